From an optimization exercise on the open Yosys and OpenROAD flow, aimed at small area; shortcuts taken in it are not production practice.
In this exercise RTL edits were held to simulation tests only and were not proved equivalent to the original.
Runs are listed by start time; runs that overlapped did not see each other's results, and the first one shown may already differ from the original design.
Some runs may be left out. An edit can pass the tests and still lose a function that they never use.
No activity file was given, so power comes from the tool's default toggle rates.

### design.v
package rpc_phy_pkg;
  localparam int BUS_W = 32;
  localparam int DB_W = 16;
  localparam int WORD_W_DEF = 256;
  localparam int MASK_W = 64;
  localparam logic [1:0] OP_WRITE = 2'b01;
  localparam logic [1:0] OP_READ  = 2'b10;
  typedef struct packed {
    logic [1:0]  op;
    logic [3:0]  words_m1;
    logic [25:0] addr;
  } rpc_cmd_t;
  typedef union packed {
    logic [BUS_W-1:0] raw;
    rpc_cmd_t         cmd;
  } rpc_slot_u;
  typedef enum logic [1:0] {
    TYPE_CMD  = 2'b00,
    TYPE_DATA = 2'b01,
    TYPE_MASK = 2'b10
  } rpc_type_e;
endpackage
`timescale 1ns/100ps
module rpc_phy_ctrl #(
  parameter int WORD_W = rpc_phy_pkg::WORD_W_DEF
) (
  input  logic                   clk_0_i,
  input  logic                   rst_ni,
  input  rpc_phy_pkg::rpc_slot_u cmd_i,
  input  logic                   cmd_valid_i,
  output logic                   cmd_ready_o,
  input  logic                   word_done_i,
  output logic                   cmd_load_o,
  output logic                   data_ready_o,
  output logic                   mask_sel_o,
  output rpc_phy_pkg::rpc_type_e type_sel_o,
  output logic [2:0]             slot_sel_o,
  output logic                   rd_active_o,
  output logic                   rd_last_word_o,
  output logic                   cs_no,
  output logic                   stb_o,
  output logic                   db_oe_o
);
  localparam int SLOTS = WORD_W / rpc_phy_pkg::BUS_W;
  localparam logic [2:0] SLOT_LAST = 3'(SLOTS - 1);
  localparam logic [2:0] ST_IDLE    = 3'd0;
  localparam logic [2:0] ST_CMD     = 3'd1;
  localparam logic [2:0] ST_MASK    = 3'd2;
  localparam logic [2:0] ST_WR_DATA = 3'd3;
  localparam logic [2:0] ST_RD_WAIT = 3'd4;
  logic [2:0] state_q, state_d;
  logic [1:0] op_q, op_d;
  logic [3:0] cnt_q, cnt_d;
  logic [2:0] slot_q, slot_d;
  logic       mask_q, mask_d;
  logic       rd_fin_q, rd_fin_d;
  logic       accept;
  logic       slot_wrap;
  assign cmd_ready_o = (state_q == ST_IDLE);
  assign accept      = cmd_valid_i & cmd_ready_o;
  assign cmd_load_o  = accept;
  assign slot_wrap   = (slot_q == SLOT_LAST);
  always_comb begin
    state_d  = state_q;
    op_d     = op_q;
    cnt_d    = cnt_q;
    slot_d   = slot_q;
    mask_d   = mask_q;
    rd_fin_d = rd_fin_q;
    case (state_q)
      ST_IDLE: begin
        if (accept) begin
          op_d     = cmd_i.cmd.op;
          cnt_d    = cmd_i.cmd.words_m1;
          slot_d   = '0;
          mask_d   = 1'b0;
          rd_fin_d = 1'b0;
          state_d  = ST_CMD;
        end
      end
      ST_CMD: begin
        if (op_q == rpc_phy_pkg::OP_WRITE) begin
          state_d = ST_MASK;
        end else if (op_q == rpc_phy_pkg::OP_READ) begin
          state_d = ST_RD_WAIT;
        end else begin
          state_d = ST_IDLE;
        end
      end
      ST_MASK: begin
        mask_d = ~mask_q;
        if (mask_q) begin
          state_d = ST_WR_DATA;
        end
      end
      ST_WR_DATA: begin
        slot_d = slot_wrap ? 3'd0 : slot_q + 3'd1;
        if (slot_wrap) begin
          if (cnt_q == 4'd0) begin
            state_d = ST_IDLE;
          end else begin
            cnt_d = cnt_q - 4'd1;
          end
        end
      end
      ST_RD_WAIT: begin
        if (rd_fin_q) begin
          state_d = ST_IDLE;
        end else if (word_done_i) begin
          if (cnt_q == 4'd0) begin
            rd_fin_d = 1'b1;
          end else begin
            cnt_d = cnt_q - 4'd1;
          end
        end
      end
      default: begin
        state_d = ST_IDLE;
      end
    endcase
  end
  always_ff @(posedge clk_0_i or negedge rst_ni) begin
    if (!rst_ni) begin
      state_q  <= ST_IDLE;
      op_q     <= 2'b00;
      cnt_q    <= 4'd0;
      slot_q   <= 3'd0;
      mask_q   <= 1'b0;
      rd_fin_q <= 1'b0;
    end else begin
      state_q  <= state_d;
      op_q     <= op_d;
      cnt_q    <= cnt_d;
      slot_q   <= slot_d;
      mask_q   <= mask_d;
      rd_fin_q <= rd_fin_d;
    end
  end
  assign cs_no   = (state_q == ST_IDLE);
  assign stb_o   = (state_q == ST_CMD);
  assign db_oe_o = (state_q == ST_CMD) || (state_q == ST_MASK) || (state_q == ST_WR_DATA);
  assign data_ready_o = ((state_q == ST_MASK) && !mask_q) ||
                        ((state_q == ST_WR_DATA) && slot_wrap && (cnt_q != 4'd0));
  always_comb begin
    case (state_q)
      ST_MASK:    type_sel_o = rpc_phy_pkg::TYPE_MASK;
      ST_WR_DATA: type_sel_o = rpc_phy_pkg::TYPE_DATA;
      default:    type_sel_o = rpc_phy_pkg::TYPE_CMD;
    endcase
  end
  assign slot_sel_o     = slot_q;
  assign mask_sel_o     = mask_q;
  assign rd_active_o    = (state_q == ST_RD_WAIT) && !rd_fin_q;
  assign rd_last_word_o = (state_q == ST_RD_WAIT) && (cnt_q == 4'd0);
endmodule
`timescale 1ns/100ps
module rpc_wr_path #(
  parameter int WORD_W = rpc_phy_pkg::WORD_W_DEF
) (
  input  logic                           clk_0_i,
  input  logic                           rst_ni,
  input  rpc_phy_pkg::rpc_slot_u         cmd_i,
  input  logic [rpc_phy_pkg::MASK_W-1:0] mask_i,
  input  logic [WORD_W-1:0]              data_i,
  input  logic                           cmd_load_i,
  input  logic                           word_load_i,
  input  rpc_phy_pkg::rpc_type_e         type_sel_i,
  input  logic [2:0]                     slot_sel_i,
  input  logic                           mask_sel_i,
  output logic [rpc_phy_pkg::BUS_W-1:0]  db_o
);
  localparam int BW = rpc_phy_pkg::BUS_W;
  localparam int HW = rpc_phy_pkg::DB_W;
  rpc_phy_pkg::rpc_slot_u         cmd_q;
  logic [rpc_phy_pkg::MASK_W-1:0] mask_q;
  logic [WORD_W-1:0]              word_q;
  logic [BW-1:0]                  mask_slot;
  logic [BW-1:0]                  data_slot;
  always_ff @(posedge clk_0_i or negedge rst_ni) begin
    if (!rst_ni) begin
      cmd_q <= '0;
    end else if (cmd_load_i) begin
      cmd_q <= cmd_i;
    end
  end
  always_ff @(posedge clk_0_i) begin
    if (cmd_load_i) begin
      mask_q <= mask_i;
    end
  end
  always_ff @(posedge clk_0_i) begin
    if (word_load_i) begin
      word_q <= data_i;
    end
  end
  always_comb begin
    if (mask_sel_i) begin
      mask_slot = {mask_q[32 +: HW], mask_q[48 +: HW]};
    end else begin
      mask_slot = {mask_q[0 +: HW], mask_q[16 +: HW]};
    end
    data_slot = {word_q[int'(slot_sel_i) * BW +: HW],
                 word_q[int'(slot_sel_i) * BW + HW +: HW]};
  end
  always_comb begin
    case (type_sel_i)
      rpc_phy_pkg::TYPE_MASK: db_o = mask_slot;
      rpc_phy_pkg::TYPE_DATA: db_o = data_slot;
      default:                db_o = cmd_q.raw;
    endcase
  end
endmodule
`timescale 1ns/100ps
module rpc_rd_path #(
  parameter int WORD_W = rpc_phy_pkg::WORD_W_DEF
) (
  input  logic                          clk_0_i,
  input  logic                          rst_ni,
  input  logic [rpc_phy_pkg::BUS_W-1:0] db_i,
  input  logic                          rd_valid_i,
  input  logic                          rd_active_i,
  input  logic                          rd_last_word_i,
  output logic                          word_done_o,
  output logic [WORD_W-1:0]             data_o,
  output logic                          data_valid_o,
  output logic                          data_last_o
);
  localparam int BW = rpc_phy_pkg::BUS_W;
  localparam int SLOTS = WORD_W / BW;
  localparam logic [2:0] SLOT_LAST = 3'(SLOTS - 1);
  logic [2:0]        slot_q;
  logic [WORD_W-1:0] asm_q, asm_d;
  logic [WORD_W-1:0] data_q;
  logic              valid_q;
  logic              last_q;
  logic              take;
  assign take        = rd_valid_i & rd_active_i;
  assign word_done_o = take && (slot_q == SLOT_LAST);
  always_comb begin
    asm_d = asm_q;
    if (take) begin
      asm_d[int'(slot_q) * BW +: BW] = db_i;
    end
  end
  always_ff @(posedge clk_0_i or negedge rst_ni) begin
    if (!rst_ni) begin
      slot_q <= 3'd0;
    end else if (take) begin
      slot_q <= (slot_q == SLOT_LAST) ? 3'd0 : slot_q + 3'd1;
    end
  end
  always_ff @(posedge clk_0_i) begin
    asm_q <= asm_d;
  end
  always_ff @(posedge clk_0_i) begin
    if (word_done_o) begin
      data_q <= asm_d;
    end
  end
  always_ff @(posedge clk_0_i or negedge rst_ni) begin
    if (!rst_ni) begin
      valid_q <= 1'b0;
      last_q  <= 1'b0;
    end else begin
      valid_q <= word_done_o;
      last_q  <= word_done_o & rd_last_word_i;
    end
  end
  assign data_o       = data_q;
  assign data_valid_o = valid_q;
  assign data_last_o  = last_q;
endmodule
`timescale 1ns/100ps
module rpc_phy_top #(
  parameter int WORD_W = rpc_phy_pkg::WORD_W_DEF
) (
  input  logic                          clk_0_i,
  input  logic                          rst_ni,
  input  rpc_phy_pkg::rpc_slot_u        cmd_i,
  input  logic                          cmd_valid_i,
  output logic                          cmd_ready_o,
  input  logic [WORD_W-1:0]             data_i,
  input  logic [rpc_phy_pkg::MASK_W-1:0] mask_i,
  output logic                          data_ready_o,
  input  logic [rpc_phy_pkg::BUS_W-1:0] db_i,
  input  logic                          rd_valid_i,
  output logic [WORD_W-1:0]             data_o,
  output logic                          data_valid_o,
  output logic                          data_last_o,
  output logic                          cs_no,
  output logic                          stb_o,
  output logic                          db_oe_o,
  output logic [rpc_phy_pkg::BUS_W-1:0] db_o
);
  logic                   cmd_load;
  logic                   mask_sel;
  logic [2:0]             slot_sel;
  rpc_phy_pkg::rpc_type_e type_sel;
  logic word_done;
  logic rd_active;
  logic rd_last_word;
  rpc_phy_ctrl #(
    .WORD_W (WORD_W)
  ) u_ctrl (
    .clk_0_i        (clk_0_i),
    .rst_ni         (rst_ni),
    .cmd_i          (cmd_i),
    .cmd_valid_i    (cmd_valid_i),
    .cmd_ready_o    (cmd_ready_o),
    .word_done_i    (word_done),
    .cmd_load_o     (cmd_load),
    .data_ready_o   (data_ready_o),
    .mask_sel_o     (mask_sel),
    .type_sel_o     (type_sel),
    .slot_sel_o     (slot_sel),
    .rd_active_o    (rd_active),
    .rd_last_word_o (rd_last_word),
    .cs_no          (cs_no),
    .stb_o          (stb_o),
    .db_oe_o        (db_oe_o)
  );
  rpc_wr_path #(
    .WORD_W (WORD_W)
  ) u_wr_path (
    .clk_0_i     (clk_0_i),
    .rst_ni      (rst_ni),
    .cmd_i       (cmd_i),
    .mask_i      (mask_i),
    .data_i      (data_i),
    .cmd_load_i  (cmd_load),
    .word_load_i (data_ready_o),
    .type_sel_i  (type_sel),
    .slot_sel_i  (slot_sel),
    .mask_sel_i  (mask_sel),
    .db_o        (db_o)
  );
  rpc_rd_path #(
    .WORD_W (WORD_W)
  ) u_rd_path (
    .clk_0_i        (clk_0_i),
    .rst_ni         (rst_ni),
    .db_i           (db_i),
    .rd_valid_i     (rd_valid_i),
    .rd_active_i    (rd_active),
    .rd_last_word_i (rd_last_word),
    .word_done_o    (word_done),
    .data_o         (data_o),
    .data_valid_o   (data_valid_o),
    .data_last_o    (data_last_o)
  );
endmodule
### run.sh
#!/bin/bash
# synth_recipe.tcl (not shown) runs the flow's synth.tcl, then flattens the netlist and writes it again
# the make line also repeats each setting of config.mk as NAME=value (left out here)
make -C /OpenROAD-flow-scripts/flow DESIGN_CONFIG=/design/flow/config.mk WORK_HOME=/design/flow/orfs CLKGATE_MAP_FILE= SYNTH_SCRIPT=/design/flow/synth_recipe.tcl finish
### config.mk
export PLATFORM = sky130hd
export DESIGN_NAME = rpc_phy_top
export DESIGN_NICKNAME = rpc_phy_top
export VERILOG_FILES = /design/flow/design.v
export SDC_FILE = /design/flow/constraint.sdc
export NUM_CORES = 4
export LEC_CHECK = 0
export CAP_MARGIN = 20
export CORE_MARGIN = 2
export CORE_UTILIZATION = 40
export SLEW_MARGIN = 20
### constraint.sdc
create_clock -name core_clock -period 6.0 [get_ports {clk_0_i}]
set_input_delay 1.2000 -clock core_clock [delete_from_list [all_inputs] [get_ports {clk_0_i}]]
set_output_delay 1.2000 -clock core_clock [all_outputs]
set_load 0.01 [all_outputs]
==> key figures, run 1 <==
Run status
  – Status: complete, no violations

Timing
  – Hold Violations, Final: 0
  – Pins over their slew limit: 0
  – Worst Clk Skew: 38.01 ps
  – Worst-margin pin slew: 970.5 ps
  – Setup Viol. Count Final: 0
  – Max_slew headroom: 0.3530
  – Fin crit period: about 5400 ps
  – Post-route worst setup slack: 604.1 ps
  – Achievable Freq: approximately 190 MHz
  – Period utilization: 0.8993
  – RSZ-0062 raised after global routing: no
  – Worst hold slack: 459.9 ps

Critical path
  – CP Capture Type: output pin
  – CP peak stage delay: between 700 and 800 ps
  – Worst path slowest cell: nand2b_2
  – Worst reg-to-reg path cell count: 7
  – Worst Path Required: about 4800 ps
  – Worst r2r dst: u_wr_path.word_q[37]$_DFFE_PP_
  – Worst setup endpoint: db_o[21]
  – FF-to-FF Start: u_ctrl.slot_q[0]$_DFFE_PN0P_
  – Total stage count of the critical path: 7
  – Startpoint Class: flip-flop
  – CP top delay family: simple AND/OR/NAND/NOR gates
  – WP buf/inv: 3
  – Critical Path Source: u_ctrl.state_q[1]$_DFFE_PN0P_
  – FF-to-FF setup slack: ~2300 ps
  – Critical path class: reg2out
  – CP Cell Sequence: inv_1 -> or3_1 -> ha_1 -> buf_4 -> nand2b_2 -> o221ai_1 -> clkdlybuf4s50_1
  – CP arrival: roughly 4200 ps
  – CP max FO: 34

Synthesis
  – Compound-Gate Fraction of Synth Area: 0.08070
  – Number of flops mapped to enable cells by yosys: 576
  – Xor-xnor portion of the synthesized cell area: 0
  – Count of cell types in the netlist: 55
  – Simple logic cell fraction of the synthesized area: 0.04275
  – Post-synth ARST share: 0.05562
  – Top FF cell, synth: edfxtp_1
  – Largest family of logic cells by synthesized area: compound AO/OA/AOI/OAI gates
  – Register bit total from synthesis: between 800 and 900
  – Mux contribution to synthesized area: 0.08033
  – Syn Std Cell Area: just over 30,000 sq um
  – Syn. warnings: 3
  – Post-Synthesis Cells: between 1.5k and 2k
  – Sequential-to-total area share from yosys stat: 0.7746
  – Syn Nets: ~2.1k
  – Synth Area per Inst: roughly 17 sq um
  – Adder-Cell Fraction of Synth Area: 0.004918

Clock network
  – Clock Sinks: between 800 and 900
  – Post-CTS setup buffer count: 0
  – CTS tree: done
  – Clock latency (worst-skew pair): 660 ps
  – Post-cts sizing count: 0
  – Clk buf depth: 3
  – Root buf cell: clkbuf_16
  – # hold bufs at CTS: 0
  – H-tree Lvls: 3
  – TritonCTS Buffers: a little under 90
  – Clock-pin slew on the worst setup and hold paths: ~60 ps

Routing
  – Final ANT Viol Nets: 0
  – DR pass1 iterations: 5
  – Routed wire length: between 80,000 and 90,000 um
  – DR WL/cell: 25.11 um
  – Routed vias: approximately 18k
  – Via-per-instance ratio: 5.217
  – Iteration-0 DRC Markers: 1,436
  – Post-detailed-route DRC marker count: 0

Worst hold path
  – Hold Path Class: reg2reg
  – Startpoint of the worst hold path: u_rd_path.asm_q[144]$_DFF_P_

Floorplan
  – Area of the core: between 70,000 and 80,000 sq um
  – Die area: roughly 79,000 sq um
  – I/O pins: 683
  – Die height: 280.3 um
  – Initial Utilization: 0.4033
  – DIE WIDTH: between 200 and 300 um
  – Row Count: ~100

Global routing
  – Total Routing Usage GR: 0.2206
  – Total grt overflow: 0
  – GR Util met1: 0.2656
  – First-pass GRT wire length: between 100,000 and 150,000 um
  – Number of global-route vias before repair: 18.94k
  – Initial antenna violation count: 25
  – Met3 usage: 0.06795
  – M2 GR Usage: 0.3795
  – Most Crowded Layer GR: met2
  – Largest net degree at the start of global routing: between 150 and 200

Layout
  – Area growth syn-to-layout: 35.30%
  – Layout cell share with drive strength beyond 1: 0.1082
  – Final net count: ~2.8k

Placement
  – GPL Wtd Cong: around 0.85
  – Setup WS pre-CTS: approximately 1300 ps
  – Port buffer count: about 680
  – Detail Placement HPWL: 63,870 um

Power
  – Leak pwr: ~14 nW
  – Pwr per Cell Area: between 400 and 500 nW/um^2
  – Maximum vdd drop: 389.9 uV

Job
  – Max Cap Violations: 0
[layout make-up]
cell class / count / area [sq um]
fillers: 6025 / 34390
flip-flops and latches: 881 / 23660
repair buffers: 714 / 7103
multi-input cells: 747 / 6401
clock buffers: 133 / 2515
well taps: 978 / 1224
clock inverters: 34 / 311.5
inverters: 15 / 58.81
diodes: 14 / 35.03
[how the worst min path moves through the flow]
stage | endpoint | slack [ps] | cells after the start
floorplan | u_rd_path.asm_q[128]$_DFF_P_ | 430 | 1
global placement | u_rd_path.asm_q[128]$_DFF_P_ | 440 | 1
global route | u_rd_path.asm_q[147]$_DFF_P_ | 470 | 1
finish | u_rd_path.asm_q[144]$_DFF_P_ | 460 | 1
detailed placement | u_rd_path.asm_q[144]$_DFF_P_ | 450 | 1
CTS | u_rd_path.asm_q[144]$_DFF_P_ | 460 | 1
[sequential cells by signal, summed over array words and instances, names as in the netlist]
name,count
u_ctrl.cnt_q,4
u_ctrl.op_q,2
u_rd_path.valid_q,1
u_rd_path.last_q,1
u_ctrl.rd_fin_q,1
u_rd_path.asm_q,256
u_rd_path.data_q,256
u_wr_path.cmd_q,30
u_rd_path.slot_q,3
u_ctrl.slot_q,3
u_wr_path.mask_q,64
u_ctrl.mask_q,1
u_wr_path.word_q,256
u_ctrl.state_q,3
[stage by stage]
stage | power [W] | utilization | std cells | cell area [sq um] | TNS [ps]
6_report | 0.01788 | 0.5457 | 3516 | 41310 | 0
5_1_grt | 0.01866 | 0.5456 | 3514 | 41300 | 0
4_1_cts | 0.01802 | 0.5452 | 3502 | 41270 | 0
3_5_place_dp | 0.01271 | 0.5078 | 3335 | 38440 | 0
3_3_place_gp | 0.01258 | 0.5078 | 3335 | 38440 | 0
2_1_floorplan | 0.01087 | - | 1749 | 30540 | -163.9
[power breakdown]
| part | switching (W) | internal [W] | leakage, nW | total (W) |
|---|---|---|---|---|
| Sequential | 0.000496 | 0.00775 | 7.65 | 0.00825 |
| Combinational | 0.00248 | 0.00184 | 5.26 | 0.00432 |
| Clock | 0.00233 | 0.00298 | 1.39 | 0.00531 |
[placed cells by master, fill, tap and decap left out, drive strengths merged, types with 4 or more instances in the layout]
cell type      Yosys  routed
nor3               4       4
o221ai            32      32
o2bb2ai           65      65
buf               40      33
dfrtp             49      49
nand4              4       4
ha                12      12
edfxtp           576     576
nor2b             33      33
a22o             159     159
clkinv             2      31
nand3b             4       4
dfxtp            256     256
mux2i             65      65
clkbuf            66     133
a21oi              4       4
o21ai             13      13
nand2            170     170
nor2              41      41
diode              0      14
clkdlybuf4s50      0     681
mux2              32      32
nand2b             5       5
inv               13      17
mux4              64      64
[kinds of logic (layout without fill, tap and decap cells)]
family,after synthesis,count (layout)
and+or+nand+nor,285,285
AOI/OAI and AO/OA,289,289
other,0,14
buffers and inverters,121,896
adders and majority gates,12,12
muxes,161,161
DFF,881,881
[routing by layer]
layer | part of all wire | wire [um]
met2 | 0.50 | 44350
met3 | 0.091 | 8042
met4 | 0.025 | 2229
met1 | 0.38 | 33560
met5 | 0.0011 | 100
[synth_stat cells, types with 2 or more instances]
master / instances / area [sq um]
a21oi_1: 3 / 15.01
buf_2: 24 / 120.1
mux2i_1: 65 / 650.6
or3_1: 3 / 18.77
clkbuf_1: 66 / 247.7
nand3b_1: 3 / 22.52
ha_1: 12 / 150.1
and3_1: 2 / 12.51
o211ai_1: 2 / 15.01
o21ai_0: 13 / 65.06
nor4_2: 2 / 25.02
nand4b_1: 2 / 17.52
nand4_1: 4 / 25.02
mux2_1: 6 / 67.56
and2_1: 3 / 18.77
clkinv_1: 2 / 7.510
mux2_2: 26 / 292.8
o2bb2ai_1: 65 / 569.3
a22o_1: 159 / 1393
edfxtp_1: 576 / 17300
nand2b_1: 5 / 31.28
dfrtp_1: 49 / 1226
buf_4: 7 / 52.55
nand2_1: 170 / 638.1
nor3b_1: 2 / 15.01
a221oi_1: 3 / 26.28
o31ai_1: 2 / 15.01
nor3_1: 3 / 15.01
o221ai_1: 32 / 280.3
buf_1: 9 / 33.78
nor2b_1: 33 / 206.5
dfxtp_1: 256 / 5125
a2bb2oi_1: 2 / 17.52
inv_1: 13 / 48.80
nor2_1: 40 / 150.1
nand3_1: 3 / 15.01
mux4_2: 64 / 1441
==> run 2: changes to the inputs <==
==> design.v (replaced) <==
package rpc_phy_pkg;
  localparam int BUS_W = 32;
  localparam int DB_W = 16;
  localparam int WORD_W_DEF = 256;
  localparam int MASK_W = 64;
  localparam logic [1:0] OP_WRITE = 2'b01;
  localparam logic [1:0] OP_READ  = 2'b10;
  typedef struct packed {
    logic [1:0]  op;
    logic [3:0]  words_m1;
    logic [25:0] addr;
  } rpc_cmd_t;
  typedef union packed {
    logic [BUS_W-1:0] raw;
    rpc_cmd_t         cmd;
  } rpc_slot_u;
  typedef enum logic [1:0] {
    TYPE_CMD  = 2'b00,
    TYPE_DATA = 2'b01,
    TYPE_MASK = 2'b10
  } rpc_type_e;
endpackage
`timescale 1ns/100ps
module rpc_phy_ctrl (
  input  logic        clk_0_i,
  input  logic        rst_ni,
  input  logic [31:0] cmd_i,
  input  logic        cmd_valid_i,
  input  logic        rd_valid_i,
  output logic        cmd_ready_o,
  output logic        data_ready_o,
  output logic        data_valid_o,
  output logic        data_last_o,
  output logic        cs_no,
  output logic        stb_o,
  output logic        db_oe_o,
  output logic        idle_o,
  output logic        load_o,
  output logic        shift_o,
  output logic        hold_o,
  output logic        hold_lo_o,
  output logic        sel_c_o
);
  logic       stb_q;    
  logic       wr_q;     
  logic       rd_q;     
  logic       m1_q;     
  logic       m2_q;     
  logic       valid_q;
  logic       last_q;   
  logic [2:0] slot_q;   
  logic [3:0] cnt_q;    
  logic idle, accept, wd, rd_act, take, slot_end, word_end, cnt_zero;
  assign idle     = ~(stb_q | wr_q | rd_q);
  assign accept   = idle & cmd_valid_i;
  assign wd       = wr_q & ~stb_q & ~m1_q & ~m2_q;
  assign rd_act   = rd_q & ~stb_q & ~last_q;
  assign take     = rd_act & rd_valid_i;
  assign slot_end = (slot_q == 3'd7);
  assign cnt_zero = (cnt_q == 4'd0);
  assign word_end = (wd | take) & slot_end;
  always_ff @(posedge clk_0_i or negedge rst_ni) begin
    if (!rst_ni) begin
      stb_q   <= 1'b0;
      wr_q    <= 1'b0;
      rd_q    <= 1'b0;
      m1_q    <= 1'b0;
      m2_q    <= 1'b0;
      valid_q <= 1'b0;
      last_q  <= 1'b0;
      slot_q  <= 3'd0;
    end else begin
      stb_q   <= accept;
      wr_q    <= (accept & (cmd_i[31:30] == rpc_phy_pkg::OP_WRITE)) |
                 (wr_q & ~(wd & slot_end & cnt_zero));
      rd_q    <= (accept & (cmd_i[31:30] == rpc_phy_pkg::OP_READ)) |
                 (rd_q & ~last_q);
      m1_q    <= stb_q & wr_q;
      m2_q    <= m1_q;
      valid_q <= take & slot_end;
      last_q  <= take & slot_end & cnt_zero;
      if (wd | take) slot_q <= slot_q + 3'd1;
    end
  end
  always_ff @(posedge clk_0_i) begin
    if (accept) begin
      cnt_q <= cmd_i[29:26];
    end else if (word_end) begin
      cnt_q <= cnt_q - 4'd1;
    end
  end
  assign cmd_ready_o  = idle;
  assign cs_no        = idle;
  assign stb_o        = stb_q;
  assign db_oe_o      = stb_q | wr_q;
  assign data_ready_o = m1_q | (wd & slot_end & ~cnt_zero);
  assign data_valid_o = valid_q;
  assign data_last_o  = last_q;
  assign idle_o    = idle;
  assign load_o    = data_ready_o;
  assign shift_o   = (wd | take) & ~data_ready_o;
  assign hold_o    = ~(data_ready_o | wd | take);
  assign hold_lo_o = hold_o & ~idle;
  assign sel_c_o   = stb_q | m2_q;
endmodule
`timescale 1ns/100ps
module rpc_wr_path (
  input  logic        clk_0_i,
  input  logic [31:0] cmd_i,
  input  logic        idle_i,
  input  logic        sel_c_i,
  input  logic [63:0] lo_i,
  output logic [31:0] db_o
);
  localparam int HW = rpc_phy_pkg::DB_W;
  logic [31:0] c_q;
  always_ff @(posedge clk_0_i) begin
    c_q <= ({32{idle_i}} & cmd_i) | ({32{~idle_i}} & {lo_i[32 +: HW], lo_i[48 +: HW]});
  end
  assign db_o = ({32{sel_c_i}} & c_q) | ({32{~sel_c_i}} & {lo_i[0 +: HW], lo_i[HW +: HW]});
endmodule
`timescale 1ns/100ps
module rpc_rd_path #(
  parameter int WORD_W = rpc_phy_pkg::WORD_W_DEF
) (
  input  logic                           clk_0_i,
  input  logic [rpc_phy_pkg::BUS_W-1:0]  db_i,
  input  logic [WORD_W-1:0]              data_i,
  input  logic [rpc_phy_pkg::MASK_W-1:0] mask_i,
  input  logic                           idle_i,
  input  logic                           load_i,
  input  logic                           shift_i,
  input  logic                           hold_i,
  input  logic                           hold_lo_i,
  output logic [WORD_W-1:0]              word_o
);
  localparam int BW = rpc_phy_pkg::BUS_W;
  localparam int MW = rpc_phy_pkg::MASK_W;
  logic [WORD_W-1:0] word_q, word_d, up;
  assign up = {db_i, word_q[WORD_W-1:BW]};
  always_comb begin
    word_d = ({WORD_W{load_i}} & data_i) | ({WORD_W{shift_i}} & up) |
             ({WORD_W{hold_i}} & word_q);
    word_d[MW-1:0] = ({MW{load_i}} & data_i[MW-1:0]) | ({MW{shift_i}} & up[MW-1:0]) |
                     ({MW{hold_lo_i}} & word_q[MW-1:0]) | ({MW{idle_i}} & mask_i);
  end
  always_ff @(posedge clk_0_i) begin
    word_q <= word_d;
  end
  assign word_o = word_q;
endmodule
`timescale 1ns/100ps
module rpc_phy_top #(
  parameter int WORD_W = rpc_phy_pkg::WORD_W_DEF
) (
  input  logic                          clk_0_i,
  input  logic                          rst_ni,
  input  rpc_phy_pkg::rpc_slot_u        cmd_i,
  input  logic                          cmd_valid_i,
  output logic                          cmd_ready_o,
  input  logic [WORD_W-1:0]             data_i,
  input  logic [rpc_phy_pkg::MASK_W-1:0] mask_i,
  output logic                          data_ready_o,
  input  logic [rpc_phy_pkg::BUS_W-1:0] db_i,
  input  logic                          rd_valid_i,
  output logic [WORD_W-1:0]             data_o,
  output logic                          data_valid_o,
  output logic                          data_last_o,
  output logic                          cs_no,
  output logic                          stb_o,
  output logic                          db_oe_o,
  output logic [rpc_phy_pkg::BUS_W-1:0] db_o
);
  logic idle, load, shift, hold, hold_lo, sel_c;
  logic [WORD_W-1:0] word;
  rpc_phy_ctrl u_ctrl (
    .clk_0_i      (clk_0_i),
    .rst_ni       (rst_ni),
    .cmd_i        (cmd_i.raw),
    .cmd_valid_i  (cmd_valid_i),
    .rd_valid_i   (rd_valid_i),
    .cmd_ready_o  (cmd_ready_o),
    .data_ready_o (data_ready_o),
    .data_valid_o (data_valid_o),
    .data_last_o  (data_last_o),
    .cs_no        (cs_no),
    .stb_o        (stb_o),
    .db_oe_o      (db_oe_o),
    .idle_o       (idle),
    .load_o       (load),
    .shift_o      (shift),
    .hold_o       (hold),
    .hold_lo_o    (hold_lo),
    .sel_c_o      (sel_c)
  );
  rpc_rd_path #(
    .WORD_W (WORD_W)
  ) u_rd_path (
    .clk_0_i   (clk_0_i),
    .db_i      (db_i),
    .data_i    (data_i),
    .mask_i    (mask_i),
    .idle_i    (idle),
    .load_i    (load),
    .shift_i   (shift),
    .hold_i    (hold),
    .hold_lo_i (hold_lo),
    .word_o    (word)
  );
  rpc_wr_path u_wr_path (
    .clk_0_i (clk_0_i),
    .cmd_i   (cmd_i.raw),
    .idle_i  (idle),
    .sel_c_i (sel_c),
    .lo_i    (word[63:0]),
    .db_o    (db_o)
  );
  assign data_o = word;
endmodule
==> run 2 against run 1 <==
  * Area after synthesis decreased by 59%
  * Synthesized cell count decreased by 35%
  * The flow now stops in I/O pin placement
==> key figures, run 2 <==
Run status
  – Status: did not finish
  – Stopped at: I/O pin placement
  – Tool Error: [ERROR PPL-0024] Number of IO pins (683) exceeds maximum number of available positions (646). Increase the die perimeter from 720.58um to 928.88um.

Synthesis
  – Ranking of synthesized cells by area: dfxtp_1, a221o_1, nor2b_1, mux2_2, nand2_1
  – Number of flops mapped to enable cells by yosys: 4 (-99%)
  – Register bit total from synthesis: 302 (-66%)
  – Sequential-to-total area share from yosys stat: 0.4944 (-0.2802)
  – Top FF cell, synth: dfxtp_1
  – Cell taking the most area after synthesis: dfxtp_1
  – Syn Std Cell Area: 12,410 sq um (-59%)
  – Commonest cells in the netlist: dfxtp_1, a221o_1, nor2b_1
  – Post-synth ARST share: 0.03311 (-0.02251)
  – Synth Area per Inst: 10.91 sq um (-38%)
  – Count of cell types in the netlist: 38 (-31%)
  – Post-Synthesis Cells: 1,138 (-35%)
  – Syn. warnings: 3 (unchanged)
  – Most common cell in the synthesized netlist: dfxtp_1
  – Syn Nets: 1,529 (-29%)
  – Share of the synthesized area in the top cell type: 0.4646 (-0.1020)

Floorplan
  – Initial Utilization: 0.4057 (+0.002406)
  – Die height: 180.1 um (-36%)
  – DIE WIDTH: 180.1 um (-36%)
  – Row Count: 64 (-37%)
run 2: cell families after synthesis:
logic type / Yosys count / share of synthesized area
flops: 302 / 0.4944
fa+ha+maj: 3 / 0.003025
simple gates: 312 / 0.1408
buf+inv: 120 / 0.04133
xor+xnor: 3 / 0.002118
mux: 66 / 0.05988
compound gates: 332 / 0.2584
==> run 3: changes to the inputs <==
--- a/config.mk
+++ b/config.mk
@@ -8,4 +8,4 @@
 export CAP_MARGIN = 20
-export CORE_MARGIN = 2
-export CORE_UTILIZATION = 40
+export CORE_AREA = 2 2 238 238
+export DIE_AREA = 0 0 240 240
 export SLEW_MARGIN = 20
==> run 3 against run 2 <==
  * Now clean on timing, DRC and antenna
  * Synthesized cell count did not move
  * Area after synthesis did not move
==> key figures, run 3 <==
Global routing
  – Total Routing Usage GR: 0.1828
  – Number of global-route vias before repair: roughly 12k
  – Total grt overflow: 0
  – Initial antenna violation count: 3
  – First-pass GRT wire length: between 70,000 and 80,000 um
  – Largest net degree at the start of global routing: 119

Routing
  – Iteration-0 DRC Markers: 1,047
  – DR pass1 iterations: 7
  – Final ANT Viol Nets: 0
  – Routed wire length: roughly 56,000 um
  – Routed vias: 12.30k
  – DR WL/cell: about 22 um
  – Via-per-instance ratio: 4.852
  – Post-detailed-route DRC marker count: 0

Synthesis
  – Synth Area per Inst: 10.91 sq um (unchanged)
  – Number of flops mapped to enable cells by yosys: 4 (unchanged)
  – Syn. warnings: 3 (unchanged)
  – Ranking of synthesized cells by area: dfxtp_1, a221o_1, nor2b_1, mux2_2, nand2_1
  – Cell taking the most area after synthesis: dfxtp_1
  – Share of the synthesized area in the top cell type: 0.4646 (unchanged)
  – Syn Nets: 1,529 (unchanged)
  – Sequential-to-total area share from yosys stat: 0.4944 (unchanged)
  – Count of cell types in the netlist: 38 (unchanged)
  – Most common cell in the synthesized netlist: dfxtp_1
  – Commonest cells in the netlist: dfxtp_1, a221o_1, nor2b_1
  – Register bit total from synthesis: 302 (unchanged)
  – Post-Synthesis Cells: 1,138 (unchanged)
  – Post-synth ARST share: 0.03311 (unchanged)
  – Syn Std Cell Area: 12,410 sq um (unchanged)
  – Top FF cell, synth: dfxtp_1

Timing
  – Worst Clk Skew: 14.14 ps
  – Period utilization: 0.6679
  – Hold Violations, Final: 0
  – TNS Setup: 0 ps
  – Setup Viol. Count Final: 0
  – RSZ-0062 raised after global routing: no
  – Achievable Freq: approximately 250 MHz
  – Max_slew headroom: 0.3951
  – Pins over their slew limit: 0
  – Fin crit period: ~4000 ps
  – Worst-margin pin slew: just over 900 ps

Floorplan
  – Area of the core: 55,090 sq um
  – Die height: 240 um (+33%)
  – Die area: between 50,000 and 60,000 sq um
  – I/O pins: roughly 700
  – DIE WIDTH: 240 um (+33%)
  – Row Count: 86 (+34%)
  – Initial Utilization: 0.2253 (-0.1805)

Layout
  – Layout Cells excl Fill: around 2.5k
  – Largest regs: u_rd_path.word_q x256, u_wr_path.c_q x32, u_ctrl.cnt_q x4
  – Fillers: 5,514
  – Most frequent cells in the layout: clkdlybuf4s50_1, dfxtp_1, a221o_1
  – Core Util, Final: 0.3816
  – Biggest register: u_rd_path.word_q
  – Final net count: about 2.2k
  – Antenna Cells: 0
  – Max FFs per register: ~260
  – Area growth syn-to-layout: 69.38%
  – Layout cell share with drive strength beyond 1: 0.08277
  – Most common cell after layout, fill and taps aside: clkdlybuf4s50_1

Critical path
  – CP Capture Type: output pin
  – CP arrival: 2810 ps
  – Worst Path Required: between 4000 and 5000 ps
  – CP max FO: 33
  – Critical path class: reg2out
  – Startpoint Class: flip-flop

Clock network
  – CTS tree: done
  – Post-CTS setup buffer count: 0
  – Clk buf depth: 3
  – Clock-pin slew on the worst setup and hold paths: around 60 ps
  – Clock latency (worst-skew pair): about 540 ps
  – Clock Sinks: 302
  – Post-cts sizing count: 0
  – H-tree Lvls: 2
  – Root buf cell: clkbuf_16
  – # hold bufs at CTS: 0
  – TritonCTS Buffers: 36

Job
  – Max Cap Violations: 0

Power
  – Internal power: a little over 0.007 W
  – Pwr per Cell Area: between 500 and 600 nW/um^2
  – Sw frac: 0.3744
  – Logic pwr share: 0.480
  – Maximum vdd drop: between 500 and 600 uV
  – Net Sw Power: about 0.0043 W
  – Clk pwr share: 0.184
  – Leak pwr: ~8 nW
  – Sequential share of power: 0.337

Run status
  – Status: complete, no violations

Placement
  – Cells after DPL: around 2.5k
  – Detail Placement HPWL: about 41,000 um
  – GPL Wtd Cong: ~0.82
  – Port buffer count: 682

Worst hold path
  – Hold Path Class: reg2reg
## run 3: path summary, 6_finish.rpt
check                      slack [ps]  depth (start not counted)                        start                       endpoint
setup / recovery                 1990                          7    u_ctrl.cnt_q[0]$_DFFE_PP_                   data_ready_o
hold / removal                    450                          2  u_rd_path.word_q[3]$_DFF_P_    u_rd_path.word_q[3]$_DFF_P_
setup reg to reg                 2490                          8    u_ctrl.cnt_q[0]$_DFFE_PP_  u_rd_path.word_q[124]$_DFF_P_
hold reg to reg                   450                          2  u_rd_path.word_q[3]$_DFF_P_    u_rd_path.word_q[3]$_DFF_P_
max in group asynchronous        4630                          1                       rst_ni          u_ctrl.m1_q$_DFF_PN0_
min in group asynchronous        1000                          1                       rst_ni        u_ctrl.last_q$_DFF_PN0_
## run 3: layout make-up
cell class / count / area, sq um / share of cell area
inverters: 8 / 30.03 / 0.001428
flip-flops and latches: 302 / 6140 / 0.2921
well taps: 748 / 935.9 / 0.04452
repair buffers: 701 / 7019 / 0.3339
clock buffers: 55 / 1064 / 0.05059
multi-input cells: 716 / 5792 / 0.2755
clock inverters: 6 / 41.29 / 0.001964
## run 3: through the flow
step                      area [sq um]  setup WS, ps  power, W  hold WS [ps]
after CTS                        21020          1920   0.01156         450.0
after detailed placement         19920          2494  0.009392         440.7
final                            21020          1992   0.01145         448.6
after global placement           19920          2517  0.009304         436.0
after global routing             21020          1860   0.01208         463.6
after floorplan                  12410          2939  0.006444         452.8
## run 3: layer usage
metal  vias to the layer above  share of wire  global-route usage
met5                         -              0                   0
met4                         0          0.030             0.06136
met3                        76          0.081             0.04891
met2                       570           0.48              0.3087
met1                      5911           0.41              0.2242
li1                       5747              -                   -
## run 3: logic make-up after synthesis
kind of cell / synth area share
buffers and inverters: 0.04133
AO/OA/AOI/OAI: 0.2584
XOR/XNOR: 0.002118
flip-flops: 0.4944
adder cells (fa/ha/maj): 0.003025
multiplexers: 0.05988
AND/OR/NAND/NOR: 0.1408
## run 3: critical path, cell delays in order (launching register included)
cell	delay [ps]
edfxtp_1	410
inv_1	80
ha_1	190
or3b_1	510
a21oi_4	200
inv_1	50
buf_4	280
clkdlybuf4s50_1	540
## run 3: power by group through the flow
stage / Combinational (W) / Clock (W) / Sequential [W]
after detailed placement: 0.00551 / 0 / 0.00388
after floorplan: 0.00259 / 0 / 0.00386
after global routing: 0.00588 / 0.00224 / 0.00396
final: 0.00549 / 0.00210 / 0.00385
after global placement: 0.00546 / 0 / 0.00385
after CTS: 0.00554 / 0.00217 / 0.00385
==> run 4: changes to the inputs <==
==> flow/run.sh (new file) <==
#!/bin/bash
# The standard layout, with the smallest buffer for the port buffers
set -euo pipefail
bash standard.sh BUFFER_PORTS_ARGS="-buffer_cell sky130_fd_sc_hd__buf_1" finish > standard.log 2>&1
==> standard.sh (new file) <==
#!/bin/bash
# synth_recipe.tcl (not shown) runs the flow's synth.tcl, then flattens the netlist and writes it again
# the make line also repeats each setting of config.mk as NAME=value (left out here)
make -C /OpenROAD-flow-scripts/flow DESIGN_CONFIG=/design/flow/config.mk WORK_HOME=/design/flow/orfs CLKGATE_MAP_FILE= SYNTH_SCRIPT=/design/flow/synth_recipe.tcl "${@:-finish}"
removed: run.sh
==> run 4 against run 3 <==
  * Hold slack got worse by 4.7 ps
  * Combinational power decreased by 23%
  * Still clean on timing, DRC and antenna
  * Die area unchanged
  * Largest cell class is now registers
  * Largest power group unchanged
  * Clock power about the same
  * Via count increased by 1.7%
==> key figures, run 4 <==
Layout
  – Final net count: 2,151 (-0.23%)
  – Biggest register: u_rd_path.word_q
  – Most frequent cells in the layout: buf_1, dfxtp_1, a221o_1
  – Layout cell share with drive strength beyond 1: 0.08399 (+0.001213)
  – Core Util, Final: 0.3048 (-0.07681)
  – Max FFs per register: 256 (unchanged)
  – Largest regs: u_rd_path.word_q x256, u_wr_path.c_q x32, u_ctrl.cnt_q x4
  – Most common cell after layout, fill and taps aside: buf_1
  – Area growth syn-to-layout: 35.29%

Synthesis
  – Syn. warnings: 3 (unchanged)
  – Synth Area per Inst: 10.91 sq um (unchanged)
  – Count of cell types in the netlist: 38 (unchanged)
  – Mux contribution to synthesized area: 0.05989 (unchanged)
  – Commonest cells in the netlist: dfxtp_1, a221o_1, nor2b_1
  – Ranking of synthesized cells by area: dfxtp_1, a221o_1, nor2b_1, mux2_2, nand2_1
  – Syn Nets: 1,529 (unchanged)
  – Adder-Cell Fraction of Synth Area: 0.003024 (unchanged)
  – Compound-Gate Fraction of Synth Area: 0.2584 (unchanged)
  – Register bit total from synthesis: 302 (unchanged)
  – Sequential-to-total area share from yosys stat: 0.4944 (unchanged)
  – Most common cell in the synthesized netlist: dfxtp_1
  – Share of the synthesized area in the top cell type: 0.4646 (unchanged)
  – Post-synth ARST share: 0.03311 (unchanged)
  – Cell taking the most area after synthesis: dfxtp_1
  – Top FF cell, synth: dfxtp_1
  – Largest family of logic cells by synthesized area: compound AO/OA/AOI/OAI gates
  – Syn Std Cell Area: 12,410 sq um (unchanged)
  – Post-Synthesis Cells: 1,138 (unchanged)
  – Simple logic cell fraction of the synthesized area: 0.1408 (unchanged)
  – Number of flops mapped to enable cells by yosys: 4 (unchanged)
  – Xor-xnor portion of the synthesized cell area: 0.002117 (unchanged)

Routing
  – Iteration-0 DRC Markers: 1,035 (-1.1%)
  – Via-per-instance ratio: 4.934 (+1.7%)
  – Routed vias: 12.52k (+1.7%)
  – Post-detailed-route DRC marker count: 0 (unchanged)
  – DR WL/cell: 19.85 um (-11%)
  – Routed wire length: 50,360 um (-11%)
  – DR pass1 iterations: 8 (+1)
  – Final ANT Viol Nets: 0 (unchanged)

Power
  – Maximum vdd drop: 370.7 uV (-32%)
  – Leak pwr: 6.113 nW (-22%)
  – Pwr per Cell Area: 607.6 nW/um^2 (+12%)

Clock network
  – Clk buf depth: 3 (unchanged)
  – Post-cts sizing count: 0 (unchanged)
  – Root buf cell: clkbuf_16
  – Post-CTS setup buffer count: 0 (unchanged)
  – # hold bufs at CTS: 0 (unchanged)
  – TritonCTS Buffers: 35 (-2.8%)
  – Clock latency (worst-skew pair): 540 ps (about the same)
  – Clock-pin slew on the worst setup and hold paths: 60 ps (about the same)
  – Clock Sinks: 302 (unchanged)
  – CTS tree: done
  – H-tree Lvls: 2 (unchanged)

Timing
  – Pins over their slew limit: 0 (unchanged)
  – Hold Violations, Final: 0 (unchanged)
  – Period utilization: 0.6136 (-0.05435)
  – Max_slew headroom: 0.3417 (-0.05341)
  – Worst-margin pin slew: 987.5 ps (+80.12 ps)
  – Achievable Freq: 271.6 MHz (+8.9%)
  – Fin crit period: 3682 ps (-326.1 ps)
  – Setup Viol. Count Final: 0 (unchanged)
  – Worst Clk Skew: 23.81 ps (+9.671 ps)
  – RSZ-0062 raised after global routing: no
  – TNS Setup: 0 ps (unchanged)

Critical path
  – Startpoint Class: flip-flop
  – Critical path class: reg2out
  – Critical Path Source: u_ctrl.cnt_q[0]$_DFFE_PP_
  – FF-to-FF Start: u_ctrl.stb_q$_DFF_PN0_
  – Worst Path Required: 4800 ps (about the same)
  – CP arrival: 2480 ps (-330 ps)
  – CP Capture Type: output pin
  – CP max FO: 13 (-61%)

Placement
  – GPL Wtd Cong: 0.8721 (+6.1%)
  – Detail Placement HPWL: 36,860 um (-10%)
  – Port buffer count: 682 (unchanged)

Global routing
  – Initial antenna violation count: 5 (+2)
  – First-pass GRT wire length: 70,300 um (-12%)
  – Total grt overflow: 0 (unchanged)
  – Largest net degree at the start of global routing: 161 (+35%)
  – Number of global-route vias before repair: 11.82k (-3.3%)
  – Total Routing Usage GR: 0.1589 (-0.02387)

Floorplan
  – I/O pins: 683 (unchanged)
  – Die height: 240 um (unchanged)
  – Row Count: 86 (unchanged)
  – Area of the core: 55,090 sq um (unchanged)
  – Die area: 57,600 sq um (unchanged)
  – Initial Utilization: 0.2253 (unchanged)
  – DIE WIDTH: 240 um (unchanged)

Run status
  – Status: complete, no violations

Worst hold path
  – Hold Path Class: reg2reg
  – Startpoint of the worst hold path: u_rd_path.word_q[13]$_DFF_P_

Job
  – Max Cap Violations: 0 (unchanged)
[run 4: kinds of logic after synthesis]
logic type               Yosys count
XOR/XNOR                           3
AO/OA/AOI/OAI                    332
multiplexers                      66
adder cells (fa/ha/maj)            3
buffers and inverters            120
AND/OR/NAND/NOR                  312
flip-flops                       302
[run 4: final cells by class]
class	count	area, sq um
Clock inverter	10	90.09
Sequential cell	302	6140
Antenna cell	3	7.507
Multi-Input combinational cell	716	5792
Timing Repair Buffer	697	2730
Fill cell	5881	38300
Inverter	8	30.03
Tap cell	748	935.9
Clock buffer	53	1065
[run 4: worst max-delay path, stage by stage, from the launching register on]
cell      delay (ps)
edfxtp_1         410
inv_1             90
ha_1             170
or3b_1           510
a21oi_4          200
buf_4            260
inv_1            140
buf_1            150
[run 4: path summary, 6_finish.rpt]
kind,cells after the start,slack [ps],endpoint
worst max-delay path,7,2320,data_ready_o
worst min register to register,2,440,u_rd_path.word_q[13]$_DFF_P_
worst min-delay path,2,440,u_rd_path.word_q[13]$_DFF_P_
min in group asynchronous,1,650,u_ctrl.m1_q$_DFF_PN0_
max in group asynchronous,1,4910,u_ctrl.m1_q$_DFF_PN0_
worst max register to register,5,3030,u_rd_path.word_q[154]$_DFF_P_
[run 4: where the power goes]
group          internal [W]  switching, W  total, W
sequential          0.00295      0.000908   0.00386
clock               0.00127      0.000860   0.00213
combinational       0.00180       0.00240   0.00421
[run 4: per-stage QoR]
step / hold slack, ps / cells / instance area [sq um] / total power [W] / setup WS (ps)
after CTS: 445.6 / 2533 / 16750 / 0.01026 / 2097
after global placement: 434.3 / 2470 / 15600 / 0.007966 / 2635
final: 443.8 / 2537 / 16790 / 0.01020 / 2318
after global routing: 467.3 / 2536 / 16790 / 0.01079 / 2076
after floorplan: 452.8 / 1138 / 12410 / 0.006444 / 2939
after detailed placement: 438.8 / 2470 / 15600 / 0.008089 / 2583
[run 4: routing by layer]
layer,wire (um),track usage,up-vias
li1,-,-,5723
met1,21060,0.2011,6030
met2,23570,0.2613,672
met3,4157,0.03869,90
met4,1556,0.05872,2
met5,13,0,-
==> run 5: changes to the inputs <==
--- a/design.v
+++ b/design.v
@@ -36,8 +36,8 @@
   output logic        db_oe_o,
-  output logic        idle_o,
-  output logic        load_o,
-  output logic        shift_o,
-  output logic        hold_o,
-  output logic        hold_lo_o,
-  output logic        sel_c_o
+  output logic        idle_o,      
+  output logic        ld_hi_o,     
+  output logic        sh_hi_o,     
+  output logic        ld_lo_o,     
+  output logic        sh_lo_o,     
+  output logic        m2_o         
 );
@@ -52,11 +52,11 @@
   logic [3:0] cnt_q;    
-  logic idle, accept, wd, rd_act, take, slot_end, word_end, cnt_zero;
-  assign idle     = ~(stb_q | wr_q | rd_q);
-  assign accept   = idle & cmd_valid_i;
-  assign wd       = wr_q & ~stb_q & ~m1_q & ~m2_q;
-  assign rd_act   = rd_q & ~stb_q & ~last_q;
-  assign take     = rd_act & rd_valid_i;
-  assign slot_end = (slot_q == 3'd7);
-  assign cnt_zero = (cnt_q == 4'd0);
-  assign word_end = (wd | take) & slot_end;
+  logic idle, accept, wd, rd_act, take, slot_end, cnt_zero, next_word;
+  assign idle      = ~(stb_q | wr_q | rd_q);
+  assign accept    = idle & cmd_valid_i;
+  assign wd        = wr_q & ~stb_q & ~m1_q & ~m2_q;
+  assign rd_act    = rd_q & ~stb_q & ~last_q;
+  assign take      = rd_act & rd_valid_i;
+  assign slot_end  = (slot_q == 3'd7);
+  assign cnt_zero  = (cnt_q == 4'd0);
+  assign next_word = wd & slot_end & ~cnt_zero;
   always_ff @(posedge clk_0_i or negedge rst_ni) begin
@@ -87,3 +87,3 @@
       cnt_q <= cmd_i[29:26];
-    end else if (word_end) begin
+    end else if ((wd | take) & slot_end) begin
       cnt_q <= cnt_q - 4'd1;
@@ -95,11 +95,11 @@
   assign db_oe_o      = stb_q | wr_q;
-  assign data_ready_o = m1_q | (wd & slot_end & ~cnt_zero);
+  assign data_ready_o = m1_q | next_word;
   assign data_valid_o = valid_q;
   assign data_last_o  = last_q;
-  assign idle_o    = idle;
-  assign load_o    = data_ready_o;
-  assign shift_o   = (wd | take) & ~data_ready_o;
-  assign hold_o    = ~(data_ready_o | wd | take);
-  assign hold_lo_o = hold_o & ~idle;
-  assign sel_c_o   = stb_q | m2_q;
+  assign idle_o  = idle;
+  assign ld_hi_o = m1_q | next_word;
+  assign sh_hi_o = stb_q | (wd & ~next_word) | take;
+  assign ld_lo_o = next_word;
+  assign sh_lo_o = stb_q | m1_q | (wd & ~next_word) | take;
+  assign m2_o    = m2_q;
 endmodule
@@ -108,6 +108,5 @@
   input  logic        clk_0_i,
-  input  logic [31:0] cmd_i,
-  input  logic        idle_i,
-  input  logic        sel_c_i,
-  input  logic [63:0] lo_i,
+  input  logic [31:0] data_i,
+  input  logic [31:0] lo_i,
+  output logic [31:0] held_o,
   output logic [31:0] db_o
@@ -115,7 +114,8 @@
   localparam int HW = rpc_phy_pkg::DB_W;
-  logic [31:0] c_q;
+  logic [31:0] held_q;
   always_ff @(posedge clk_0_i) begin
-    c_q <= ({32{idle_i}} & cmd_i) | ({32{~idle_i}} & {lo_i[32 +: HW], lo_i[48 +: HW]});
-  end
-  assign db_o = ({32{sel_c_i}} & c_q) | ({32{~sel_c_i}} & {lo_i[0 +: HW], lo_i[HW +: HW]});
+    held_q <= data_i;
+  end
+  assign held_o = held_q;
+  assign db_o = {lo_i[0 +: HW], lo_i[HW +: HW]};
 endmodule
@@ -128,8 +128,11 @@
   input  logic [WORD_W-1:0]              data_i,
+  input  logic [rpc_phy_pkg::BUS_W-1:0]  cmd_i,
   input  logic [rpc_phy_pkg::MASK_W-1:0] mask_i,
+  input  logic [rpc_phy_pkg::BUS_W-1:0]  held_i,
   input  logic                           idle_i,
-  input  logic                           load_i,
-  input  logic                           shift_i,
-  input  logic                           hold_i,
-  input  logic                           hold_lo_i,
+  input  logic                           ld_hi_i,
+  input  logic                           sh_hi_i,
+  input  logic                           ld_lo_i,
+  input  logic                           sh_lo_i,
+  input  logic                           m2_i,
   output logic [WORD_W-1:0]              word_o
@@ -137,10 +140,23 @@
   localparam int BW = rpc_phy_pkg::BUS_W;
-  localparam int MW = rpc_phy_pkg::MASK_W;
-  logic [WORD_W-1:0] word_q, word_d, up;
-  assign up = {db_i, word_q[WORD_W-1:BW]};
+  localparam int HW = rpc_phy_pkg::DB_W;
+  localparam int CW = BW + rpc_phy_pkg::MASK_W;
+  logic [WORD_W-1:0] word_q, word_d, up, init;
+  logic              hold_lo, hold_mid, hold_top;
+  assign up   = {db_i, word_q[WORD_W-1:BW]};
+  assign init = {{(WORD_W-CW){1'b0}}, mask_i, cmd_i[HW-1:0], cmd_i[BW-1:HW]};
+  assign hold_lo  = ~(idle_i | ld_lo_i | sh_lo_i | m2_i);
+  assign hold_mid = ~(idle_i | ld_hi_i | sh_hi_i);
+  assign hold_top = ~(ld_hi_i | sh_hi_i);
   always_comb begin
-    word_d = ({WORD_W{load_i}} & data_i) | ({WORD_W{shift_i}} & up) |
-             ({WORD_W{hold_i}} & word_q);
-    word_d[MW-1:0] = ({MW{load_i}} & data_i[MW-1:0]) | ({MW{shift_i}} & up[MW-1:0]) |
-                     ({MW{hold_lo_i}} & word_q[MW-1:0]) | ({MW{idle_i}} & mask_i);
+    word_d = ({WORD_W{ld_hi_i}} & data_i) | ({WORD_W{sh_hi_i}} & up) |
+             ({WORD_W{hold_top}} & word_q);
+    word_d[CW-1:BW] = ({(CW-BW){idle_i}} & init[CW-1:BW]) |
+                      ({(CW-BW){ld_hi_i}} & data_i[CW-1:BW]) |
+                      ({(CW-BW){sh_hi_i}} & up[CW-1:BW]) |
+                      ({(CW-BW){hold_mid}} & word_q[CW-1:BW]);
+    word_d[BW-1:0] = ({BW{idle_i}} & init[BW-1:0]) |
+                     ({BW{ld_lo_i}} & data_i[BW-1:0]) |
+                     ({BW{sh_lo_i}} & up[BW-1:0]) |
+                     ({BW{m2_i}} & held_i) |
+                     ({BW{hold_lo}} & word_q[BW-1:0]);
   end
@@ -173,4 +189,5 @@
 );
-  logic idle, load, shift, hold, hold_lo, sel_c;
+  logic idle, ld_hi, sh_hi, ld_lo, sh_lo, m2;
   logic [WORD_W-1:0] word;
+  logic [rpc_phy_pkg::BUS_W-1:0] held;
   rpc_phy_ctrl u_ctrl (
@@ -189,7 +206,7 @@
     .idle_o       (idle),
-    .load_o       (load),
-    .shift_o      (shift),
-    .hold_o       (hold),
-    .hold_lo_o    (hold_lo),
-    .sel_c_o      (sel_c)
+    .ld_hi_o      (ld_hi),
+    .sh_hi_o      (sh_hi),
+    .ld_lo_o      (ld_lo),
+    .sh_lo_o      (sh_lo),
+    .m2_o         (m2)
   );
@@ -198,12 +215,15 @@
   ) u_rd_path (
-    .clk_0_i   (clk_0_i),
-    .db_i      (db_i),
-    .data_i    (data_i),
-    .mask_i    (mask_i),
-    .idle_i    (idle),
-    .load_i    (load),
-    .shift_i   (shift),
-    .hold_i    (hold),
-    .hold_lo_i (hold_lo),
-    .word_o    (word)
+    .clk_0_i (clk_0_i),
+    .db_i    (db_i),
+    .data_i  (data_i),
+    .cmd_i   (cmd_i.raw),
+    .mask_i  (mask_i),
+    .held_i  (held),
+    .idle_i  (idle),
+    .ld_hi_i (ld_hi),
+    .sh_hi_i (sh_hi),
+    .ld_lo_i (ld_lo),
+    .sh_lo_i (sh_lo),
+    .m2_i    (m2),
+    .word_o  (word)
   );
@@ -211,6 +231,5 @@
     .clk_0_i (clk_0_i),
-    .cmd_i   (cmd_i.raw),
-    .idle_i  (idle),
-    .sel_c_i (sel_c),
-    .lo_i    (word[63:0]),
+    .data_i  (data_i[rpc_phy_pkg::BUS_W-1:0]),
+    .lo_i    (word[rpc_phy_pkg::BUS_W-1:0]),
+    .held_o  (held),
     .db_o    (db_o)
==> flow/run.sh (replaced) <==
#!/bin/bash
# The standard layout with three changes:
#  - synthesis is synth_recipe.tcl unchanged except that abc maps the logic with
#    an area-oriented script (flow/area.abc); the flip-flops come from dfflibmap
#    before abc runs, so they are the standard synthesis's registers
#  - port buffers use the smallest buffer, sky130_fd_sc_hd__buf_1
#  - clock tree synthesis takes its buffers from flow/config.mk's CTS settings and
#    inserts no dummy loads
# Every tool's output goes to standard.log here and to the ORFS logs under orfs/.
set -euo pipefail
here=$(pwd)
{
  echo 'proc abc {args} {'
  echo '  set i [lsearch -exact $args -script]'
  echo "  if {\$i >= 0} { lset args [expr {\$i + 1}] $here/flow/area.abc }"
  echo '  yosys abc {*}$args'
  echo '}'
  cat synth_recipe.tcl
} > area_synth.tcl
cts_args="-sink_clustering_enable -repair_clock_nets -dont_use_dummy_load"
cts_args="$cts_args -buf_list ${CTS_BUFS:-sky130_fd_sc_hd__clkbuf_8}"
bash standard.sh SYNTH_SCRIPT="$here/area_synth.tcl" \
  BUFFER_PORTS_ARGS="-buffer_cell sky130_fd_sc_hd__buf_1" \
  CTS_ARGS="$cts_args" finish > standard.log 2>&1
==> flow/area.abc (new file) <==
strash
&get -n
&st
&synch2
&nf -a -R 1000
&put
topo
dnsize -c
==> run 5 against run 4 <==
  * Still clean on timing, DRC and antenna
  * Utilization fell by 3.5 points
  * Maximum frequency fell by 19%
  * Critical path depth fell by 1
  * Synthesized cell count fell by 13%
  * Sequential power rose by 5%
  * Wire length fell by 8.8%
  * Combinational power rose by 15%
==> key figures, run 5 <==
Critical path
  – FF-to-FF Start: u_ctrl.m2_q$_DFF_PN0_
  – Startpoint Class: flip-flop
  – Worst reg-to-reg path cell count: 10 (+5)
  – CP Capture Type: output pin
  – Worst path slowest cell: dfrtp_2
  – CP peak stage delay: 770 ps (+260 ps)
  – CP arrival: 3360 ps (+880 ps)
  – CP max FO: 35 (+22)
  – Worst r2r dst: u_rd_path.word_q[19]$_DFF_P_
  – Worst Path Required: 4800 ps (about the same)
  – FF-to-FF setup slack: 1880 ps (-1150 ps)
  – Critical path class: reg2out
  – CP Cell Sequence: nor4b_4 -> nand2_1 -> a21oi_4 -> buf_4 -> or2_4 -> buf_1

Layout
  – Area growth syn-to-layout: 39.07%
  – Final net count: 2,097 (-2.5%)
  – Core Util, Final: 0.2696 (-0.03518)
  – Largest regs: u_rd_path.word_q x256, u_wr_path.held_q x32, u_ctrl.cnt_q x4
  – Most frequent cells in the layout: buf_1, dfxtp_1, a222oi_1
  – Biggest register: u_rd_path.word_q
  – Most common cell after layout, fill and taps aside: buf_1
  – Layout Cells excl Fill: 2,453 (-3.3%)
  – Layout cell share with drive strength beyond 1: 0.04401 (-0.03997)
  – Max FFs per register: 256 (unchanged)

Clock network
  – Post-CTS setup buffer count: 0 (unchanged)
  – TritonCTS Buffers: 52 (+49%)
  – Clock latency (worst-skew pair): 590 ps (+50 ps)
  – H-tree Lvls: 2 (unchanged)
  – # hold bufs at CTS: 0 (unchanged)
  – Clock-pin slew on the worst setup and hold paths: 50 ps (about the same)
  – Clock Sinks: 302 (unchanged)
  – Post-cts sizing count: 0 (unchanged)
  – Root buf cell: clkbuf_8
  – Clk buf depth: 3 (unchanged)
  – CTS tree: done

Timing
  – RSZ-0062 raised after global routing: no
  – Fin crit period: 4561 ps (+879.3 ps)
  – Worst Clk Skew: 26.70 ps (+2.887 ps)
  – Hold Violations, Final: 0 (unchanged)
  – Max_slew headroom: 0.2809 (-0.06079)
  – Achievable Freq: 219.3 MHz (-19%)
  – Setup Viol. Count Final: 0 (unchanged)
  – Period utilization: 0.7601 (+0.1466)
  – Worst-margin pin slew: 1079 ps (+91.19 ps)
  – Pins over their slew limit: 0 (unchanged)
  – Post-route worst setup slack: 1439 ps (-879.3 ps)

Job
  – Max Cap Violations: 0 (unchanged)

Floorplan
  – Area of the core: 55,090 sq um (unchanged)
  – Die height: 240 um (unchanged)
  – Die area: 57,600 sq um (unchanged)
  – Row Count: 86 (unchanged)
  – DIE WIDTH: 240 um (unchanged)
  – Initial Utilization: 0.1938 (-0.03143)
  – I/O pins: 683 (unchanged)

Routing
  – Post-detailed-route DRC marker count: 0 (unchanged)
  – DR WL/cell: 18.72 um (-5.7%)
  – Routed wire length: 45,910 um (-8.8%)
  – Via-per-instance ratio: 4.837 (-2.0%)
  – Routed vias: 11.87k (-5.2%)
  – DR pass1 iterations: 12 (+4)
  – Iteration-0 DRC Markers: 1,866 (+80%)
  – Final ANT Viol Nets: 0 (unchanged)

Placement
  – Port buffer count: 682 (unchanged)
  – GPL Wtd Cong: 0.9144 (+4.9%)
  – Cells after DPL: 2,400 (-2.8%)
  – Setup WS pre-CTS: 1788 ps (-795.2 ps)
  – Detail Placement HPWL: 33,200 um (-9.9%)

Synthesis
  – Syn Std Cell Area: 10,680 sq um (-14%)
  – Syn Nets: 1,381 (-9.7%)
  – Number of flops mapped to enable cells by yosys: 4 (unchanged)
  – Count of cell types in the netlist: 24 (-37%)
  – Register bit total from synthesis: 302 (unchanged)
  – Share of the synthesized area in the top cell type: 0.5399 (+0.07533)
  – Sequential-to-total area share from yosys stat: 0.5746 (+0.08017)
  – Post-Synthesis Cells: 990 (-13%)
  – Top FF cell, synth: dfxtp_1
  – Syn. warnings: 3 (unchanged)
  – Post-synth ARST share: 0.03311 (unchanged)
  – Synth Area per Inst: 10.79 sq um (-1.1%)
  – Commonest cells in the netlist: dfxtp_1, a222oi_1, nand2_1
  – Cell taking the most area after synthesis: dfxtp_1
  – Most common cell in the synthesized netlist: dfxtp_1
  – Ranking of synthesized cells by area: dfxtp_1, a222oi_1, nand2_1, clkinv_1, dfrtp_1

Worst hold path
  – Hold path depth: 2 (unchanged)
  – Startpoint of the worst hold path: u_rd_path.word_q[100]$_DFF_P_
  – Worst Hold End: u_rd_path.word_q[68]$_DFF_P_
  – Hold Path Class: reg2reg

Power
  – Sequential share of power: 0.388 (+0.009)
  – Clk pwr share: 0.144 (-0.065)
  – Logic pwr share: 0.468 (+0.056)
  – Leak pwr: 5.564 nW (-9.0%)
  – Maximum vdd drop: 388.0 uV (+4.7%)
  – Internal power: 0.005622 W (-6.8%)
  – Pwr per Cell Area: 700.2 nW/um^2 (+15%)
  – Sw frac: 0.4593 (+0.05041)
  – Net Sw Power: 0.004777 W (+15%)

Global routing
  – Total Routing Usage GR: 0.1445 (-0.01441)
  – Initial antenna violation count: 1 (-4)
  – Largest net degree at the start of global routing: 117 (-27%)
  – Total grt overflow: 0 (unchanged)
  – Number of global-route vias before repair: 11.09k (-6.1%)
  – First-pass GRT wire length: 64,110 um (-8.8%)

Run status
  – Status: complete, no violations
[run 5: worst max-delay path, delay by kind of cell (launching register included)]
kind | cells | cell delay [ps]
AND/OR/NAND/NOR | 3 | 1150
buffers and inverters | 2 | 710
flip-flops | 1 | 770
AO/OA/AOI/OAI | 1 | 120
[run 5: worst max-delay path by stage]
stage	start	end	slack, ps	depth (start not counted)
after floorplan	u_ctrl.m2_q$_DFF_PN0_	u_rd_path.word_q[100]$_DFF_P_	-2020	8
after global placement	u_ctrl.m2_q$_DFF_PN0_	u_rd_path.word_q[18]$_DFF_P_	1600	10
after detailed placement	u_ctrl.m2_q$_DFF_PN0_	u_rd_path.word_q[3]$_DFF_P_	1790	10
after CTS	u_ctrl.m2_q$_DFF_PN0_	data_ready_o	1340	6
after global routing	u_ctrl.m2_q$_DFF_PN0_	data_ready_o	1230	6
final	u_ctrl.m2_q$_DFF_PN0_	data_ready_o	1440	6
[run 5: layout make-up]
type                       instances  area [sq um]
fill                            6044         40240
sequential                       302          6137
multi-input combinational        492          3754
timing repair buffer             695          2695
tap                              748         935.9
clock buffer                      52         715.7
inverter                         163         611.8
antenna                            1         2.502
[run 5: routing by layer]
layer / wire, um / share of wire / vias to the layer above / GRT usage
met1: 17340 / 0.38 / 5612 / 0.1653
li1: - / - / 5358 / -
met4: 1270 / 0.028 / 0 / 0.05778
met5: 0 / 0 / - / 0
met3: 4775 / 0.10 / 81 / 0.04191
met2: 22520 / 0.49 / 814 / 0.2521
[run 5: power groups by stage]
| stage | Combinational (W) | Clock [W] | Sequential, W |
|---|---|---|---|
| 6_report | 0.00486 | 0.00150 | 0.00404 |
| 5_1_grt | 0.00536 | 0.00164 | 0.00412 |
| 4_1_cts | 0.00486 | 0.00156 | 0.00402 |
| 3_5_place_dp | 0.00484 | 0 | 0.00404 |
| 3_3_place_gp | 0.00473 | 0 | 0.00400 |
| 2_1_floorplan | 0.00282 | 0 | 0.00419 |
[run 5: per-stage QoR]
stage	area (sq um)	hold slack, ps	TNS, ps	total power, W
after floorplan	10720	439.9	-321050	0.007008
after global placement	14120	438.4	0	0.008730
after detailed placement	14130	448.4	0	0.008880
after CTS	14850	447.8	0	0.01043
after global routing	14850	471.7	0	0.01112
final	14850	443.6	0	0.01040
[run 5: cell families (layout without fill, tap and decap cells)]
| logic type | count (synthesis) | in the layout | share of synthesized area |
|---|---|---|---|
| AOI/OAI and AO/OA | 296 | 296 | 0.2662 |
| DFF | 302 | 302 | 0.5746 |
| muxes | 2 | 2 | 0.002109 |
| adders and majority gates | 3 | 3 | 0.003515 |
| other | 0 | 1 | 0 |
| xor gates and xnor gates | 3 | 3 | 0.002461 |
| buffers and inverters | 196 | 910 | 0.08049 |
| and+or+nand+nor | 188 | 188 | 0.07065 |
==> run 6: changes to the inputs <==
--- a/design.v
+++ b/design.v
@@ -41,3 +41,6 @@
   output logic        sh_lo_o,     
-  output logic        m2_o         
+  output logic        m2_o,        
+  output logic        hold_lo_o,   
+  output logic        hold_mid_o,  
+  output logic        hold_top_o   
 );
@@ -85,7 +88,3 @@
   always_ff @(posedge clk_0_i) begin
-    if (accept) begin
-      cnt_q <= cmd_i[29:26];
-    end else if ((wd | take) & slot_end) begin
-      cnt_q <= cnt_q - 4'd1;
-    end
+    cnt_q <= accept ? cmd_i[29:26] : cnt_q - {3'd0, (wd | take) & slot_end};
   end
@@ -104,2 +103,5 @@
   assign m2_o    = m2_q;
+  assign hold_lo_o  = ~(idle | ld_lo_o | sh_lo_o | m2_q);
+  assign hold_mid_o = ~(idle | ld_hi_o | sh_hi_o);
+  assign hold_top_o = ~(ld_hi_o | sh_hi_o);
 endmodule
@@ -137,2 +139,5 @@
   input  logic                           m2_i,
+  input  logic                           hold_lo_i,
+  input  logic                           hold_mid_i,
+  input  logic                           hold_top_i,
   output logic [WORD_W-1:0]              word_o
@@ -143,11 +148,7 @@
   logic [WORD_W-1:0] word_q, word_d, up, init;
-  logic              hold_lo, hold_mid, hold_top;
   assign up   = {db_i, word_q[WORD_W-1:BW]};
   assign init = {{(WORD_W-CW){1'b0}}, mask_i, cmd_i[HW-1:0], cmd_i[BW-1:HW]};
-  assign hold_lo  = ~(idle_i | ld_lo_i | sh_lo_i | m2_i);
-  assign hold_mid = ~(idle_i | ld_hi_i | sh_hi_i);
-  assign hold_top = ~(ld_hi_i | sh_hi_i);
   always_comb begin
     word_d = ({WORD_W{ld_hi_i}} & data_i) | ({WORD_W{sh_hi_i}} & up) |
-             ({WORD_W{hold_top}} & word_q);
+             ({WORD_W{hold_top_i}} & word_q);
     word_d[CW-1:BW] = ({(CW-BW){idle_i}} & init[CW-1:BW]) |
@@ -155,3 +156,3 @@
                       ({(CW-BW){sh_hi_i}} & up[CW-1:BW]) |
-                      ({(CW-BW){hold_mid}} & word_q[CW-1:BW]);
+                      ({(CW-BW){hold_mid_i}} & word_q[CW-1:BW]);
     word_d[BW-1:0] = ({BW{idle_i}} & init[BW-1:0]) |
@@ -160,3 +161,3 @@
                      ({BW{m2_i}} & held_i) |
-                     ({BW{hold_lo}} & word_q[BW-1:0]);
+                     ({BW{hold_lo_i}} & word_q[BW-1:0]);
   end
@@ -189,3 +190,3 @@
 );
-  logic idle, ld_hi, sh_hi, ld_lo, sh_lo, m2;
+  logic idle, ld_hi, sh_hi, ld_lo, sh_lo, m2, hold_lo, hold_mid, hold_top;
   logic [WORD_W-1:0] word;
@@ -210,3 +211,6 @@
     .sh_lo_o      (sh_lo),
-    .m2_o         (m2)
+    .m2_o         (m2),
+    .hold_lo_o    (hold_lo),
+    .hold_mid_o   (hold_mid),
+    .hold_top_o   (hold_top)
   );
@@ -226,3 +230,6 @@
     .sh_lo_i (sh_lo),
-    .m2_i    (m2),
+    .m2_i       (m2),
+    .hold_lo_i  (hold_lo),
+    .hold_mid_i (hold_mid),
+    .hold_top_i (hold_top),
     .word_o  (word)
==> flow/run.sh (replaced) <==
#!/bin/bash
# The standard layout (standard.sh) with these changes:
#  - synthesis is synth_recipe.tcl unchanged except for abc: it maps the logic
#    with each area-oriented script flow/map*.abc and keeps the smallest result.
#    The flip-flops come from dfflibmap before abc runs, so they are the standard
#    synthesis's registers, with the same names and cell types.
#  - port buffers use the smallest buffer, sky130_fd_sc_hd__buf_1
#  - clock tree synthesis clusters up to 15 flip-flops within 60 um on one
#    sky130_fd_sc_hd__clkbuf_8 and inserts no dummy loads
# Every tool's output goes to standard.log here and to the ORFS logs under orfs/.
set -euo pipefail
here=$(pwd)
scripts=$(ls "$here"/flow/map*.abc | paste -sd' ')
cat > area_synth.tcl <<TCL
proc abc {args} {
  set i [lsearch -exact \$args -script]
  design -save pre_abc
  set best -1
  foreach s {$scripts} {
    design -load pre_abc
    set a \$args
    if {\$i >= 0} { lset a [expr {\$i + 1}] \$s }
    yosys abc {*}\$a
    set st [tee -q -s result.string stat -liberty [lindex \$::env(LIB_FILES) 0]]
    if {![regexp {Chip area for top module [^:]*: ([0-9.]+)} \$st -> area]} {
      regexp {Chip area for module [^:]*: ([0-9.]+)} \$st -> area
    }
    puts "abc script \$s: area \$area"
    if {\$best < 0 || \$area < \$best} { set best \$area; design -save best_abc }
  }
  design -load best_abc
  puts "abc kept area \$best"
}
TCL
cat synth_recipe.tcl >> area_synth.tcl
cts_args="-sink_clustering_enable -repair_clock_nets -dont_use_dummy_load"
cts_args="$cts_args -buf_list sky130_fd_sc_hd__clkbuf_8 -sink_clustering_size 15 -sink_clustering_max_diameter 60"
bash standard.sh SYNTH_SCRIPT="$here/area_synth.tcl" \
  BUFFER_PORTS_ARGS="-buffer_cell sky130_fd_sc_hd__buf_1" \
  CTS_ARGS="$cts_args" finish > standard.log 2>&1
==> flow/map1.abc (new file) <==
strash
&get -n
&st
&synch2
&nf -a -R 1000
&put
topo
==> flow/map2.abc (new file) <==
strash
&get -n
&nf -a -R 1000
&put
topo
==> flow/map3.abc (new file) <==
strash
&get -n
&st
&synch2
&put
amap
topo
dnsize -c
--- a/config.mk
+++ b/config.mk
@@ -8,4 +8,5 @@
 export CAP_MARGIN = 20
-export CORE_AREA = 2 2 238 238
-export DIE_AREA = 0 0 240 240
+export CORE_AREA = 2 2 203 203
+export DIE_AREA = 0 0 205 205
 export SLEW_MARGIN = 20
+export SYNTH_HIERARCHICAL = 1
removed: flow/area.abc
==> run 6 against run 5 <==
  * Combinational power is 1% higher
  * Clock skew is 36 ps higher
  * Still clean
  * Sequential share of layout area is 1.8 points higher
==> key figures, run 6 <==
Synthesis
  – Post-synth ARST share: 0.03311 (unchanged)
  – Syn Std Cell Area: 10,660 sq um (-0.15%)
  – Register bit total from synthesis: 302 (unchanged)
  – Syn Nets: 1,385 (+0.29%)
  – Count of cell types in the netlist: 22 (-8.3%)
  – Sequential-to-total area share from yosys stat: 0.5717 (-0.002878)
  – Share of the synthesized area in the top cell type: 0.5482 (+0.008334)
  – Syn. warnings: 9 (+6)
  – Commonest cells in the netlist: dfxtp_1, a222oi_1, nand2_1
  – Ranking of synthesized cells by area: dfxtp_1, a222oi_1, nand2_1, clkinv_1, buf_4
  – Number of flops mapped to enable cells by yosys: 0 (-4)
  – Most common cell in the synthesized netlist: dfxtp_1
  – Synth Area per Inst: 10.74 sq um (-0.45%)
  – Top FF cell, synth: dfxtp_1
  – Cell taking the most area after synthesis: dfxtp_1
  – Post-Synthesis Cells: 993 (+0.30%)

Run status
  – Status: complete, no violations

Global routing
  – First-pass GRT wire length: 66,990 um (+4.5%)
  – Largest net degree at the start of global routing: 161 (+38%)
  – Total grt overflow: 0 (unchanged)
  – Initial antenna violation count: 1 (unchanged)
  – Number of global-route vias before repair: 10.82k (-2.5%)
  – Total Routing Usage GR: 0.2081 (+0.06362)

Layout
  – Largest regs: u_rd_path.word_q x256, u_wr_path.held_q x32, u_ctrl.cnt_q x4
  – Final net count: 2,072 (-1.2%)
  – Most common cell after layout, fill and taps aside: buf_1
  – Layout cell share with drive strength beyond 1: 0.02801 (-0.01600)
  – Fin area: 14,140 sq um (-4.8%)
  – Max FFs per register: 256 (unchanged)
  – Biggest register: u_rd_path.word_q
  – Area growth syn-to-layout: 32.57%
  – Most frequent cells in the layout: buf_1, dfxtp_1, a222oi_1

Routing
  – Via-per-instance ratio: 5.340 (+10%)
  – DR WL/cell: 21.73 um (+16%)
  – Routed vias: 11.77k (-0.81%)
  – DR pass1 iterations: 10 (-2)
  – Iteration-0 DRC Markers: 2,182 (+17%)
  – Routed wire length: 47,890 um (+4.3%)
  – Final ANT Viol Nets: 0 (unchanged)
  – Post-detailed-route DRC marker count: 0 (unchanged)

Critical path
  – CP arrival: 3350 ps (about the same)
  – Critical path class: reg2out
  – CP Capture Type: output pin
  – Startpoint Class: flip-flop
  – CP max FO: 71 (+100%)
  – Worst Path Required: 4800 ps (about the same)

Clock network
  – Root buf cell: clkbuf_8
  – # hold bufs at CTS: 0 (unchanged)
  – Clock-pin slew on the worst setup and hold paths: 90 ps (+40 ps)
  – Clock latency (worst-skew pair): 590 ps (about the same)
  – TritonCTS Buffers: 27 (-48%)
  – Post-CTS setup buffer count: 0 (unchanged)
  – H-tree Lvls: 1 (-1)
  – CTS tree: done
  – Clk buf depth: 3 (unchanged)
  – Post-cts sizing count: 0 (unchanged)
  – Clock Sinks: 302 (unchanged)

Placement
  – Port buffer count: 682 (unchanged)
  – Placed cell area: 13,760 sq um (-2.6%)
  – Detail Placement HPWL: 35,220 um (+6.1%)
  – GPL Wtd Cong: 0.9581 (+4.8%)
  – Setup WS pre-CTS: 2009 ps (+220.4 ps)

Timing
  – Max_slew headroom: 0.2808 (about the same)
  – Setup Viol. Count Final: 0 (unchanged)
  – Hold Violations, Final: 0 (unchanged)
  – Achievable Freq: 220.0 MHz (+0.34%)
  – TNS Setup: 0 ps (unchanged)
  – Period utilization: 0.7576 (-0.002557)
  – Fin crit period: 4546 ps (-15.34 ps)
  – Worst-margin pin slew: 1079 ps (+0.1310 ps)
  – Worst Clk Skew: 62.39 ps (+35.69 ps)
  – Post-route worst setup slack: 1454 ps (+15.34 ps)
  – RSZ-0062 raised after global routing: no
  – Pins over their slew limit: 0 (unchanged)

Floorplan
  – I/O pins: 683 (unchanged)
  – Row Count: 73 (-15%)
  – Initial Utilization: 0.2678 (+0.07392)
  – Area of the core: 39,820 sq um (-28%)
  – Die height: 205 um (-15%)
  – Die area: 42,030 sq um (-27%)
  – DIE WIDTH: 205 um (-15%)

Power
  – Overall Power: 0.009977 W (-4.1%)
  – Leak pwr: 5.152 nW (-7.4%)
  – Pwr per Cell Area: 705.8 nW/um^2 (+0.80%)
  – Maximum vdd drop: 320.2 uV (-17%)

Job
  – Max Cap Violations: 0 (unchanged)

Worst hold path
  – Hold Path Class: reg2reg
-- run 6: cell count changes in the layout (fill, tap and decap cells not counted), sizes merged, moves of 2 or more --
cell,delta
buf,-2
nand2,+2
dfxtp,+4
clkbuf,-25
edfxtp,-4
-- run 6: per-stage QoR --
stage,utilization,hold WS [ps],instances
2_1_floorplan,-,381.8,993
3_3_place_gp,0.3456,416.2,2176
3_5_place_dp,0.3456,421.2,2176
4_1_cts,0.3549,422.5,2203
5_1_grt,0.3550,443.9,2204
6_report,0.3550,418.4,2204
-- run 6: modules after synthesis, one instance, submodules excluded, a selection --
module,cells,flip-flops and latches,cell area (sq um),copies in the design
rpc_phy_ctrl,65,14,653.1,1
rpc_wr_path,64,32,880.8,1
-- run 6: logic make-up (layout without fill, tap and decap cells) --
family,count (synthesis),after routing,share of synthesized area
AO/OA/AOI/OAI,296,296,0.2670
XOR/XNOR,3,3,0.002465
adder cells (fa/ha/maj),4,4,0.004694
buffers and inverters,198,883,0.08202
flip-flops,302,302,0.5717
multiplexers,2,2,0.002112
other,0,1,0
AND/OR/NAND/NOR,188,188,0.07005
-- run 6: layer usage --
metal | global-route usage | routed length, um | up-vias
met5 | 0 | 0 | -
met4 | 0.05961 | 1421 | 0
met3 | 0.04502 | 4740 | 73
met2 | 0.3631 | 23250 | 750
met1 | 0.2568 | 18470 | 5648
li1 | - | - | 5298
-- run 6: worst max-delay path: stages (launching register included) --
cell and delay, ps:
dfrtp_2 770, nor4b_1 690, nand2_1 200, a21oi_4 150, or2_4 720, buf_1 220
-- run 6: final timing paths --
path | startpoint | end | slack, ps | cells after the start
worst max-delay path | u_ctrl.m2_q$_DFF_PN0_ | data_ready_o | 1450 | 5
worst min-delay path | u_wr_path.held_q[17]$_DFF_P_ | u_rd_path.word_q[17]$_DFF_P_ | 420 | 2
worst max register to register | u_ctrl.m2_q$_DFF_PN0_ | u_rd_path.word_q[74]$_DFF_P_ | 2040 | 7
worst min register to register | u_wr_path.held_q[17]$_DFF_P_ | u_rd_path.word_q[17]$_DFF_P_ | 420 | 2
max in group asynchronous | rst_ni | u_ctrl.m2_q$_DFF_PN0_ | 5070 | 1
min in group asynchronous | rst_ni | u_ctrl.wr_q$_DFF_PN0_ | 540 | 1
-- run 6: report_power, final --
group | internal [W] | switching, W | leakage, nW | total [W]
Clock | 0.000399 | 0.000652 | 0.194 | 0.00105
Combinational | 0.00187 | 0.00306 | 2.37 | 0.00493
Sequential | 0.00306 | 0.000928 | 2.59 | 0.00399
-- run 6: layout make-up --
| type | instances | area (sq um) |
|---|---|---|
| Antenna cell | 1 | 2.502 |
| Clock buffer | 27 | 371.6 |
| Fill cell | 4195 | 25690 |
| Inverter | 163 | 611.8 |
| Multi-Input combinational cell | 493 | 3741 |
| Sequential cell | 302 | 6097 |
| Tap cell | 525 | 656.9 |
| Timing Repair Buffer | 693 | 2655 |
==> run 7: changes to the inputs <==
--- a/design.v
+++ b/design.v
@@ -52,5 +52,5 @@
   logic       valid_q;
-  logic       last_q;   
   logic [2:0] slot_q;   
   logic [3:0] cnt_q;    
+  logic       last;     
   logic idle, accept, wd, rd_act, take, slot_end, cnt_zero, next_word;
@@ -59,3 +59,4 @@
   assign wd        = wr_q & ~stb_q & ~m1_q & ~m2_q;
-  assign rd_act    = rd_q & ~stb_q & ~last_q;
+  assign last      = valid_q & (cnt_q == 4'hf);
+  assign rd_act    = rd_q & ~stb_q & ~last;
   assign take      = rd_act & rd_valid_i;
@@ -72,3 +73,2 @@
       valid_q <= 1'b0;
-      last_q  <= 1'b0;
       slot_q  <= 3'd0;
@@ -79,3 +79,3 @@
       rd_q    <= (accept & (cmd_i[31:30] == rpc_phy_pkg::OP_READ)) |
-                 (rd_q & ~last_q);
+                 (rd_q & ~last);
       m1_q    <= stb_q & wr_q;
@@ -83,3 +83,2 @@
       valid_q <= take & slot_end;
-      last_q  <= take & slot_end & cnt_zero;
       if (wd | take) slot_q <= slot_q + 3'd1;
@@ -96,3 +95,3 @@
   assign data_valid_o = valid_q;
-  assign data_last_o  = last_q;
+  assign data_last_o  = last;
   assign idle_o  = idle;
--- a/config.mk
+++ b/config.mk
@@ -10,2 +10,3 @@
 export DIE_AREA = 0 0 205 205
+export PLACE_DENSITY = 0.75
 export SLEW_MARGIN = 20
==> run 7 against run 6 <==
  * Still clean on timing, DRC and antenna
  * Non-clock buffer count grew 1
  * Critical path depth grew 1
  * Wire length shrank 0.55%
  * Final cell count grew 0.27%
  * Maximum frequency shrank 1.2%
  * Clock power is essentially flat
  * Synthesized cell count grew 0.10%
  * Largest power group is now sequential cells
==> key figures, run 7 <==
Placement
  – Placed cell area: 13,780 sq um (+0.14%)
  – Setup WS pre-CTS: 1696 ps (-313.1 ps)
  – GPL Wtd Cong: 0.9610 (+0.30%)
  – Port buffer count: 682 (unchanged)
  – Detail Placement HPWL: 35,080 um (-0.39%)

Clock network
  – Clock-pin slew on the worst setup and hold paths: 70 ps (-20 ps)
  – Root buf cell: clkbuf_8
  – Clk buf depth: 3 (unchanged)
  – Clock Sinks: 301 (-0.33%)
  – Post-cts sizing count: 0 (unchanged)
  – H-tree Lvls: 1 (unchanged)
  – TritonCTS Buffers: 29 (+7.4%)
  – CTS tree: done
  – Clock latency (worst-skew pair): 600 ps (about the same)
  – # hold bufs at CTS: 0 (unchanged)
  – Post-CTS setup buffer count: 0 (unchanged)

Synthesis
  – Syn. warnings: 9 (unchanged)
  – Count of cell types in the netlist: 27 (+23%)
  – Number of flops mapped to enable cells by yosys: 0 (unchanged)
  – Ranking of synthesized cells by area: dfxtp_1, a222oi_1, nand2_1, clkinv_1, buf_4
  – Syn Std Cell Area: 10,650 sq um (-0.11%)
  – Share of the synthesized area in the top cell type: 0.5488 (+0.0005796)
  – Top FF cell, synth: dfxtp_1
  – Synth Area per Inst: 10.72 sq um (-0.21%)
  – Commonest cells in the netlist: dfxtp_1, a222oi_1, nand2_1
  – Sequential-to-total area share from yosys stat: 0.5700 (-0.001745)
  – Most common cell in the synthesized netlist: dfxtp_1
  – Cell taking the most area after synthesis: dfxtp_1
  – Syn Nets: 1,386 (+0.072%)
  – Post-synth ARST share: 0.02990 (-0.003212)
  – Register bit total from synthesis: 301 (-0.33%)
  – Post-Synthesis Cells: 994 (+0.10%)

Floorplan
  – Initial Utilization: 0.2675 (-0.0002827)
  – Die height: 205 um (unchanged)
  – Area of the core: 39,820 sq um (unchanged)
  – Die area: 42,030 sq um (unchanged)
  – DIE WIDTH: 205 um (unchanged)
  – I/O pins: 683 (unchanged)
  – Row Count: 73 (unchanged)

Job
  – Max Cap Violations: 0 (unchanged)

Worst hold path
  – Hold Path Class: reg2reg

Global routing
  – Largest net degree at the start of global routing: 177 (+9.9%)
  – Total Routing Usage GR: 0.2058 (-0.002250)
  – First-pass GRT wire length: 66,490 um (-0.74%)
  – Total grt overflow: 0 (unchanged)
  – Initial antenna violation count: 4 (+3)
  – Number of global-route vias before repair: 11.13k (+2.9%)

Timing
  – Achievable Freq: 217.3 MHz (-1.2%)
  – Worst Clk Skew: 63.30 ps (+0.9139 ps)
  – Pins over their slew limit: 0 (unchanged)
  – Max_slew headroom: 0.3347 (+0.05397)
  – Fin crit period: 4601 ps (+55.89 ps)
  – RSZ-0062 raised after global routing: no
  – Worst-margin pin slew: 997.9 ps (-80.95 ps)
  – Hold Violations, Final: 0 (unchanged)
  – Period utilization: 0.7669 (+0.009315)
  – Post-route worst setup slack: 1399 ps (-55.89 ps)
  – TNS Setup: 0 ps (unchanged)
  – Setup Viol. Count Final: 0 (unchanged)

Critical path
  – CP max FO: 50 (-30%)
  – Startpoint Class: flip-flop
  – CP Capture Type: output pin
  – CP Cell Sequence: nor4b_1 -> buf_4 -> nand2_1 -> nor2_4 -> or2_4 -> buf_1
  – CP peak stage delay: 740 ps (-30 ps)
  – Worst path slowest cell: dfrtp_2
  – WP buf/inv: 2 (+1)
  – Critical path class: reg2out
  – CP arrival: 3400 ps (+50 ps)
  – CP top delay family: simple AND/OR/NAND/NOR gates
  – Worst Path Required: 4800 ps (about the same)

Routing
  – Post-detailed-route DRC marker count: 0 (unchanged)
  – Routed vias: 11.95k (+1.5%)
  – Via-per-instance ratio: 5.405 (+1.2%)
  – Routed wire length: 47,630 um (-0.55%)
  – Final ANT Viol Nets: 0 (unchanged)
  – DR WL/cell: 21.55 um (-0.82%)
  – Iteration-0 DRC Markers: 2,226 (+2.0%)
  – DR pass1 iterations: 11 (+1)

Power
  – Leak pwr: 5.322 nW (+3.3%)
  – Maximum vdd drop: 272.2 uV (-15%)
  – Internal power: 0.004054 W (-24%)
  – Sequential share of power: 0.498 (+0.098)
  – Sw frac: 0.4063 (-0.05868)
  – Pwr per Cell Area: 481.1 nW/um^2 (-32%)
  – Overall Power: 0.006828 W (-32%)
  – Clk pwr share: 0.159 (+0.054)
  – Net Sw Power: 0.002774 W (-40%)
  – Logic pwr share: 0.343 (-0.151)

Layout
  – Layout cell share with drive strength beyond 1: 0.02973 (+0.001717)
  – Biggest register: u_rd_path.word_q
  – Most frequent cells in the layout: buf_1, dfxtp_1, a222oi_1
  – Largest regs: u_rd_path.word_q x256, u_wr_path.held_q x32, u_ctrl.cnt_q x4
  – Area growth syn-to-layout: 33.23%
  – Fin area: 14,190 sq um (+0.39%)
  – Max FFs per register: 256 (unchanged)
  – Final net count: 2,076 (+0.19%)
  – Most common cell after layout, fill and taps aside: buf_1
  – Fillers: 4,156 (-0.93%)

Run status
  – Status: complete, no violations
[run 7: final timing paths]
kind	slack [ps]	end	cells past startpoint	start
min in group asynchronous	550	u_ctrl.valid_q$_DFF_PN0_	1	rst_ni
min	450	u_ctrl.m2_q$_DFF_PN0_	0	u_ctrl.m1_q$_DFF_PN0_
max in group asynchronous	5020	u_ctrl.m2_q$_DFF_PN0_	1	rst_ni
max reg2reg	1740	u_rd_path.word_q[129]$_DFF_P_	10	u_ctrl.m2_q$_DFF_PN0_
max	1400	data_ready_o	6	u_ctrl.m2_q$_DFF_PN0_
min reg2reg	450	u_ctrl.m2_q$_DFF_PN0_	0	u_ctrl.m1_q$_DFF_PN0_
[run 7: cells by family (layout without fill, tap and decap cells)]
group	after synthesis	in the layout	synth area share
compound gates	295	295	0.2675
xor+xnor	3	3	0.002467
fa+ha+maj	4	4	0.004699
buf+inv	200	888	0.08281
flops	301	301	0.5700
mux	2	2	0.002114
other cells	0	3	0
simple gates	189	189	0.07048
[run 7: layout make-up]
cell class	count	area (sq um)	share of cell area
Multi-Input combinational cell	493	3745	0.2639
Antenna cell	3	7.507	0.0005290
Clock buffer	29	399.1	0.02813
Inverter	165	619.3	0.04364
Sequential cell	301	6072	0.4279
Tap cell	525	656.9	0.04629
Timing Repair Buffer	694	2691	0.1896
[run 7: modules after synthesis, one instance, submodules excluded, a selection]
module | times used | cells inside | cell area (sq um)
rpc_wr_path | 1 | 64 | 880.8
rpc_phy_ctrl | 1 | 66 | 641.9
[run 7: routing by layer]
layer	share of wire	track usage	vias to the layer above
li1	-	-	5317
met2	0.48	0.3544	879
met3	0.11	0.05250	100
met4	0.033	0.06912	4
met1	0.37	0.2490	5646
met5	0.00057	0	-
[run 7: metrics by stage]
| step | cells | util | hold WS, ps |
|---|---|---|---|
| after floorplan | 994 | - | 382.8 |
| after global placement | 2178 | 0.3460 | 440.3 |
| after detailed placement | 2178 | 0.3460 | 439.2 |
| after CTS | 2207 | 0.3561 | 453.8 |
| after global routing | 2209 | 0.3563 | 466.6 |
| final | 2210 | 0.3564 | 445.2 |
[run 7: worst register-to-register path: cells and delay by family (launching register included)]
| family | cells | cell delay [ps] |
|---|---|---|
| and+or+nand+nor | 3 | 950 |
| AOI/OAI and AO/OA | 2 | 1170 |
| buffers and inverters | 5 | 1240 |
| DFF | 1 | 740 |
[run 7: power groups by stage]
stage / registers [W] / logic (W) / clock network [W]
global route: 0.00346 / 0.00257 / 0.00119
detailed placement: 0.00341 / 0.00234 / 0
global placement: 0.00338 / 0.00229 / 0
finish: 0.00340 / 0.00235 / 0.00108
floorplan: 0.00352 / 0.00113 / 0
CTS: 0.00338 / 0.00235 / 0.00112
==> run 8: changes to the inputs <==
--- a/config.mk
+++ b/config.mk
@@ -10,3 +10,2 @@
 export DIE_AREA = 0 0 205 205
-export PLACE_DENSITY = 0.75
 export SLEW_MARGIN = 20
==> run 8 against run 7 <==
  * Sequential power about the same
  * Sequential cell count unchanged
  * Utilization decreased by 0.17 points
  * Wire length decreased by 4.0%
  * Global-route usage decreased by 0.91 points
  * Via count decreased by 2.0%
  * Synthesized cell count unchanged
  * Total power decreased by 2.2%
  * Non-clock buffer count increased by 1
  * Combinational power decreased by 2%
==> key figures, run 8 <==
Synthesis
  – Count of cell types in the netlist: 27 (unchanged)
  – Top FF cell, synth: dfxtp_1
  – Number of flops mapped to enable cells by yosys: 0 (unchanged)
  – Syn Std Cell Area: 10,650 sq um (unchanged)
  – Sequential-to-total area share from yosys stat: 0.5700 (unchanged)
  – Compound-Gate Fraction of Synth Area: 0.2675 (unchanged)
  – Syn. warnings: 9 (unchanged)
  – Share of the synthesized area in the top cell type: 0.5488 (unchanged)
  – Largest family of logic cells by synthesized area: compound AO/OA/AOI/OAI gates
  – Post-Synthesis Cells: 994 (unchanged)
  – Register bit total from synthesis: 301 (unchanged)
  – Post-synth ARST share: 0.02990 (unchanged)
  – Synth Area per Inst: 10.72 sq um (unchanged)
  – Most common cell in the synthesized netlist: dfxtp_1
  – Mux contribution to synthesized area: 0.002114 (unchanged)
  – Commonest cells in the netlist: dfxtp_1, a222oi_1, nand2_1
  – Cell taking the most area after synthesis: dfxtp_1
  – Adder-Cell Fraction of Synth Area: 0.004699 (unchanged)
  – Xor-xnor portion of the synthesized cell area: 0.002467 (unchanged)
  – Ranking of synthesized cells by area: dfxtp_1, a222oi_1, nand2_1, clkinv_1, buf_4
  – Simple logic cell fraction of the synthesized area: 0.07048 (unchanged)
  – Syn Nets: 1,386 (unchanged)

Layout
  – Layout cell share with drive strength beyond 1: 0.02799 (-0.001734)
  – Multi-input logic area: 3745 sq um (unchanged)
  – Area growth syn-to-layout: 32.61%
  – Most frequent cells in the layout: buf_1, dfxtp_1, a222oi_1
  – Largest regs: u_rd_path.word_q x256, u_wr_path.held_q x32, u_ctrl.cnt_q x4
  – Max FFs per register: 256 (unchanged)
  – Most common cell after layout, fill and taps aside: buf_1
  – Register area: 6072 sq um (unchanged)
  – Layout Cells excl Fill: 2,211 (+0.045%)
  – Core Util, Final: 0.3547 (-0.001665)
  – Final net count: 2,073 (-0.14%)
  – Fillers: 4,239 (+2.0%)
  – Biggest register: u_rd_path.word_q

Global routing
  – Number of global-route vias before repair: 10.51k (-5.5%)
  – Total grt overflow: 0 (unchanged)
  – First-pass GRT wire length: 64,040 um (-3.7%)
  – Total Routing Usage GR: 0.1968 (-0.009065)
  – Initial antenna violation count: 7 (+3)
  – Largest net degree at the start of global routing: 161 (-9.0%)

Critical path
  – CP max FO: 43 (-14%)
  – Startpoint Class: flip-flop
  – CP Capture Type: output pin
  – Worst Path Required: 4800 ps (about the same)
  – CP arrival: 3650 ps (+250 ps)
  – Critical path class: reg2out

Placement
  – Port buffer count: 682 (unchanged)
  – Cells after DPL: 2,179 (+0.046%)
  – GPL Wtd Cong: 0.9235 (-3.9%)
  – Detail Placement HPWL: 33,980 um (-3.2%)

Floorplan
  – Initial Utilization: 0.2675 (unchanged)
  – DIE WIDTH: 205 um (unchanged)
  – Die area: 42,030 sq um (unchanged)
  – Area of the core: 39,820 sq um (unchanged)
  – I/O pins: 683 (unchanged)
  – Die height: 205 um (unchanged)
  – Row Count: 73 (unchanged)

Routing
  – DR pass1 iterations: 13 (+2)
  – Routed wire length: 45,720 um (-4.0%)
  – WL met1: 18,000 um (+2.1%)
  – Routed vias: 11.70k (-2.0%)
  – Metal2 WL: 21,940 um (-4.9%)
  – Final ANT Viol Nets: 0 (unchanged)
  – Met3 wire len: 4688 um (-12%)
  – Top Metal Used: met4
  – Post-detailed-route DRC marker count: 0 (unchanged)
  – DR WL/cell: 20.68 um (-4.1%)
  – Iteration-0 DRC Markers: 2,484 (+12%)
  – Via-per-instance ratio: 5.293 (-2.1%)

Clock network
  – Clk buf depth: 3 (unchanged)
  – Post-CTS setup buffer count: 0 (unchanged)
  – Clock latency (worst-skew pair): 570 ps (-30 ps)
  – H-tree Lvls: 1 (unchanged)
  – Root buf cell: clkbuf_8
  – Post-cts sizing count: 0 (unchanged)
  – TritonCTS Buffers: 25 (-14%)
  – Clock Sinks: 301 (unchanged)
  – # hold bufs at CTS: 0 (unchanged)
  – Clock-pin slew on the worst setup and hold paths: 90 ps (+20 ps)
  – CTS tree: done

Worst hold path
  – Hold Path Class: reg2reg

Power
  – Pwr per Cell Area: 473.0 nW/um^2 (-1.7%)
  – Maximum vdd drop: 243.7 uV (-10%)
  – Leak pwr: 5.290 nW (-0.60%)

Timing
  – TNS Setup: 0 ps (unchanged)
  – Fin crit period: 4850 ps (+248.2 ps)
  – Setup Viol. Count Final: 0 (unchanged)
  – Pins over their slew limit: 0 (unchanged)
  – RSZ-0062 raised after global routing: no
  – Max_slew headroom: 0.3059 (-0.02887)
  – Hold Violations, Final: 0 (unchanged)
  – Achievable Freq: 206.2 MHz (-5.1%)
  – Worst Clk Skew: 20.99 ps (-42.32 ps)
  – Worst-margin pin slew: 1041 ps (+43.31 ps)
  – Worst hold slack: 450.2 ps (+5.035 ps)
  – Period utilization: 0.8083 (+0.04136)

Run status
  – Status: complete, no violations

Job
  – Max Cap Violations: 0 (unchanged)
run 8: cells by family after synthesis:
group	after synthesis
compound gates	295
xor+xnor	3
fa+ha+maj	4
buf+inv	200
flops	301
mux	2
simple gates	189
run 8: path summary, 6_finish.rpt:
path / start / to / slack, ps / depth (start not counted)
setup reg to reg: u_ctrl.m2_q$_DFF_PN0_ / u_rd_path.word_q[68]$_DFF_P_ / 1810 / 9
min in group asynchronous: rst_ni / u_ctrl.slot_q[1]$_DFFE_PN0P_ / 570 / 1
hold reg to reg: u_ctrl.m1_q$_DFF_PN0_ / u_ctrl.m2_q$_DFF_PN0_ / 450 / 0
max in group asynchronous: rst_ni / u_ctrl.m2_q$_DFF_PN0_ / 5060 / 1
hold / removal: u_ctrl.m1_q$_DFF_PN0_ / u_ctrl.m2_q$_DFF_PN0_ / 450 / 0
setup / recovery: u_ctrl.m2_q$_DFF_PN0_ / data_ready_o / 1150 / 7
run 8: stage by stage:
stage	worst slack [ps]	total power, W	instance area [sq um]
after floorplan	65.83	0.004646	10650
after global placement	1719	0.005643	13760
after detailed placement	1761	0.005695	13760
after CTS	1077	0.006708	14110
after global routing	926.4	0.007112	14120
final	1150	0.006681	14120
run 8: worst max-delay path, stage by stage (launching register included):
cell	delay [ps]
dfrtp_2	750
nor4b_1	410
buf_4	220
nand2_1	100
nor2_4	320
buf_4	430
or2_4	530
buf_1	270
run 8: area by class of cell:
| cell class | count | share of cell area |
|---|---|---|
| timing repair buffer | 695 | 0.1890 |
| antenna | 7 | 0.001240 |
| sequential | 301 | 0.4299 |
| tap | 525 | 0.04651 |
| multi-input combinational | 493 | 0.2651 |
| clock buffer | 25 | 0.02436 |
| inverter | 165 | 0.04385 |
run 8: Yosys stat by module (local to each module, per instance), excerpt:
module        times used  flip-flops and latches  cell area [sq um]
rpc_wr_path            1                      32              880.8
rpc_phy_ctrl           1                      13              641.9
run 8: report_power, final:
part / total, W / leakage (nW) / switching, W / internal, W
clock network: 0.00101 / 0.180 / 0.000635 / 0.000373
logic: 0.00230 / 2.56 / 0.00139 / 0.000904
registers: 0.00338 / 2.55 / 0.000658 / 0.00272
total: 0.00668 / 5.29 / 0.00269 / 0.00400
run 8: per-layer routing:
metal	up-vias	global-route usage
met1	5562	0.2519
met5	-	0
met4	0	0.06501
met3	64	0.04311
met2	772	0.3277
li1	5305	-
==> run 9: changes to the inputs <==
--- a/config.mk
+++ b/config.mk
@@ -7,6 +7,6 @@
 export LEC_CHECK = 0
-export CAP_MARGIN = 20
+export CAP_MARGIN = 5
 export CORE_AREA = 2 2 203 203
 export DIE_AREA = 0 0 205 205
-export SLEW_MARGIN = 20
+export SLEW_MARGIN = 5
 export SYNTH_HIERARCHICAL = 1
==> run 9 against run 8 <==
  * Still clean on timing, DRC and antenna
  * Combinational power barely moved
  * Utilization did not move
  * Non-clock buffer count did not move
  * Final cell count did not move
  * Final area did not move
  * Clock skew did not move
  * Hold slack did not move
  * Largest power group unchanged
  * Highest routed layer unchanged
==> key figures, run 9 <==
Placement
  – Port buffer count: 682 (unchanged)
  – GPL Wtd Cong: 0.9235 (unchanged)
  – Setup WS pre-CTS: 1761 ps (unchanged)
  – Detail Placement HPWL: 33,980 um (unchanged)

Critical path
  – Cell mode on critical path: buf_4
  – CP Cell Sequence: nor4b_1 -> buf_4 -> nand2_1 -> nor2_4 -> buf_4 -> or2_4 -> buf_1
  – CP Capture Type: output pin
  – CP arrival: 3650 ps (about the same)
  – Worst path slowest cell: dfrtp_2
  – Critical path class: reg2out
  – Startpoint Class: flip-flop
  – Worst Path Required: 4800 ps (about the same)
  – CP max FO: 43 (unchanged)
  – WP buf/inv: 3 (unchanged)
  – CP top delay family: simple AND/OR/NAND/NOR gates
  – CP peak stage delay: 750 ps (about the same)

Synthesis
  – Ranking of synthesized cells by area: dfxtp_1, a222oi_1, nand2_1, clkinv_1, buf_4
  – Share of the synthesized area in the top cell type: 0.5488 (unchanged)
  – Post-synth ARST share: 0.02990 (unchanged)
  – Sequential-to-total area share from yosys stat: 0.5700 (unchanged)
  – Top FF cell, synth: dfxtp_1
  – Most common cell in the synthesized netlist: dfxtp_1
  – Register bit total from synthesis: 301 (unchanged)
  – Syn Std Cell Area: 10,650 sq um (unchanged)
  – Syn Nets: 1,386 (unchanged)
  – Number of flops mapped to enable cells by yosys: 0 (unchanged)
  – Cell taking the most area after synthesis: dfxtp_1
  – Syn. warnings: 9 (unchanged)
  – Count of cell types in the netlist: 27 (unchanged)
  – Commonest cells in the netlist: dfxtp_1, a222oi_1, nand2_1
  – Post-Synthesis Cells: 994 (unchanged)
  – Synth Area per Inst: 10.72 sq um (unchanged)

Clock network
  – CTS tree: done
  – Clk buf depth: 3 (unchanged)
  – TritonCTS Buffers: 25 (unchanged)
  – Clock latency (worst-skew pair): 570 ps (about the same)
  – Post-cts sizing count: 0 (unchanged)
  – Clock-pin slew on the worst setup and hold paths: 90 ps (about the same)
  – Post-CTS setup buffer count: 0 (unchanged)
  – H-tree Lvls: 1 (unchanged)
  – # hold bufs at CTS: 0 (unchanged)
  – Root buf cell: clkbuf_8
  – Clock Sinks: 301 (unchanged)

Floorplan
  – Die height: 205 um (unchanged)
  – Area of the core: 39,820 sq um (unchanged)
  – Initial Utilization: 0.2675 (unchanged)
  – DIE WIDTH: 205 um (unchanged)
  – I/O pins: 683 (unchanged)
  – Die area: 42,030 sq um (unchanged)
  – Row Count: 73 (unchanged)

Timing
  – Max_slew headroom: 0.3059 (unchanged)
  – Worst hold slack: 450.2 ps (unchanged)
  – Period utilization: 0.8083 (unchanged)
  – Pins over their slew limit: 0 (unchanged)
  – Worst-margin pin slew: 1041 ps (unchanged)
  – Worst Clk Skew: 20.99 ps (unchanged)
  – TNS Setup: 0 ps (unchanged)
  – Post-route worst setup slack: 1150 ps (unchanged)
  – Fin crit period: 4850 ps (unchanged)
  – Achievable Freq: 206.2 MHz (unchanged)
  – Hold Violations, Final: 0 (unchanged)
  – RSZ-0062 raised after global routing: no
  – Setup Viol. Count Final: 0 (unchanged)

Layout
  – Largest regs: u_rd_path.word_q x256, u_wr_path.held_q x32, u_ctrl.cnt_q x4
  – Most common cell after layout, fill and taps aside: buf_1
  – Fillers: 4,239 (unchanged)
  – Most frequent cells in the layout: buf_1, dfxtp_1, a222oi_1
  – Register area: 6072 sq um (unchanged)
  – Multi-input logic area: 3745 sq um (unchanged)
  – Max FFs per register: 256 (unchanged)
  – Final net count: 2,073 (unchanged)
  – Biggest register: u_rd_path.word_q
  – Layout cell share with drive strength beyond 1: 0.02799 (unchanged)
  – Area growth syn-to-layout: 32.61% (unchanged)

Routing
  – DR WL/cell: 20.68 um (unchanged)
  – Routed vias: 11.70k (unchanged)
  – Post-detailed-route DRC marker count: 0 (unchanged)
  – Iteration-0 DRC Markers: 2,484 (unchanged)
  – Via-per-instance ratio: 5.293 (unchanged)
  – DR pass1 iterations: 13 (unchanged)
  – Routed wire length: 45,720 um (unchanged)
  – Final ANT Viol Nets: 0 (unchanged)

Power
  – Overall Power: 0.006681 W (unchanged)
  – Maximum vdd drop: 243.7 uV (unchanged)
  – Leak pwr: 5.290 nW (unchanged)
  – Pwr per Cell Area: 473.0 nW/um^2 (unchanged)

Global routing
  – Initial antenna violation count: 7 (unchanged)
  – Number of global-route vias before repair: 10.51k (unchanged)
  – Total grt overflow: 0 (unchanged)
  – First-pass GRT wire length: 64,040 um (unchanged)
  – Total Routing Usage GR: 0.1968 (unchanged)
  – Largest net degree at the start of global routing: 161 (unchanged)

Job
  – Max Cap Violations: 0 (unchanged)

Run status
  – Status: complete, no violations

Worst hold path
  – Hold Path Class: reg2reg
[run 9: cell counts after synthesis]
Identical to the previous run, type by type.
[run 9: cell families after synthesis]
family / share of synthesized area
fa+ha+maj: 0.004699
mux: 0.002114
simple gates: 0.07048
flops: 0.5700
buf+inv: 0.08281
compound gates: 0.2675
xor+xnor: 0.002467
[run 9: per-stage QoR]
step,std cells,area (sq um),utilization
2_1_floorplan,994,10650,-
6_report,2211,14120,0.3547
4_1_cts,2204,14110,0.3542
3_5_place_dp,2179,13760,0.3456
3_3_place_gp,2179,13760,0.3456
5_1_grt,2211,14120,0.3547
[run 9: path summary, 6_finish.rpt]
kind                            depth (start not counted)  slack (ps)                      endpoint                   from
worst max-delay path                                    7        1150                  data_ready_o  u_ctrl.m2_q$_DFF_PN0_
worst min-delay path                                    0         450         u_ctrl.m2_q$_DFF_PN0_  u_ctrl.m1_q$_DFF_PN0_
worst max register to register                          9        1810  u_rd_path.word_q[68]$_DFF_P_  u_ctrl.m2_q$_DFF_PN0_
worst min register to register                          0         450         u_ctrl.m2_q$_DFF_PN0_  u_ctrl.m1_q$_DFF_PN0_
max in group asynchronous                               1        5060         u_ctrl.m2_q$_DFF_PN0_                 rst_ni
min in group asynchronous                               1         570  u_ctrl.slot_q[1]$_DFFE_PN0P_                 rst_ni
[run 9: power by group]
part           internal, W  leakage (nW)  switching, W
registers          0.00272          2.55      0.000658
logic             0.000904          2.56       0.00139
clock network     0.000373         0.180      0.000635
total              0.00400          5.29       0.00269
[run 9: final cells by class]
type | count | share of cell area
flip-flops and latches | 301 | 0.4299
inverters | 165 | 0.04385
multi-input cells | 493 | 0.2651
diodes | 7 | 0.001240
repair buffers | 695 | 0.1890
well taps | 525 | 0.04651
clock buffers | 25 | 0.02436
[run 9: modules after synthesis, one instance, submodules excluded, a selection]
module,cells inside,flops+latches,times used
rpc_phy_ctrl,66,13,1
rpc_wr_path,64,32,1
[run 9: per-layer routing]
metal	GRT usage	vias up	routed length [um]
met3	0.04311	64	4688
met2	0.3277	772	21940
met1	0.2519	5562	18000
li1	-	5305	-
met5	0	-	0
met4	0.06501	0	1085
[run 9: worst register-to-register path: cells and delay by family (launching register included)]
family                 cells  cell delay [ps]
and+or+nand+nor            5             1500
AOI/OAI and AO/OA          1              350
buffers and inverters      3             1540
DFF                        1              750

static timing again, ports no longer ideal:
The flow's constraints put no driver on any port. The routed layouts listed below were extracted and timed again, unchanged, in two steps.
Step 1: set_driving_cell puts a clkbuf_16 on clk_0_i and a buf_2 on each other input, an assumption about the parent block.
Step 2 adds t to the input delays and takes it off the output delays; t is the mean of the earliest and latest rising clock arrival at the registers after step 1. Input paths then give back, and output paths get back, about the clock's delay inside the block.
a / b / c = ideal ports / drivers / drivers and shift; a / b = the first two.
run | t (ns) | setup WS [ns] | worst register clock-pin slew, ns | cell pins on the clock port's net
run 1 | 0.692 | 0.604 / 0.545 / 1.237 | 0.06 / 0.06 | 1
run 3 | 0.585 | 1.992 / 1.938 / 2.463 | 0.06 / 0.06 | 1
run 4 | 0.587 | 2.318 / 2.259 / 2.370 | 0.06 / 0.06 | 1
run 5 | 0.626 | 1.439 / 1.388 / 1.883 | 0.06 / 0.06 | 1
run 6 | 0.611 | 1.454 / 1.407 / 2.018 | 0.10 / 0.10 | 1
run 7 | 0.618 | 1.399 / 1.354 / 1.739 | 0.10 / 0.10 | 1
run 8 | 0.603 | 1.150 / 1.105 / 1.708 | 0.10 / 0.10 | 1
run 9 | 0.603 | 1.150 / 1.105 / 1.708 | 0.10 / 0.10 | 1
After both steps setup and hold are still met in every run listed.
